Background: an optimization exercise with open tools, aiming at small area and a short achievable clock period. Do not read the settings as production practice. At most, simulation tests tie the RTL to the original design; equivalence was not proved. Order is by start time. A run may have started before the one above it ended, and the first run may already hold edits. Not every run is shown, and edits may drop behaviour that the tests do not exercise. Function not checked in runs 1 to 3, 6 to 8 and 12: the RTL went through the layout flow alone. Power figures rest on the tool's default switching activity, not on a simulated workload.

==> flow/design.v <==
module ram_pipe (
    input  logic        clk,
    input  logic        rst,
    input  logic        req_valid,
    output logic        req_ready,
    input  logic        req_we,
    input  logic [7:0]  req_addr,
    input  logic [15:0] req_wdata,
    output logic        rsp_valid,
    output logic [15:0] rsp_rdata,
    input  logic        clr_start,
    output logic        busy
);
    logic       busy_q, ready_q;
    logic [7:0] clr_q;
    logic       busy_d;
    logic       accept;
    assign accept = req_valid & ready_q;
    always_comb begin
        if (busy_q) busy_d = (clr_q != 8'hff);
        else        busy_d = clr_start;
    end
    always_ff @(posedge clk) begin
        if (!rst) begin
            busy_q  <= 1'b1;
            ready_q <= 1'b0;
            clr_q   <= '0;
        end else begin
            busy_q  <= busy_d;
            ready_q <= ~busy_d;
            clr_q   <= clr_q + {7'd0, busy_q};
        end
    end
    assign req_ready = ready_q;
    assign busy      = busy_q;
    logic [7:0]  wa;
    logic        w_en, r_en;
    logic [15:0] rlo_q, rhi_q;    
    logic [15:0] wlo_q, whi_q;    
    logic [15:0] wlo_n_q, whi_n_q;  
    logic [15:0] wd_q;
    logic        v1_q, v2_q;
    logic [15:0] dat_q;
    assign wa   = busy_q ? clr_q : req_addr;
    assign w_en = rst & (busy_q | (accept & req_we));
    assign r_en = rst & accept & ~req_we;
    always_ff @(posedge clk) begin
        for (int i = 0; i < 16; i++) begin
            rlo_q[i] <= (req_addr[3:0] == i[3:0]);
            rhi_q[i] <= (req_addr[7:4] == i[3:0]);
            wlo_q[i] <= w_en & (wa[3:0] == i[3:0]);
            whi_q[i] <= (wa[7:4] == i[3:0]);
            wlo_n_q[i] <= ~(w_en & (wa[3:0] == i[3:0]));
            whi_n_q[i] <= ~(wa[7:4] == i[3:0]);
        end
        wd_q <= busy_q ? 16'h0000 : req_wdata;
    end
    logic [15:0] mem [256];
    logic [255:0] wsel, whold;
    always_comb begin
        for (int w = 0; w < 256; w++) begin
            wsel[w]  = ~(wlo_n_q[w % 16] | whi_n_q[w / 16]);
            whold[w] = ~(wlo_q[w % 16] & whi_q[w / 16]);
        end
    end
    always_ff @(posedge clk) begin
        for (int w = 0; w < 256; w++) begin
            mem[w] <= (wd_q & {16{wsel[w]}}) | (mem[w] & {16{whold[w]}});
        end
    end
    logic [15:0] grp [16];
    logic [15:0] rd;
    always_comb begin
        for (int h = 0; h < 16; h++) begin
            grp[h] = '0;
            for (int l = 0; l < 16; l++) begin
                grp[h] = grp[h] | (mem[h * 16 + l] & {16{rlo_q[l]}});
            end
        end
        rd = '0;
        for (int h = 0; h < 16; h++) begin
            rd = rd | (grp[h] & {16{rhi_q[h]}});
        end
    end
    always_ff @(posedge clk) begin
        if (!rst) begin
            v1_q  <= 1'b0;
            v2_q  <= 1'b0;
            dat_q <= '0;
        end else begin
            v1_q <= r_en;
            v2_q <= v1_q;
            if (v1_q) dat_q <= rd;
        end
    end
    assign rsp_valid = v2_q;
    assign rsp_rdata = dat_q;
endmodule
==> flow/run.sh <==
#!/bin/bash
# synth_recipe.tcl (not shown) runs the flow's synth.tcl, then flattens the netlist and writes it again
# the make line also repeats each setting of config.mk as NAME=value (left out here)
make -C /OpenROAD-flow-scripts/flow DESIGN_CONFIG=/design/flow/config.mk WORK_HOME=/design/flow/orfs CLKGATE_MAP_FILE= SYNTH_SCRIPT=/design/flow/synth_recipe.tcl finish
==> flow/config.mk <==
export PLATFORM = sky130hd
export DESIGN_NAME = ram_pipe
export DESIGN_NICKNAME = ram_pipe
export VERILOG_FILES = /design/flow/design.v
export SDC_FILE = /design/flow/constraint.sdc
export NUM_CORES = 4
export LEC_CHECK = 0
export ABC_CLOCK_PERIOD_IN_PS = 2000
export CAP_MARGIN = 20
export CORE_MARGIN = 2
export CORE_UTILIZATION = 50
export SETUP_SLACK_MARGIN = 1.8
export SLEW_MARGIN = 20
==> flow/constraint.sdc <==
create_clock -name core_clock -period 4.0 [get_ports {clk}]
set_input_delay 0.8000 -clock core_clock [delete_from_list [all_inputs] [get_ports {clk}]]
set_output_delay 0.8000 -clock core_clock [all_outputs]
set_load 0.01 [all_outputs]
==> reports/metrics.yaml, run 1 <==
cpPeakStageDelay_ns: 0.55
rows: 201
final_max_slew_viol_count: 0
cp_top_family: "compound AO/OA/AOI/OAI gates"
drive_gt1_frac: 0.163
via_per_inst: 7.54
wl_per_cell_microns: 37.7
hold_path.class: "input pin to flip-flop"
worstPathArrival_ns: 4.17
die_h_microns: 553
cts_hold_buf: 0
finalNonFillerCells: 17295
netlist_area_sq_um: 151000
crit_start: "rlo_q[8]"
syn_area_per_cell_sq_um: 11.5
place_congestion: 0.953
grt_overflow: 0
final_cell_mix: "5070 x a22o_1, 4145 x dfxtp_1, 772 x a221oi_1, 651 x buf_4, 444 x clkbuf_16"
slowest_stage: "a221oi_1"
fp.dieArea_sq_um: 306000
synth_nets: 13179
rrSetupSlack_ns: 0.72
critical_path_peak_fanout: 47
crit_buf_inv: 1
antenna_found_initial: 46
p_leak_uw: 0.0671
async_flop_share: 0
ys_seq_elements: 4236
cts_tree: "done"
clock_skew_ns: 0.0499
crit_required_ns: 4.88
status: "finished clean"
drv_cap: 0
dp_slack_ns: -0.0136
cts_sinks: 4236
vdd.ir_drop.worst_mv: 0.363
yosys_warnings: 3
tightest_slew_ns: 1.33
cts-root-buf: "clkbuf_16"
layout_commonest_cell: "a22o_1"
route.detailed.drc: 0
clock_latency_ns: 1.00
grt_max_degree: 113
clock_path_buffers: 4
grtUsageTotal: 0.405
first_global_vias: 122458
die_w_microns: 553
worstSetupStartpointType: "flip-flop"
h-tree-depth: 5
portBuffers: 47
clock.fmax_mhz: 305
fin_area_sq_um: 177000
cpMostUsedCell: "nand4_1"
start_util: 0.503
min_from: "rst"
synth_top_flop_cell: "dfxtp_1"
dr.pass1.iters: 10
syn_to_final_growth_pct: 17.5
ys_types: 34
power-per-cell-area_nw_per_um2: 483
placed_area_sq_um: 157000
setup_violations: 0
timing.rr.start: "rlo_q[8]"
vias: 130400
fp.coreArea_sq_um: 300000
pin_count: 48
nFillCells: 24088
worstSetupPathType: "flip-flop to flip-flop"
slew_headroom: 0.111
drt_iter0_markers: 18706
rsz0062_at_grt: "yes"
yosysSeqAreaShare: 0.563
hold_slack_ns: 0.274
path_cells: "buf_12 > a22o_1 > a221oi_1 > nand4_1 > a22oi_2 > nand4_1 > nor2_2 > a21oi_1"
dp_cells: 16270
place_hpwl_microns: 386000
grt_pass1_wl_microns: 918000
worst_setup_path_end_kind: "flip-flop"
synth_edf_count: 0
nets: 12964
numCtsBuffers: 427
worst_slack_ns: 0.717
finalCriticalPeriod_ns: 3.28
syn_inst: 13148
postRouteAntennaNets: 0
clk_pin_slew_ns: 0.06
wirelength_microns: 653000
post-route-period-util: 0.821
finalHoldViolations: 0
[sequential cells by signal (all words and copies together) (netlist names), 16 cells and up]
register	flops
rlo_q	16
wlo_q	16
wd_q	16
whi_n_q	16
mem	4096
wlo_n_q	16
rhi_q	16
dat_q	16
whi_q	16
[report_power, final]
| part | leakage [uW] | total (uW) | switching, uW | internal (uW) |
|---|---|---|---|---|
| combinational | 0.0257 | 1180 | 853 | 322 |
| clock | 0.00724 | 41900 | 17700 | 24200 |
| sequential | 0.0342 | 42400 | 200 | 42200 |
[through the flow]
step / TNS [ns] / utilization / power [uW]
floorplan: 0 / - / 43600
global placement: -0.350 / 0.523 / 44100
detailed placement: -0.0136 / 0.523 / 44100
CTS: 0 / 0.584 / 85300
global route: 0 / 0.590 / 87100
finish: 0 / 0.590 / 85400
[timing repair]
action	in CTS	in global routing
pin swaps	111	96
endpoints found under the setup margin	1154	1500
setup buffers	108	52
gates cloned	23	6
gates resized for setup	430	212
[layout make-up]
class | instances | area, sq um | area share
Timing Repair Buffer | 934 | 10100 | 0.0569
Clock buffer | 637 | 12800 | 0.0723
Sequential cell | 4236 | 85100 | 0.481
Multi-Input combinational cell | 7300 | 62000 | 0.350
Antenna cell | 36 | 90.1 | 0.000509
Tap cell | 3958 | 4950 | 0.0280
Inverter | 34 | 128 | 0.000721
Clock inverter | 160 | 1840 | 0.0104
[cell usage after synthesis (3+ instances only)]
cell type | count | area share
nand3_1 | 40 | 0.0013
buf_2 | 128 | 0.0043
nor2b_1 | 17 | 0.00071
o21ai_0 | 44 | 0.0015
nor3_1 | 12 | 0.00040
dfxtp_1 | 4236 | 0.56
xnor2_1 | 4 | 0.00023
o22ai_1 | 5 | 0.00021
a22oi_1 | 178 | 0.0089
a22o_1 | 5079 | 0.30
buf_1 | 123 | 0.0031
buf_6 | 5 | 0.00037
nor4_1 | 3 | 0.00012
a221oi_1 | 974 | 0.057
o32ai_1 | 4 | 0.00023
nand3b_1 | 3 | 0.00015
a222oi_1 | 16 | 0.0011
a21oi_1 | 16 | 0.00053
nand2_1 | 299 | 0.0075
inv_1 | 34 | 0.00085
clkbuf_1 | 1321 | 0.033
nand4_1 | 275 | 0.011
and2_1 | 13 | 0.00054
nand2b_1 | 12 | 0.00050
nor2_1 | 290 | 0.0072
a221oi_2 | 7 | 0.00070
[final timing paths]
path	endpoint	cells after the start
hold / removal	busy_q	2
hold reg to reg	mem[206][9]	1
setup reg to reg	dat_q[1]	8
setup / recovery	dat_q[1]	8
[routing by layer]
layer | up-vias | share of wire | track usage | routed length, microns
met2 | 9580 | 0.41 | 0.577 | 269000
met4 | 30 | 0.072 | 0.248 | 47300
met3 | 2139 | 0.13 | 0.121 | 84200
met5 | - | 0.00046 | 0 | 300
met1 | 66117 | 0.39 | 0.536 | 252000
li1 | 52534 | - | - | -
[cells by family (layout without fill, tap and decap cells)]
group                      after synthesis  count (layout)  share of synthesized area
AOI/OAI and AO/OA                     6326            6326                      0.365
DFF                                   4236            4236                      0.563
buffers and inverters                 1612            1765                     0.0415
and+or+nand+nor                        967             967                     0.0300
xor gates and xnor gates                 5               5                   0.000291
adders and majority gates                2               2                   0.000166
other                                    0              36                          0
==> inputs of run 2 (changes only) <==
--- a/flow/config.mk
+++ b/flow/config.mk
@@ -10,3 +10,5 @@
 export CORE_MARGIN = 2
-export CORE_UTILIZATION = 50
+export CORE_UTILIZATION = 65
+export CTS_CLUSTER_DIAMETER = 60
+export CTS_CLUSTER_SIZE = 30
 export SETUP_SLACK_MARGIN = 1.8
==> run 2 against run 1 <==
Compared with the run above:
- global-route usage is 9.4 points higher
- combinational power is 11% higher
- highest routed layer unchanged
- via count is 0.77% higher
- still clean
- worst hold slack better by 0.14 ns
- critical path depth is 2 higher
- clock skew is 0.0067 ns lower
- total power is 18% lower
- core utilization is 14 points higher
- sequential power hardly changed
- largest power group unchanged
- sequential share of layout area is 2.4 points higher
==> reports/metrics.yaml, run 2 <==
status: "finished clean"
clock_path_buffers: 3
vdd.ir_drop.worst_mv: 0.457
finalCriticalPeriod_ns: 3.35
dr.pass1.iters: 9
place_congestion: 1.00
numCtsBuffers: 203
rrSetupSlack_ns: 0.65
synth_area_leaders: "dfxtp_1 56%, a22o_1 30%, a221oi_1 5.7%"
worstSetupPathType: "flip-flop to flip-flop"
synth_nets: 13179
clock_skew_ns: 0.0432
ys_types: 34
hold_end: "wd_q[12]"
clk_pin_slew_ns: 0.11
start_util: 0.655
drt_iter0_markers: 22700
yosysTopAreaCellShare: 0.563
fin_util: 0.732
vias: 131401
power-per-cell-area_nw_per_um2: 416
synth_most_common_cell: "a22o_1"
hold_slack_ns: 0.414
worst_setup_path_end_kind: "flip-flop"
yosys.area.top_type: "dfxtp_1"
h-tree-depth: 4
yosys_warnings: 3
wl_per_cell_microns: 39.1
min_from: "req_wdata[12]"
tightest_slew_ns: 1.33
synth_edf_count: 0
pin_count: 48
crit_required_ns: 4.79
post-route-period-util: 0.838
reg2reg_depth: 10
p_leak_uw: 0.0633
fp.dieArea_sq_um: 236000
cts_sinks: 4236
portBuffers: 47
die_w_microns: 485
synthTopCellsByCount: "5079 x a22o_1, 4236 x dfxtp_1, 1321 x clkbuf_1, 974 x a221oi_1, 299 x nand2_1"
regToRegEndpoint: "dat_q[5]"
wirelength_microns: 622000
place_hpwl_microns: 361000
slew_headroom: 0.110
final_cell_mix: "5073 x a22o_1, 4147 x dfxtp_1, 749 x a221oi_1, 573 x buf_4, 279 x nand2_1"
worstSetupStartpointType: "flip-flop"
final_max_slew_viol_count: 0
yosysSeqAreaShare: 0.563
route.detailed.drc: 0
largest_reg_flops: 4096
drv_cap: 0
setup_violations: 0
syn_inst: 13148
postRouteAntennaNets: 0
worstPathArrival_ns: 4.14
async_flop_share: 0
die_h_microns: 485
antenna_found_initial: 43
first_global_vias: 120221
cts-root-buf: "clkbuf_16"
grt_pass1_wl_microns: 875000
clock_latency_ns: 0.94
ys_seq_elements: 4236
hold_path.class: "input pin to flip-flop"
cts_tree: "done"
rsz0062_at_grt: "yes"
regMostFlops: "mem"
clock.fmax_mhz: 298
grt_max_degree: 100
grt_overflow: 0
final.setup.tns_ns: 0
synth_top_flop_cell: "dfxtp_1"
netlist_area_sq_um: 151000
drive_gt1_frac: 0.139
layout_commonest_cell: "a22o_1"
timing.rr.start: "rlo_q[8]"
critical_path_peak_fanout: 13
finalHoldViolations: 0
syn_area_per_cell_sq_um: 11.5
cts_hold_buf: 0
via_per_inst: 8.27
syn_to_final_growth_pct: 11.9
fp.coreArea_sq_um: 230000
nets: 12688
rows: 176
whs_path_depth: 2
grtUsageTotal: 0.499
[run 2: cell counts after synthesis]
No cell type changed its count.
[run 2: final cells by class]
class                   count  area, sq um
flip-flops and latches   4236        85100
repair buffers            882        10100
multi-input cells        7300        62100
clock inverters           147         1950
diodes                     45          113
clock buffers             220         5330
well taps                3026         3790
fillers                 15716        61600
inverters                  34          128
[run 2: logic make-up after synthesis]
| family | synth area share |
|---|---|
| AOI/OAI and AO/OA | 0.365 |
| adders and majority gates | 0.000166 |
| buffers and inverters | 0.0415 |
| xor gates and xnor gates | 0.000291 |
| DFF | 0.563 |
| and+or+nand+nor | 0.0300 |
[run 2: where the power goes]
| part | switching (uW) | leakage [uW] | internal, uW |
|---|---|---|---|
| Combinational | 938 | 0.0256 | 374 |
| Sequential | 163 | 0.0341 | 42100 |
| Clock | 15600 | 0.00352 | 11000 |
| Total | 16700 | 0.0633 | 53500 |
[run 2: metal layers]
layer,part of all wire,wire [microns],GRT usage
met5,0.00046,287,0
met4,0.083,51600,0.332
met3,0.17,103000,0.203
met2,0.39,244000,0.672
met1,0.36,222000,0.653
[run 2: how the worst max path moves through the flow]
stage / from / end / slack [ns] / cells past startpoint
finish: rlo_q[8] / dat_q[5] / 0.65 / 10
global placement: rlo_q[13] / dat_q[8] / -0.12 / 6
detailed placement: rlo_q[0] / dat_q[10] / 0.27 / 10
floorplan: rlo_q[0] / dat_q[7] / 2.22 / 9
global route: rlo_q[13] / dat_q[8] / 0.85 / 8
CTS: rlo_q[0] / dat_q[10] / 0.97 / 10
[run 2: worst max-delay path, cell delays in order, from the launching register on]
cell and delay [ns]:
dfxtp_4 0.39, buf_12 0.18, buf_12 0.21, buf_16 0.19, a22o_1 0.22, a221oi_2 0.21, nand4_1 0.69, a22oi_2 0.54
nand4_1 0.26, nor2_1 0.22, a21oi_1 0.09
[run 2: metrics by stage]
step / power [uW] / setup slack [ns] / instance area [sq um] / std cells
after floorplan: 43600 / 2.22 / 151000 / 13148
after global placement: 44100 / -0.123 / 154000 / 15217
after detailed placement: 44100 / 0.267 / 155000 / 15232
after CTS: 69700 / 0.969 / 167000 / 15776
after global routing: 71400 / 0.846 / 168000 / 15848
final: 70200 / 0.650 / 169000 / 15890
[run 2: timing repair]
action / 4_1_cts / 5_1_grt
pin swaps: 142 / 96
setup buffers: 148 / 50
setup endpoints to repair: 653 / 362
gates cloned: 29 / 15
gates resized for setup: 519 / 138
==> inputs of run 3 (changes only) <==
--- a/flow/design.v
+++ b/flow/design.v
@@ -36,18 +36,12 @@
     logic [7:0]  wa;
-    logic        w_en, r_en;
-    logic [15:0] rlo_q, rhi_q;    
-    logic [15:0] wlo_q, whi_q;    
+    logic        w_en;
+    logic [15:0] wlo_q, whi_q;      
     logic [15:0] wlo_n_q, whi_n_q;  
     logic [15:0] wd_q;
-    logic        v1_q, v2_q;
-    logic [15:0] dat_q;
     assign wa   = busy_q ? clr_q : req_addr;
     assign w_en = rst & (busy_q | (accept & req_we));
-    assign r_en = rst & accept & ~req_we;
     always_ff @(posedge clk) begin
         for (int i = 0; i < 16; i++) begin
-            rlo_q[i] <= (req_addr[3:0] == i[3:0]);
-            rhi_q[i] <= (req_addr[7:4] == i[3:0]);
-            wlo_q[i] <= w_en & (wa[3:0] == i[3:0]);
-            whi_q[i] <= (wa[7:4] == i[3:0]);
+            wlo_q[i]   <= w_en & (wa[3:0] == i[3:0]);
+            whi_q[i]   <= (wa[7:4] == i[3:0]);
             wlo_n_q[i] <= ~(w_en & (wa[3:0] == i[3:0]));
@@ -55,5 +49,5 @@
         end
-        wd_q <= busy_q ? 16'h0000 : req_wdata;
+        if (w_en) wd_q <= busy_q ? 16'h0000 : req_wdata;
     end
-    logic [15:0] mem [256];
+    logic [15:0]  mem [256];
     logic [255:0] wsel, whold;
@@ -70,15 +64,42 @@
     end
-    logic [15:0] grp [16];
+    logic [15:0]   dlo;     
+    logic [3:0]    dmid;    
+    logic [15:0]   dhi;     
+    logic [4095:0] mem_flat;
+    logic [63:0]   cand_flat;
+    logic [15:0]   cand [4];
+    logic          hit;
+    always_comb begin
+        for (int i = 0; i < 16; i++) begin
+            dlo[i] = (req_addr[3:0] == i[3:0]);
+            dhi[i] = (req_addr[7:4] == i[3:0]);
+        end
+        for (int i = 0; i < 4; i++) dmid[i] = (req_addr[5:4] == i[1:0]);
+        for (int w = 0; w < 256; w++) mem_flat[w * 16 +: 16] = mem[w];
+        for (int j = 0; j < 4; j++) cand[j] = cand_flat[j * 16 +: 16];
+        hit = (|(wlo_q & dlo)) & (|(whi_q & dhi));
+    end
+    ram_pipe_rdsel u_rdsel (
+        .mem  (mem_flat),
+        .slo  (dlo),
+        .smid (dmid),
+        .cand (cand_flat)
+    );
+    logic [15:0] cand_q [4];
+    logic [3:0]  csel_q;
+    logic        hit_q;
+    logic        v1_q, v2_q;
+    logic [15:0] dat_q;
     logic [15:0] rd;
+    always_ff @(posedge clk) begin
+        for (int j = 0; j < 4; j++) begin
+            cand_q[j] <= cand[j];
+            csel_q[j] <= (req_addr[7:6] == j[1:0]);
+        end
+        hit_q <= hit;
+    end
     always_comb begin
-        for (int h = 0; h < 16; h++) begin
-            grp[h] = '0;
-            for (int l = 0; l < 16; l++) begin
-                grp[h] = grp[h] | (mem[h * 16 + l] & {16{rlo_q[l]}});
-            end
-        end
         rd = '0;
-        for (int h = 0; h < 16; h++) begin
-            rd = rd | (grp[h] & {16{rhi_q[h]}});
-        end
+        for (int j = 0; j < 4; j++) rd = rd | (cand_q[j] & {16{csel_q[j]}});
+        if (hit_q) rd = wd_q;
     end
@@ -90,3 +111,3 @@
         end else begin
-            v1_q <= r_en;
+            v1_q <= accept & ~req_we;
             v2_q <= v1_q;
@@ -98 +119,21 @@
 endmodule
+module ram_pipe_rdsel (
+    input  logic [4095:0] mem,
+    input  logic [15:0]   slo,
+    input  logic [3:0]    smid,
+    output logic [63:0]   cand
+);
+    logic [15:0] grp;
+    always_comb begin
+        cand = '0;
+        for (int j = 0; j < 4; j++) begin
+            for (int m = 0; m < 4; m++) begin
+                grp = '0;
+                for (int l = 0; l < 16; l++) begin
+                    grp = grp | (mem[(j * 64 + m * 16 + l) * 16 +: 16] & {16{slo[l]}});
+                end
+                cand[j * 16 +: 16] = cand[j * 16 +: 16] | (grp & {16{smid[m]}});
+            end
+        end
+    end
+endmodule
--- a/flow/config.mk
+++ b/flow/config.mk
@@ -10,6 +10,6 @@
 export CORE_MARGIN = 2
-export CORE_UTILIZATION = 65
-export CTS_CLUSTER_DIAMETER = 60
-export CTS_CLUSTER_SIZE = 30
+export CORE_UTILIZATION = 55
 export SETUP_SLACK_MARGIN = 1.8
 export SLEW_MARGIN = 20
+export SYNTH_HIERARCHICAL = 1
+export SYNTH_MINIMUM_KEEP_SIZE = 0
==> run 3 against run 2 <==
Compared with the run above:
- the layout now fails its checks (slew limit)
- via count shrank 0.64%
- non-clock buffer count is 90 higher
- die area grew 21%
==> reports/metrics.yaml, run 3 <==
slowest_stage: "a22oi_2"
hold_slack_ns: 0.389
worstSetupStartpointType: "input pin"
yosys.area.top_type: "dfxtp_1"
critical_path_peak_fanout: 8
drive_gt1_frac: 0.201
worstSetupPathType: "input pin to flip-flop"
syn_area_per_cell_sq_um: 11.4
wl_met2_microns: 266000
clock_latency_ns: 1.00
dr.pass1.iters: 6
yosys_warnings: 11
placed_area_sq_um: 161000
start_util: 0.552
die_h_microns: 533
setup_violations: 0
synth_area_leaders: "dfxtp_1 55%, a22o_1 27%, a221oi_1 4.0%"
layout_commonest_cell: "a22o_1"
route.detailed.drc: 0
clock_path_buffers: 4
worstPathArrival_ns: 3.35
top_regs: "mem x4096, cand_q x64"
crit_start: "req_addr[3]"
tightest_slew_ns: 1.59
finalHoldViolations: 0
final_cell_mix: "4768 x a22o_1, 4187 x dfxtp_1, 665 x a22oi_1, 582 x buf_4, 454 x clkbuf_16"
synthTopCellsByCount: "4800 x a22o_1, 4257 x dfxtp_1, 762 x clkbuf_1, 743 x buf_2, 738 x a22oi_1"
place_hpwl_microns: 376000
numCtsBuffers: 432
status: "failed layout checks"
drv_cap: 0
ys_types: 54
async_flop_share: 0
final_max_slew_viol_count: 52
clock_skew_ns: 0.0502
vdd.ir_drop.worst_mv: 0.406
hold_path.class: "input pin to flip-flop"
synth_most_common_cell: "a22o_1"
clock.fmax_mhz: 397
p_leak_uw: 0.0700
rsz0062_at_grt: "yes"
ys_seq_elements: 4273
grt_max_degree: 149
synth_edf_count: 16
met1_length_microns: 253000
grt_overflow: 0
portBuffers: 47
grtUsageTotal: 0.424
drt_iter0_markers: 17150
synth_top_flop_cell: "dfxtp_1"
total_power_uw: 88100
wirelength_microns: 637000
power-per-cell-area_nw_per_um2: 480
yosysSeqAreaShare: 0.557
grt_pass1_wl_microns: 901000
clk_pin_slew_ns: 0.06
crit_required_ns: 4.84
regMostFlops: "mem"
yosysTopAreaCellShare: 0.554
wl_per_cell_microns: 36.6
die_w_microns: 533
synth_nets: 13550
place_congestion: 0.926
min_from: "rst"
fin_area_sq_um: 184000
pin_count: 48
so_faults: "slew limit"
rows: 194
h-tree-depth: 5
finalCriticalPeriod_ns: 2.52
via_per_inst: 7.50
cpMostUsedCell: "buf_12"
first_global_vias: 121805
timing.rr.start: "v1_q"
syn_to_final_growth_pct: 19.2
antenna_found_initial: 28
worst_setup_path_end_kind: "flip-flop"
cpPeakStageDelay_ns: 0.42
wl_met3_microns: 75700
largest_reg_flops: 4096
vias: 130566
nets: 13345
slew_headroom: -0.0601
fp.dieArea_sq_um: 284000
cts_sinks: 4273
cts-root-buf: "clkbuf_16"
netlist_area_sq_um: 154000
postRouteAntennaNets: 0
post-route-period-util: 0.630
routed.top_layer: "met5"
fp.coreArea_sq_um: 279000
syn_inst: 13519
path_cells: "buf_12 > buf_12 > nand2b_4 > buf_6 > buf_6 > nor2_4 > buf_12 > buf_16 > buf_12 > a221oi_4 > nand4_1 > a22oi_2 > buf_4 > nand3_2"
cts_tree: "done"
[run 3: cells by family after synthesis]
kind of cell | synth area share
XOR/XNOR | 0.000341
flip-flops | 0.557
adder cells (fa/ha/maj) | 0.000163
multiplexers | 0.000845
AO/OA/AOI/OAI | 0.357
buffers and inverters | 0.0468
AND/OR/NAND/NOR | 0.0385
[run 3: layout make-up]
cell class                 count  area (sq um)
inverter                      19          76.3
tap                         3724          4660
fill                       20887         95300
sequential                  4273         85800
timing repair buffer         972         11600
clock buffer                 627         12800
multi-input combinational   7616         66700
antenna                       17          42.5
clock inverter               160          1920
[run 3: what timing repair did]
item,CTS,global route
gates resized for setup,687,309
endpoints found under the setup margin,2431,1168
setup buffers,129,56
gates cloned,49,11
pin swaps,180,194
hold buffers,0,0
[run 3: Yosys stat by module (local to each module, per instance)]
module | flops+latches | cell area (sq um) | cells inside
ram_pipe | 4273 | 131000 | 10355
ram_pipe_rdsel | 0 | 22700 | 3164
[run 3: path summary, 6_finish.rpt]
| path | slack, ns | depth (start not counted) | to |
|---|---|---|---|
| worst min register to register | 0.47 | 2 | dat_q[9] |
| worst min-delay path | 0.39 | 2 | dat_q[7] |
| worst max register to register | 1.66 | 2 | dat_q[8] |
| worst max-delay path | 1.48 | 14 | cand_q[2][8] |
[run 3: metrics by stage]
stage,std cells,worst slack (ns),TNS [ns],util
after floorplan,13519,1.68,0,-
final,17408,1.48,0,0.658
after global routing,17393,1.47,0,0.658
after CTS,17323,1.60,0,0.650
after detailed placement,16358,-0.584,-5.52,0.576
after global placement,16355,-0.621,-5.97,0.576
[run 3: routing by layer]
| layer | global-route usage | up-vias |
|---|---|---|
| met5 | 0 | - |
| met4 | 0.243 | 8 |
| met3 | 0.107 | 1625 |
| met2 | 0.604 | 8600 |
| met1 | 0.583 | 66757 |
| li1 | - | 53576 |
[run 3: report_power, final]
| part | internal, uW | switching [uW] | leakage (uW) |
|---|---|---|---|
| Clock | 24600 | 17500 | 0.00727 |
| Sequential | 42900 | 330 | 0.0345 |
| Combinational | 813 | 1920 | 0.0282 |
| Total | 68300 | 19800 | 0.0700 |
[run 3: critical path: cells and delay by family]
family	cells	cell delay, ns
AO/OA/AOI/OAI	2	0.73
buffers and inverters	8	1.17
AND/OR/NAND/NOR	4	0.60
==> inputs of run 4 (changes only) <==
--- a/flow/design.v
+++ b/flow/design.v
@@ -35,2 +35,7 @@
     assign busy      = busy_q;
+    logic ph_q;
+    always_ff @(posedge clk) begin
+        if (!rst) ph_q <= 1'b0;
+        else      ph_q <= ~ph_q;
+    end
     logic [7:0]  wa;
@@ -39,3 +44,3 @@
     logic [15:0] wlo_n_q, whi_n_q;  
-    logic [15:0] wd_q;
+    logic [15:0] wdx_q;             
     assign wa   = busy_q ? clr_q : req_addr;
@@ -49,3 +54,3 @@
         end
-        if (w_en) wd_q <= busy_q ? 16'h0000 : req_wdata;
+        if (w_en) wdx_q <= (busy_q ? 16'h0000 : req_wdata) ^ {16{~ph_q}};
     end
@@ -61,3 +66,3 @@
         for (int w = 0; w < 256; w++) begin
-            mem[w] <= (wd_q & {16{wsel[w]}}) | (mem[w] & {16{whold[w]}});
+            mem[w] <= ~((mem[w] | {16{wsel[w]}}) & (wdx_q | {16{whold[w]}}));
         end
@@ -103,3 +108,4 @@
         for (int j = 0; j < 4; j++) rd = rd | (cand_q[j] & {16{csel_q[j]}});
-        if (hit_q) rd = wd_q;
+        if (hit_q) rd = wdx_q;
+        rd = rd ^ {16{~ph_q}};
     end
--- a/flow/config.mk
+++ b/flow/config.mk
@@ -10,5 +10,7 @@
 export CORE_MARGIN = 2
-export CORE_UTILIZATION = 55
-export SETUP_SLACK_MARGIN = 1.8
-export SLEW_MARGIN = 20
+export CORE_UTILIZATION = 65
+export CTS_CLUSTER_DIAMETER = 55
+export CTS_CLUSTER_SIZE = 25
+export SETUP_SLACK_MARGIN = 1.6
+export SLEW_MARGIN = 30
 export SYNTH_HIERARCHICAL = 1
==> run 4 against run 3 <==
Compared with the run above:
- now clean on timing, DRC and antenna
- worst hold slack improved by 0.049 ns
- core utilization increased by 5.9 points
- combinational power increased by 98%
- sequential cell count increased by 1
- non-clock buffer count decreased by 295
- critical endpoint is now cand_q[2][12]
- largest cell class unchanged
- count of clock-buffer cells in the layout decreased by 362
==> reports/metrics.yaml, run 4 <==
finalCriticalPeriod_ns: 2.65
ys_seq_elements: 4274
synth_area_leaders: "dfxtp_1 60%, o22ai_1 18%, a22o_1 4.3%"
portBuffers: 47
critical_path_peak_fanout: 7
crit_required_ns: 4.79
cts_hold_buf: 0
slew_headroom: 0.215
synth_edf_count: 16
drt_iter0_markers: 20933
gr-usage-met2: 0.662
wl_per_cell_microns: 35.3
p_leak_uw: 0.0580
power-per-cell-area_nw_per_um2: 490
path_cells: "buf_8 > buf_6 > nand2b_4 > nor2_4 > buf_12 > buf_12 > a22o_1 > a221oi_1 > nand4_1 > buf_4 > a22oi_2 > nand3_1"
top_usage_layer: "met2"
place_congestion: 0.970
largest_reg_flops: 4096
worst_slack_ns: 1.35
slowest_stage: "a221oi_1"
finalHoldViolations: 0
postRouteAntennaNets: 0
fp.dieArea_sq_um: 224000
wirelength_microns: 564000
async_flop_share: 0
hold_path.class: "flip-flop to flip-flop"
dr.pass1.iters: 7
top_regs: "mem x4096, cand_q x64"
grt_overflow: 0
via_per_inst: 8.06
cts-root-buf: "clkbuf_16"
syn_area_per_cell_sq_um: 10.6
clock_latency_ns: 0.94
clk_pin_slew_ns: 0.09
vias: 128703
cpMostUsedCell: "buf_12"
worst_setup_path_end_kind: "flip-flop"
grt_use_met1: 0.632
hold_slack_ns: 0.438
first_global_vias: 117079
tightest_slew_ns: 1.18
cp_top_family: "compound AO/OA/AOI/OAI gates"
place_hpwl_microns: 345000
antenna_found_initial: 42
cpPeakStageDelay_ns: 0.55
nets: 12875
grtUsageTotal: 0.479
syn_inst: 13546
rsz0062_at_grt: "yes"
worstSetupPathType: "input pin to flip-flop"
setup_violations: 0
die_h_microns: 473
fp.coreArea_sq_um: 219000
vdd.ir_drop.worst_mv: 0.470
synth_most_common_cell: "dfxtp_1"
yosys.area.top_type: "dfxtp_1"
regMostFlops: "mem"
final_cell_mix: "4190 x dfxtp_1, 4099 x o22ai_1, 708 x a22oi_1, 703 x a22o_1, 615 x a221oi_1"
layout_commonest_cell: "dfxtp_1"
drv_cap: 0
h-tree-depth: 4
final_max_slew_viol_count: 0
cts_sinks: 4274
pin_count: 48
synth_nets: 13577
drive_gt1_frac: 0.114
grt_use_met3: 0.154
synthTopCellsByCount: "4258 x dfxtp_1, 4099 x o22ai_1, 1099 x clkbuf_1, 736 x a22oi_1, 705 x a22o_1"
route.detailed.drc: 0
syn_to_final_growth_pct: 9.99
clock_path_buffers: 3
worstPathArrival_ns: 3.43
grt_pass1_wl_microns: 807000
netlist_area_sq_um: 143000
clock.fmax_mhz: 378
ys_types: 51
yosysSeqAreaShare: 0.599
die_w_microns: 473
numCtsBuffers: 235
post-route-period-util: 0.662
status: "finished clean"
rows: 172
grt_max_degree: 173
crit_buf_inv: 5
dp_slack_ns: -0.847
yosys_warnings: 11
clock_skew_ns: 0.0361
worstSetupStartpointType: "input pin"
yosysTopAreaCellShare: 0.596
start_util: 0.652
synth_top_flop_cell: "dfxtp_1"
cts_tree: "done"
-- run 4: worst reg2reg max path, stage by stage (launching register included) --
cell     delay [ns]
dfxtp_4        1.11
nand2_1        0.85
o22ai_1        0.44
-- run 4: layer usage --
metal | wire [microns] | up-vias
met3 | 84300 | 2306
met1 | 203000 | 62975
met4 | 46100 | 24
met2 | 229000 | 10659
li1 | - | 52739
met5 | 161 | -
-- run 4: cell families after synthesis --
kind of cell    Yosys count  share of synthesized area
compound gates         6421                      0.311
flops                  4274                      0.599
buf+inv                1639                     0.0471
simple gates           1166                     0.0388
xor+xnor                 22                    0.00135
mux                      22                    0.00217
fa+ha+maj                 2                   0.000175
-- run 4: stage by stage --
step / area (sq um) / TNS [ns] / std cells / util / total power (uW)
CTS: 156000 / 0 / 15884 / 0.713 / 76500
finish: 157000 / 0 / 15961 / 0.717 / 77100
global placement: 146000 / -11.49 / 15406 / 0.668 / 49300
global route: 157000 / 0 / 15918 / 0.717 / 78500
detailed placement: 147000 / -10.76 / 15413 / 0.670 / 49400
floorplan: 143000 / 0 / 13546 / - / 46800
-- run 4: path summary, 6_finish.rpt --
kind,from,endpoint,slack [ns],depth (start not counted)
setup / recovery,req_addr[0],cand_q[2][12],1.35,12
hold / removal,mem[143][7],mem[143][7],0.44,1
setup reg to reg,wlo_q[10],mem[186][13],1.50,2
hold reg to reg,mem[143][7],mem[143][7],0.44,1
-- run 4: cell type report --
type                    instances  area, sq um
clock buffers                 265         6180
flip-flops and latches       4274        85900
repair buffers                677         7500
diodes                         50          125
multi-input cells            7633        52000
clock inverters               168         1980
fillers                     15702        62000
inverters                      23         88.8
well taps                    2871         3590
-- run 4: modules after synthesis (local to each module, per instance) --
module | copies in the design | cells | flops+latches | area (sq um)
ram_pipe_rdsel | 1 | 3164 | 0 | 22700
ram_pipe | 1 | 10382 | 4274 | 120000
-- run 4: where the power goes --
group / switching (uW) / internal [uW] / total [uW]
logic: 3650 / 1770 / 5420
clock network: 15500 / 12600 / 28100
registers: 488 / 43000 / 43500
-- run 4: timing repair --
action / in CTS / in global routing
resized for setup: 206 / 91
gates cloned: 13 / 4
setup endpoints to repair: 83 / 61
setup buffers: 25 / 15
pin swaps: 24 / 22
==> inputs of run 5 (changes only) <==
--- a/flow/config.mk
+++ b/flow/config.mk
@@ -10,5 +10,5 @@
 export CORE_MARGIN = 2
-export CORE_UTILIZATION = 65
-export CTS_CLUSTER_DIAMETER = 55
-export CTS_CLUSTER_SIZE = 25
+export CORE_UTILIZATION = 55
+export CTS_CLUSTER_DIAMETER = 60
+export CTS_CLUSTER_SIZE = 30
 export SETUP_SLACK_MARGIN = 1.6
==> run 5 against run 4 <==
Compared with the run above:
- register-to-register slack barely moved
- sequential cell count did not move
- non-clock buffer count rose by 123
- total power rose by 2.0%
- worst hold slack got worse by 0.22 ns
- still clean
- critical path depth did not move
- critical endpoint is now cand_q[0][15]
- cell count rose by 4.1%
- final area rose by 2.1%
- global-route usage fell by 6.1 points
==> reports/metrics.yaml, run 5 <==
wirelength_microns: 582000
grt_pass1_wl_microns: 827000
slew_headroom: 0.118
postRouteAntennaNets: 0
synth_area_leaders: "dfxtp_1 60%, o22ai_1 18%, a22o_1 4.3%"
grt_overflow: 0
die_w_microns: 514
placed_area_sq_um: 148000
cts_tree: "done"
final_cell_mix: "4200 x dfxtp_1, 4099 x o22ai_1, 699 x a22o_1, 691 x a22oi_1, 542 x buf_4"
synth_top_flop_cell: "dfxtp_1"
yosys_warnings: 11
top_regs: "mem x4096, cand_q x64"
syn_inst: 13546
place_congestion: 0.975
vdd.ir_drop.worst_mv: 0.414
tightest_slew_ns: 1.32
worstSetupStartpointType: "input pin"
clk_pin_slew_ns: 0.09
dr.pass1.iters: 7
wl_per_cell_microns: 35.0
drive_gt1_frac: 0.132
hold_path.class: "input pin to flip-flop"
cts_hold_buf: 0
fp.coreArea_sq_um: 259000
dp_slack_ns: -0.445
setup_violations: 0
cpMostUsedCell: "buf_4"
clock_skew_ns: 0.0666
clock_path_buffers: 4
portBuffers: 47
finalHoldViolations: 0
drt_iter0_markers: 18735
fin_area_sq_um: 161000
regMostFlops: "mem"
numCtsBuffers: 240
min_from: "rst"
synth_edf_count: 16
pin_count: 48
clock_latency_ns: 1.00
ys_seq_elements: 4274
layout_commonest_cell: "dfxtp_1"
yosys.area.top_type: "dfxtp_1"
syn_to_final_growth_pct: 12.3
async_flop_share: 0
cpPeakStageDelay_ns: 0.44
vias: 126828
path_cells: "buf_4 > buf_4 > nand2_4 > buf_6 > nor2_4 > buf_12 > bufbuf_16 > a22o_1 > a221oi_2 > nand4_1 > a22oi_2 > nand3_2"
ys_types: 51
yosysTopAreaCellShare: 0.596
via_per_inst: 7.64
synth_nets: 13577
nets: 13003
synth_most_common_cell: "dfxtp_1"
timing.rr.start: "wlo_q[15]"
antenna_found_initial: 31
route.detailed.drc: 0
place_hpwl_microns: 351000
synthTopCellsByCount: "4258 x dfxtp_1, 4099 x o22ai_1, 1099 x clkbuf_1, 736 x a22oi_1, 705 x a22o_1"
rsz0062_at_grt: "yes"
cts-root-buf: "clkbuf_16"
slowest_stage: "a22oi_2"
hold_slack_ns: 0.214
post-route-period-util: 0.633
worstPathArrival_ns: 3.34
grt_max_degree: 155
cts_sinks: 4274
worst_setup_path_end_kind: "flip-flop"
die_h_microns: 514
h-tree-depth: 4
worstSetupPathType: "input pin to flip-flop"
finalCriticalPeriod_ns: 2.53
crit_buf_inv: 5
first_global_vias: 116108
yosysSeqAreaShare: 0.599
status: "finished clean"
crit_required_ns: 4.81
worst_slack_ns: 1.47
fp.dieArea_sq_um: 264000
rows: 187
largest_reg_flops: 4096
crit_start: "req_addr[1]"
clock.fmax_mhz: 395
start_util: 0.552
netlist_area_sq_um: 143000
power-per-cell-area_nw_per_um2: 490
grtUsageTotal: 0.417
p_leak_uw: 0.0593
cp_top_family: "buffers and inverters"
critical_path_peak_fanout: 8
final_max_slew_viol_count: 0
syn_area_per_cell_sq_um: 10.6
drv_cap: 0
fin_util: 0.620
-- run 5: cell counts after synthesis --
No cell type changed its count.
-- run 5: worst paths after layout --
kind,to,slack (ns),cells past startpoint
worst max-delay path,cand_q[0][15],1.47,12
worst min-delay path,busy_q,0.21,2
worst max register to register,mem[127][13],1.50,3
worst min register to register,mem[87][6],0.44,1
-- run 5: cell families (layout without fill, tap and decap cells) --
family          count (synthesis)  count (layout)  synth area share
compound gates               6421            6421             0.311
buf+inv                      1639            1266            0.0471
other cells                     0              34                 0
xor+xnor                       22              22           0.00135
flops                        4274            4274             0.599
fa+ha+maj                       2               2          0.000175
simple gates                 1166            1166            0.0388
mux                            22              22           0.00217
-- run 5: metal layers --
layer  vias to the layer above  track usage  part of all wire
li1                      53031            -                 -
met1                     63114        0.568              0.39
met2                      9044        0.598              0.42
met3                      1615        0.116              0.13
met4                        24        0.229             0.063
met5                         -      0.00457           0.00032
-- run 5: metrics by stage --
step	setup TNS, ns	power, uW	instances
after floorplan	0	46800	13546
after global placement	-9.54	49300	16050
after detailed placement	-8.54	49400	16051
after CTS	0	78300	16554
after global routing	0	80400	16579
final	0	78700	16609
-- run 5: worst reg2reg max path, stage by stage (launching register included) --
cell and delay [ns]:
dfxtp_2 1.06, buf_4 0.46, nand2_1 0.53, o22ai_1 0.36
-- run 5: final cells by class --
class                           instances  area [sq um]
Antenna cell                           34          85.1
Clock buffer                          254          6200
Clock inverter                        189          2560
Fill cell                           20992         98400
Inverter                               23          86.3
Multi-Input combinational cell       7633         52700
Sequential cell                      4274         85800
Tap cell                             3402          4260
Timing Repair Buffer                  800          8850
-- run 5: timing repair --
action | in CTS | in global routing
setup buffers | 37 | 10
gates resized for setup | 308 | 175
gates cloned | 23 | 8
endpoints found under the setup margin | 97 | 69
pin swaps | 63 | 81
-- run 5: Yosys stat by module (local to each module, per instance) --
module,times used,flip-flops and latches,cells inside,cell area [sq um]
ram_pipe,1,4274,10382,120000
ram_pipe_rdsel,1,0,3164,22700
-- run 5: power breakdown --
part	internal, uW	total (uW)	leakage, uW	switching, uW
Combinational	1860	5520	0.0190	3670
Sequential	43100	43500	0.0360	444
Clock	12800	29600	0.00424	16900
Total	57700	78700	0.0593	21000
==> inputs of run 6 (changes only) <==
--- a/flow/design.v
+++ b/flow/design.v
@@ -70,7 +70,7 @@
     logic [15:0]   dlo;     
-    logic [3:0]    dmid;    
+    logic [1:0]    dmid;    
     logic [15:0]   dhi;     
     logic [4095:0] mem_flat;
-    logic [63:0]   cand_flat;
-    logic [15:0]   cand [4];
+    logic [127:0]  cand_flat;
+    logic [15:0]   cand [8];
     logic          hit;
@@ -81,5 +81,6 @@
         end
-        for (int i = 0; i < 4; i++) dmid[i] = (req_addr[5:4] == i[1:0]);
+        dmid[0] = ~req_addr[4];
+        dmid[1] = req_addr[4];
         for (int w = 0; w < 256; w++) mem_flat[w * 16 +: 16] = mem[w];
-        for (int j = 0; j < 4; j++) cand[j] = cand_flat[j * 16 +: 16];
+        for (int j = 0; j < 8; j++) cand[j] = cand_flat[j * 16 +: 16];
         hit = (|(wlo_q & dlo)) & (|(whi_q & dhi));
@@ -92,4 +93,4 @@
     );
-    logic [15:0] cand_q [4];
-    logic [3:0]  csel_q;
+    logic [15:0] cand_q [8];
+    logic [7:0]  csel_q;
     logic        hit_q;
@@ -99,5 +100,5 @@
     always_ff @(posedge clk) begin
-        for (int j = 0; j < 4; j++) begin
+        for (int j = 0; j < 8; j++) begin
             cand_q[j] <= cand[j];
-            csel_q[j] <= (req_addr[7:6] == j[1:0]);
+            csel_q[j] <= (req_addr[7:5] == j[2:0]);
         end
@@ -107,3 +108,3 @@
         rd = '0;
-        for (int j = 0; j < 4; j++) rd = rd | (cand_q[j] & {16{csel_q[j]}});
+        for (int j = 0; j < 8; j++) rd = rd | (cand_q[j] & {16{csel_q[j]}});
         if (hit_q) rd = wdx_q;
@@ -128,4 +129,4 @@
     input  logic [15:0]   slo,
-    input  logic [3:0]    smid,
-    output logic [63:0]   cand
+    input  logic [1:0]    smid,
+    output logic [127:0]  cand
 );
@@ -134,7 +135,7 @@
         cand = '0;
-        for (int j = 0; j < 4; j++) begin
-            for (int m = 0; m < 4; m++) begin
+        for (int j = 0; j < 8; j++) begin
+            for (int m = 0; m < 2; m++) begin
                 grp = '0;
                 for (int l = 0; l < 16; l++) begin
-                    grp = grp | (mem[(j * 64 + m * 16 + l) * 16 +: 16] & {16{slo[l]}});
+                    grp = grp | (mem[(j * 32 + m * 16 + l) * 16 +: 16] & {16{slo[l]}});
                 end
--- a/flow/config.mk
+++ b/flow/config.mk
@@ -10,6 +10,6 @@
 export CORE_MARGIN = 2
-export CORE_UTILIZATION = 55
-export CTS_CLUSTER_DIAMETER = 60
-export CTS_CLUSTER_SIZE = 30
-export SETUP_SLACK_MARGIN = 1.6
+export CORE_UTILIZATION = 60
+export CTS_CLUSTER_DIAMETER = 55
+export CTS_CLUSTER_SIZE = 25
+export SETUP_SLACK_MARGIN = 1.8
 export SLEW_MARGIN = 30
==> run 6 against run 5 <==
Compared with the run above:
- still clean
- area after synthesis rose by 1.2%
- critical path depth fell by 9
- cell count fell by 1.8%
==> reports/metrics.yaml, run 6 <==
status: "finished clean"
die_w_microns: 495
ys_types: 57
rows: 180
dp_slack_ns: -0.00580
setup_violations: 0
final.setup.tns_ns: 0
die_h_microns: 495
p_leak_uw: 0.0615
min_from: "req_addr[4]"
grt_max_degree: 155
fp.coreArea_sq_um: 240000
crit_start: "wlo_q[11]"
rsz0062_at_grt: "yes"
antenna_found_initial: 23
cts_tree: "done"
syn_inst: 13448
synth_top_flop_cell: "dfxtp_1"
vias: 128268
yosys.area.top_type: "dfxtp_1"
wirelength_microns: 581000
crit_required_ns: 4.85
timing.rr.start: "wlo_q[11]"
grtUsageTotal: 0.447
dr.pass1.iters: 9
cts_hold_buf: 0
synth_area_leaders: "dfxtp_1 60%, o22ai_1 18%, a22o_1 7.0%"
drt_iter0_markers: 18300
fin_util: 0.692
place_hpwl_microns: 346000
h-tree-depth: 5
async_flop_share: 0
drv_cap: 0
worstSetupStartpointType: "flip-flop"
syn_area_per_cell_sq_um: 10.8
regMostFlops: "mem"
wl_per_cell_microns: 35.6
worst_setup_path_end_kind: "flip-flop"
clock_path_buffers: 4
grt_overflow: 0
portBuffers: 47
numCtsBuffers: 294
vdd.ir_drop.worst_mv: 0.476
clock_skew_ns: 0.0589
hold_path.class: "input pin to flip-flop"
pin_count: 48
largest_reg_flops: 4096
final_max_slew_viol_count: 0
slew_headroom: 0.171
final_cell_mix: "4250 x dfxtp_1, 4098 x o22ai_1, 1148 x a22o_1, 570 x a221oi_2, 490 x buf_4"
worst_slack_ns: 1.63
clock_latency_ns: 0.98
yosys_warnings: 11
via_per_inst: 7.86
clock.fmax_mhz: 422
clk_pin_slew_ns: 0.09
yosysSeqAreaShare: 0.602
drive_gt1_frac: 0.167
post-route-period-util: 0.592
critical_path_peak_fanout: 16
tightest_slew_ns: 1.24
ys_seq_elements: 4342
synthTopCellsByCount: "4326 x dfxtp_1, 4098 x o22ai_1, 1158 x clkbuf_1, 1153 x a22o_1, 1024 x a221oi_1"
postRouteAntennaNets: 0
grt_pass1_wl_microns: 825000
synth_nets: 13479
nets: 12917
power-per-cell-area_nw_per_um2: 501
route.detailed.drc: 0
top_regs: "mem x4096, cand_q x128"
finalHoldViolations: 0
netlist_area_sq_um: 145000
worstSetupPathType: "flip-flop to flip-flop"
cts_sinks: 4342
fp.dieArea_sq_um: 245000
worstPathArrival_ns: 3.22
yosysTopAreaCellShare: 0.598
synth_edf_count: 16
start_util: 0.602
syn_to_final_growth_pct: 14.9
first_global_vias: 118015
place_congestion: 0.961
synth_most_common_cell: "dfxtp_1"
finalCriticalPeriod_ns: 2.37
layout_commonest_cell: "dfxtp_1"
cts-root-buf: "clkbuf_16"
-- run 6: kinds of logic after synthesis --
| logic type | Yosys count | share of synthesized area |
|---|---|---|
| AO/OA/AOI/OAI | 6423 | 0.316 |
| XOR/XNOR | 22 | 0.00133 |
| adder cells (fa/ha/maj) | 2 | 0.000173 |
| buffers and inverters | 1644 | 0.0469 |
| flip-flops | 4342 | 0.602 |
| multiplexers | 8 | 0.000907 |
| AND/OR/NAND/NOR | 1007 | 0.0332 |
-- run 6: timing repair --
item | 4_1_cts | 5_1_grt
hold endpoints to repair | 0 | 0
cloned | 27 | 19
resized for setup | 251 | 133
pin swaps | 51 | 48
setup endpoints to repair | 344 | 229
setup buffers | 95 | 45
-- run 6: final timing paths --
| kind | endpoint | slack, ns | depth (start not counted) |
|---|---|---|---|
| worst max register to register | mem[91][13] | 1.63 | 3 |
| worst min register to register | mem[10][2] | 0.44 | 1 |
| worst max-delay path | mem[91][13] | 1.63 | 3 |
| worst min-delay path | cand_q[4][15] | 0.32 | 2 |
-- run 6: power breakdown --
group          internal [uW]  switching [uW]
registers              43900             611
clock network          16700           16300
logic                   2150            3630
total                  62700           20600
-- run 6: cell type report --
| type | instances | area [sq um] |
|---|---|---|
| sequential | 4342 | 87200 |
| fill | 17442 | 73900 |
| multi-input combinational | 7463 | 55800 |
| timing repair buffer | 769 | 9080 |
| clock buffer | 342 | 7870 |
| tap | 3185 | 3990 |
| clock inverter | 166 | 2250 |
| antenna | 35 | 87.6 |
| inverter | 16 | 62.6 |
-- run 6: worst max-delay path, cell delays in order, from the launching register on --
cell	delay [ns]
dfxtp_2	0.62
buf_4	0.71
nand2_1	0.60
o22ai_1	0.34
-- run 6: routing by layer --
layer,share of wire,track usage
met1,0.37,0.586
met2,0.42,0.638
met3,0.13,0.134
met4,0.077,0.293
met5,0.00024,0
-- run 6: through the flow --
step / cells / total power, uW / cell area (sq um) / hold WS [ns]
floorplan: 13448 / 48300 / 150000 / 0.412
CTS: 16217 / 82700 / 165000 / 0.287
finish: 16318 / 83300 / 166000 / 0.318
global placement: 15583 / 50500 / 152000 / 0.418
detailed placement: 15587 / 50600 / 152000 / 0.427
global route: 16287 / 84900 / 166000 / 0.300
-- run 6: Yosys stat by module, one instance, submodules excluded --
module	flops+latches	cells	area [sq um]	copies in the design
ram_pipe_rdsel	0	2908	22600	1
ram_pipe	4342	10540	122000	1
==> inputs of run 7 (changes only) <==
--- a/flow/config.mk
+++ b/flow/config.mk
@@ -10,6 +10,7 @@
 export CORE_MARGIN = 2
-export CORE_UTILIZATION = 60
-export CTS_CLUSTER_DIAMETER = 55
-export CTS_CLUSTER_SIZE = 25
-export SETUP_SLACK_MARGIN = 1.8
+export CORE_UTILIZATION = 70
+export CTS_CLUSTER_DIAMETER = 60
+export CTS_CLUSTER_SIZE = 30
+export PLACE_DENSITY = 0.75
+export SETUP_SLACK_MARGIN = 1.9
 export SLEW_MARGIN = 30
==> run 7 against run 6 <==
Compared with the run above:
- sequential power about the same
- first-iteration DRC count increased by 21%
- via count increased by 1.2%
- total power decreased by 8.9%
- largest power group unchanged
- non-clock buffer count decreased by 211
- area after synthesis unchanged
- still clean
- worst setup slack got worse by 0.13 ns
- critical path type is now input pin to flip-flop
- sequential share of layout area increased by 1.2 points
- critical endpoint is now cand_q[7][14]
- register-to-register slack improved by 0.02 ns
- combinational power decreased by 2%
- final area decreased by 2.3%
- maximum frequency decreased by 5.2%
==> reports/metrics.yaml, run 7 <==
hold_path.class: "input pin to flip-flop"
netlist_area_sq_um: 145000
synth_most_common_cell: "dfxtp_1"
placed_area_sq_um: 149000
wl_per_cell_microns: 36.7
tightest_slew_ns: 1.17
comb_power_share: 0.075
p_leak_uw: 0.0593
vdd.ir_drop.worst_mv: 0.497
cts_hold_buf: 0
route.detailed.drc: 0
portBuffers: 47
slowest_stage: "a22o_4"
syn_to_final_growth_pct: 12.3
async_flop_share: 0
synth_nets: 13479
drv_cap: 0
die_h_microns: 459
cpPeakStageDelay_ns: 0.39
finalCriticalPeriod_ns: 2.50
synth_top_flop_cell: "dfxtp_1"
status: "finished clean"
total_power_uw: 75900
p_int_uw: 56600
ys_seq_elements: 4342
pwr-share-clk: 0.338
crit_required_ns: 4.81
worstSetupPathType: "input pin to flip-flop"
cts_tree: "done"
post-route-period-util: 0.624
wirelength_microns: 567000
worstPathArrival_ns: 3.31
switching_power_uw: 19300
clock.fmax_mhz: 400
via_per_inst: 8.40
rows: 166
grt_max_degree: 135
die_w_microns: 459
swShare: 0.254
cts_sinks: 4342
clock_latency_ns: 0.93
fp.dieArea_sq_um: 210000
worst_slack_ns: 1.50
place_hpwl_microns: 325000
numCtsBuffers: 198
synthTopCellsByCount: "4326 x dfxtp_1, 4098 x o22ai_1, 1158 x clkbuf_1, 1153 x a22o_1, 1024 x a221oi_1"
power-per-cell-area_nw_per_um2: 467
ff_latch_area_sq_um: 87300
clock_skew_ns: 0.0447
path_cells: "buf_8 > buf_12 > buf_6 > nand2b_4 > nor2_4 > buf_12 > buf_6 > a22o_1 > a221oi_1 > nand4_1 > a22o_4"
syn_inst: 13448
slew_headroom: 0.222
final_cell_mix: "4248 x dfxtp_1, 4098 x o22ai_1, 1132 x a22o_1, 641 x a221oi_2, 308 x a221oi_1"
grt_overflow: 0
pin_count: 48
grtUsageTotal: 0.499
drt_iter0_markers: 22059
layout_commonest_cell: "dfxtp_1"
rsz0062_at_grt: "yes"
final_max_slew_viol_count: 0
yosysSeqAreaShare: 0.602
dp_slack_ns: -0.0748
clock_path_buffers: 3
ys_types: 57
worst_setup_path_end_kind: "flip-flop"
postRouteAntennaNets: 0
synth_area_leaders: "dfxtp_1 60%, o22ai_1 18%, a22o_1 7.0%"
h-tree-depth: 4
critical_path_peak_fanout: 36
fin_area_sq_um: 163000
cts-root-buf: "clkbuf_16"
worstSetupStartpointType: "input pin"
first_global_vias: 117568
p_seq_frac: 0.587
yosys.area.top_type: "dfxtp_1"
nFillCells: 12525
largest_reg_flops: 4096
yosysTopAreaCellShare: 0.598
nets: 12610
fin_util: 0.793
clk_pin_slew_ns: 0.10
setup_violations: 0
regMostFlops: "mem"
dp_cells: 14894
finalNonFillerCells: 15444
drive_gt1_frac: 0.158
place_congestion: 0.991
synth_edf_count: 16
finalHoldViolations: 0
grt_pass1_wl_microns: 798000
multi_input_area_sq_um: 57300
top_regs: "mem x4096, cand_q x128"
antenna_found_initial: 33
dr.pass1.iters: 16
yosys_warnings: 11
syn_area_per_cell_sq_um: 10.8
vias: 129805
fp.coreArea_sq_um: 205000
start_util: 0.706
-- run 7: cell counts after synthesis --
No cell type changed its count.
-- run 7: logic make-up after synthesis --
family	Yosys count	share of synthesized area
AOI/OAI and AO/OA	6423	0.316
xor gates and xnor gates	22	0.00133
adders and majority gates	2	0.000173
buffers and inverters	1644	0.0469
DFF	4342	0.602
muxes	8	0.000907
and+or+nand+nor	1007	0.0332
-- run 7: what timing repair did --
action	4_1_cts	5_1_grt
gates cloned	30	40
setup endpoints to repair	1224	1253
setup buffers	54	47
resized for setup	406	293
pin swaps	70	139
-- run 7: area by class of cell --
class                   instances  share of cell area
well taps                    2688              0.0207
repair buffers                558              0.0473
diodes                         35            0.000539
flip-flops and latches       4342               0.537
clock inverters               124             0.00957
inverters                      16            0.000385
clock buffers                 218              0.0323
multi-input cells            7463               0.352
-- run 7: per-module statistics from Yosys, one instance, submodules excluded --
module          cell area (sq um)  flip-flops and latches  copies in the design  cells inside
ram_pipe                   122000                    4342                     1         10540
ram_pipe_rdsel              22600                       0                     1          2908
-- run 7: worst max-delay path: cells and delay by family --
kind,cells,cell delay [ns]
and+or+nand+nor,3,0.62
AOI/OAI and AO/OA,3,1.07
buffers and inverters,5,0.72
-- run 7: power groups by stage --
stage	clock network, uW	registers, uW	logic [uW]
floorplan	0	45200	3070
global placement	0	45400	4700
detailed placement	0	45500	4800
CTS	25300	44500	5040
global route	26900	44600	5690
finish	25600	44600	5670
-- run 7: metrics by stage --
stage	setup TNS, ns	hold slack, ns
2_1_floorplan	0	0.412
6_report	0	0.326
5_1_grt	0	0.303
4_1_cts	0	0.288
3_5_place_dp	-0.139	0.427
3_3_place_gp	-0.151	0.417
-- run 7: worst paths after layout --
kind | startpoint | to | slack (ns) | depth (start not counted)
worst max register to register | csel_q[2] | dat_q[14] | 1.65 | 4
worst min register to register | mem[245][6] | mem[245][6] | 0.44 | 1
worst max-delay path | req_addr[0] | cand_q[7][14] | 1.50 | 11
worst min-delay path | req_addr[4] | cand_q[6][14] | 0.33 | 2
-- run 7: routing by layer --
metal  wire [microns]  share of wire  GRT usage  vias to the layer above
met2           229000           0.40      0.698                    11245
met5              313        0.00055    0.00367                        -
met3            87300           0.15      0.169                     2764
met4            54300          0.096      0.354                       34
li1                 -              -          -                    52476
met1           195000           0.34      0.645                    63286
==> inputs of run 8 (changes only) <==
--- a/flow/config.mk
+++ b/flow/config.mk
@@ -10,7 +10,6 @@
 export CORE_MARGIN = 2
-export CORE_UTILIZATION = 70
-export CTS_CLUSTER_DIAMETER = 60
-export CTS_CLUSTER_SIZE = 30
-export PLACE_DENSITY = 0.75
-export SETUP_SLACK_MARGIN = 1.9
+export CORE_UTILIZATION = 60
+export CTS_CLUSTER_DIAMETER = 55
+export CTS_CLUSTER_SIZE = 25
+export SETUP_SLACK_MARGIN = 2.2
 export SLEW_MARGIN = 30
==> run 8 against run 7 <==
Compared with the run above:
- worst setup slack improved by 0.27 ns
- final area up 7.6%
- count of clock-buffer cells in the layout is 126 higher
- sequential power about the same
- wire length up 9.2%
- area after synthesis unchanged
- non-clock buffer count rose by 394
- maximum frequency rose by 12%
==> reports/metrics.yaml, run 8 <==
synth_nets: 13479
syn_to_final_growth_pct: 20.8
yosysSeqAreaShare: 0.602
syn_inst: 13448
slowest_stage: "dfxtp_2"
layout_commonest_cell: "dfxtp_1"
antenna_found_initial: 28
hold_slack_ns: 0.389
worstSetupPathType: "flip-flop to primary output"
ff_latch_area_sq_um: 87300
nFillCells: 16396
synth_most_common_cell: "dfxtp_1"
final_cell_mix: "4239 x dfxtp_1, 4098 x o22ai_1, 1101 x a22o_1, 649 x a221oi_2, 419 x buf_4"
yosysTopAreaCellShare: 0.598
nets: 13106
start_util: 0.602
tightest_slew_ns: 1.29
dp_slack_ns: -0.103
hold_path.class: "input pin to flip-flop"
ys_seq_elements: 4342
worst_setup_path_end_kind: "primary output"
clock_path_buffers: 4
synth_area_leaders: "dfxtp_1 60%, o22ai_1 18%, a22o_1 7.0%"
worstSetupStartpointType: "flip-flop"
die_w_microns: 495
numCtsBuffers: 300
synth_top_flop_cell: "dfxtp_1"
cpPeakStageDelay_ns: 0.36
drive_gt1_frac: 0.212
dr.pass1.iters: 7
die_h_microns: 495
cp.depth: 1
rsz0062_at_grt: "yes"
clock.fmax_mhz: 450
finalCriticalPeriod_ns: 2.22
place_hpwl_microns: 346000
grtUsageTotal: 0.475
grt_max_degree: 139
regMostFlops: "mem"
post-route-period-util: 0.556
ys_types: 57
h-tree-depth: 5
worst_slack_ns: 1.78
yosys_warnings: 11
grt_overflow: 0
dp_cells: 15491
final_max_slew_viol_count: 0
cp_top_family: "flip-flops"
first_global_vias: 121009
crit_required_ns: 3.20
path_cells: "buf_6"
fp.dieArea_sq_um: 245000
rows: 180
status: "finished clean"
crit_buf_inv: 1
synthTopCellsByCount: "4326 x dfxtp_1, 4098 x o22ai_1, 1158 x clkbuf_1, 1153 x a22o_1, 1024 x a221oi_1"
synth_edf_count: 16
finalNonFillerCells: 16511
multi_input_area_sq_um: 59600
reg2reg_depth: 8
drt_iter0_markers: 20126
wl_per_cell_microns: 37.5
route.detailed.drc: 0
cts-root-buf: "clkbuf_16"
syn_area_per_cell_sq_um: 10.8
wirelength_microns: 619000
top_regs: "mem x4096, cand_q x128"
via_per_inst: 7.99
yosys.area.top_type: "dfxtp_1"
drv_cap: 0
power-per-cell-area_nw_per_um2: 482
total_power_uw: 84400
pin_count: 48
vdd.ir_drop.worst_mv: 0.489
slew_headroom: 0.140
setup_violations: 0
critical_path_peak_fanout: 2
netlist_area_sq_um: 145000
fp.coreArea_sq_um: 240000
rrSetupSlack_ns: 1.98
final.setup.tns_ns: 0
clk_pin_slew_ns: 0.09
vias: 132002
async_flop_share: 0
worstPathArrival_ns: 1.42
clock_skew_ns: 0.0735
place_congestion: 0.947
clock_latency_ns: 1.00
grt_pass1_wl_microns: 866000
finalHoldViolations: 0
portBuffers: 47
postRouteAntennaNets: 0
largest_reg_flops: 4096
cts_sinks: 4342
cts_tree: "done"
whs_path_depth: 2
p_leak_uw: 0.0647
run 8: cell counts after synthesis:
No cell type changed its count.
run 8: per-module statistics from Yosys (local to each module, per instance):
| module | cells inside | copies in the design |
|---|---|---|
| ram_pipe | 10540 | 1 |
| ram_pipe_rdsel | 2908 | 1 |
run 8: worst reg2reg max path, cell delays in order, from the launching register on:
cell and delay, ns:
dfxtp_4 0.43, buf_12 0.18, buf_6 0.13, buf_6 0.10, a22oi_2 0.38, nand4_1 0.18, buf_6 0.19, or2_0 0.21
a31oi_1 0.15
run 8: metal layers:
metal,global-route usage,share of wire,vias to the layer above
met5,0,0.00035,-
met4,0.330,0.084,28
li1,-,-,53665
met3,0.146,0.14,2402
met2,0.675,0.41,10229
met1,0.617,0.36,65678
run 8: final timing paths:
check                                 start       endpoint
worst max-delay path              dat_q[12]  rsp_rdata[12]
worst min-delay path            req_addr[4]  cand_q[1][14]
worst max register to register    csel_q[3]       dat_q[9]
worst min register to register  mem[77][11]    mem[77][11]
run 8: final cells by class:
class                           instances  area share
Antenna cell                           24    0.000343
Sequential cell                      4342       0.499
Clock inverter                        185      0.0136
Tap cell                             3185      0.0228
Inverter                               16    0.000358
Clock buffer                          344      0.0457
Multi-Input combinational cell       7463       0.341
Timing Repair Buffer                  952      0.0776
run 8: repair_timing:
item	4_1_cts	5_1_grt
resized for setup	1018	374
endpoints found under the setup margin	4149	1480
cloned	101	22
pin swaps	281	229
hold buffers	0	0
setup buffers	224	117
run 8: stage by stage:
step | instance area [sq um] | utilization
floorplan | 149000 | -
global placement | 151000 | 0.627
detailed placement | 151000 | 0.629
CTS | 171000 | 0.713
global route | 175000 | 0.728
finish | 175000 | 0.728
run 8: logic make-up after synthesis:
group	share of synthesized area
flip-flops	0.602
adder cells (fa/ha/maj)	0.000173
buffers and inverters	0.0469
AND/OR/NAND/NOR	0.0332
XOR/XNOR	0.00133
multiplexers	0.000907
AO/OA/AOI/OAI	0.316
run 8: report_power, final:
part / internal, uW / total [uW] / switching (uW) / leakage, uW
clock: 16600 / 33500 / 16900 / 0.00503
combinational: 2460 / 6350 / 3900 / 0.0230
sequential: 43900 / 44500 / 630 / 0.0366
==> inputs of run 9 (changes only) <==
--- a/flow/design.v
+++ b/flow/design.v
@@ -70,3 +70,2 @@
     logic [15:0]   dlo;     
-    logic [1:0]    dmid;    
     logic [15:0]   dhi;     
@@ -81,4 +80,2 @@
         end
-        dmid[0] = ~req_addr[4];
-        dmid[1] = req_addr[4];
         for (int w = 0; w < 256; w++) mem_flat[w * 16 +: 16] = mem[w];
@@ -87,8 +84,14 @@
     end
-    ram_pipe_rdsel u_rdsel (
-        .mem  (mem_flat),
-        .slo  (dlo),
-        .smid (dmid),
-        .cand (cand_flat)
-    );
+    for (genvar j = 0; j < 8; j++) begin : g_rdsel
+        logic [31:0] sel;
+        ram_pipe_rddec u_rddec (
+            .addr (req_addr[4:0]),
+            .sel  (sel)
+        );
+        ram_pipe_rdsel u_rdsel (
+            .mem  (mem_flat[j * 512 +: 512]),
+            .sel  (sel),
+            .cand (cand_flat[j * 16 +: 16])
+        );
+    end
     logic [15:0] cand_q [8];
@@ -126,19 +129,19 @@
 endmodule
+module ram_pipe_rddec (
+    input  logic [4:0]  addr,
+    output logic [31:0] sel
+);
+    always_comb begin
+        for (int i = 0; i < 32; i++) sel[i] = (addr == i[4:0]);
+    end
+endmodule
 module ram_pipe_rdsel (
-    input  logic [4095:0] mem,
-    input  logic [15:0]   slo,
-    input  logic [1:0]    smid,
-    output logic [127:0]  cand
+    input  logic [511:0] mem,
+    input  logic [31:0]  sel,
+    output logic [15:0]  cand
 );
-    logic [15:0] grp;
     always_comb begin
         cand = '0;
-        for (int j = 0; j < 8; j++) begin
-            for (int m = 0; m < 2; m++) begin
-                grp = '0;
-                for (int l = 0; l < 16; l++) begin
-                    grp = grp | (mem[(j * 32 + m * 16 + l) * 16 +: 16] & {16{slo[l]}});
-                end
-                cand[j * 16 +: 16] = cand[j * 16 +: 16] | (grp & {16{smid[m]}});
-            end
+        for (int i = 0; i < 32; i++) begin
+            cand = cand | (mem[i * 16 +: 16] & {16{sel[i]}});
         end
--- a/flow/config.mk
+++ b/flow/config.mk
@@ -10,6 +10,7 @@
 export CORE_MARGIN = 2
-export CORE_UTILIZATION = 60
-export CTS_CLUSTER_DIAMETER = 55
-export CTS_CLUSTER_SIZE = 25
-export SETUP_SLACK_MARGIN = 2.2
+export CORE_UTILIZATION = 70
+export CTS_CLUSTER_DIAMETER = 60
+export CTS_CLUSTER_SIZE = 30
+export PLACE_DENSITY = 0.75
+export SETUP_SLACK_MARGIN = 1.9
 export SLEW_MARGIN = 30
==> run 9 against run 8 <==
Compared with the run above:
- maximum frequency down 8.2%
- total power shrank 12%
- final area decreased by 8.9%
- worst hold slack better by 0.016 ns
- via count up 0.35%
- still clean
- area after synthesis rose by 1.5%
- register-to-register slack worse by 0.19 ns
- wire length is 8.3% lower
- sequential share of layout area rose by 4.8 points
- die area fell by 13%
- sequential cell count unchanged
- global-route usage up 2.5 points
- largest cell class unchanged
==> reports/metrics.yaml, run 9 <==
status: "finished clean"
syn_area_per_cell_sq_um: 10.5
final_max_slew_viol_count: 0
portBuffers: 47
cts_hold_buf: 0
largest_reg_flops: 4096
die_w_microns: 462
dr.pass1.iters: 12
drive_gt1_frac: 0.139
async_flop_share: 0
postRouteAntennaNets: 0
place_hpwl_microns: 345000
cpPeakStageDelay_ns: 0.65
wl_per_cell_microns: 34.9
regMostFlops: "mem"
cts-root-buf: "clkbuf_16"
cp_top_family: "simple AND/OR/NAND/NOR gates"
cts_sinks: 4342
start_util: 0.703
finalHoldViolations: 0
clock_path_buffers: 3
ys_types: 53
top_regs: "mem x4096, cand_q x128"
grtUsageTotal: 0.500
grt_pass1_wl_microns: 805000
dp_cells: 15569
rows: 168
final_cell_mix: "4241 x dfxtp_1, 4112 x o22ai_1, 1749 x a22oi_1, 513 x nand4_1, 384 x buf_4"
synthTopCellsByCount: "4326 x dfxtp_1, 4112 x o22ai_1, 2072 x a22oi_1, 1207 x clkbuf_1, 545 x nor2_1"
synth_mux_area_frac: 0.00160
syn_to_final_growth_pct: 8.43
synth_xor_area_frac: 0.00131
crit_buf_inv: 5
final.setup.tns_ns: 0
antenna_found_initial: 73
place_congestion: 1.11
power-per-cell-area_nw_per_um2: 468
clock.fmax_mhz: 413
critical_path_peak_fanout: 16
rsz0062_at_grt: "yes"
synth_edf_count: 16
synth-adder-area-share: 0.000170
slew_headroom: 0.200
tightest_slew_ns: 1.20
first_global_vias: 118905
yosys_warnings: 12
fp.dieArea_sq_um: 214000
yosys.area.top_type: "dfxtp_1"
hold_path.class: "input pin to flip-flop"
synth_top_flop_cell: "dfxtp_1"
die_h_microns: 462
setup_violations: 0
slowest_stage: "or4_4"
cpMostUsedCell: "buf_16"
route.detailed.drc: 0
numCtsBuffers: 200
vias: 132461
syn_inst: 14066
drt_iter0_markers: 23486
crit_required_ns: 4.79
netlist_area_sq_um: 147000
wirelength_microns: 567000
h-tree-depth: 4
hold_slack_ns: 0.405
drv_cap: 0
finalCriticalPeriod_ns: 2.42
worstSetupStartpointType: "input pin"
yosysSeqAreaShare: 0.592
worstSetupPathType: "input pin to flip-flop"
grt_overflow: 0
ys_seq_elements: 4342
post-route-period-util: 0.605
worst_setup_path_end_kind: "flip-flop"
vdd.ir_drop.worst_mv: 0.612
clock_skew_ns: 0.0435
pin_count: 48
finalNonFillerCells: 16237
synth_most_common_cell: "dfxtp_1"
yosys.area_share.simple: 0.0589
grt_max_degree: 142
cts_tree: "done"
layout_commonest_cell: "dfxtp_1"
path_cells: "buf_16 > buf_16 > buf_12 > buf_8 > nand3b_1 > nor2_1 > buf_4 > a22oi_2 > nand4_1 > or4_4"
fp.coreArea_sq_um: 209000
synth_nets: 14097
clock_latency_ns: 0.94
clk_pin_slew_ns: 0.11
p_leak_uw: 0.0573
yosysTopAreaCellShare: 0.589
nets: 13243
via_per_inst: 8.16
synth_comb_area_leader: "compound AO/OA/AOI/OAI gates"
synth_compound_area_frac: 0.287
worstPathArrival_ns: 3.22
synth_area_leaders: "dfxtp_1 59%, o22ai_1 18%, a22oi_1 11%"
run 9: final timing paths:
| check | from | cells past startpoint | slack [ns] | to |
|---|---|---|---|---|
| worst min register to register | mem[155][7] | 1 | 0.44 | mem[155][7] |
| worst max-delay path | req_addr[0] | 10 | 1.58 | cand_q[5][13] |
| worst min-delay path | req_addr[5] | 2 | 0.41 | csel_q[2] |
| worst max register to register | csel_q[3] | 6 | 1.79 | dat_q[5] |
run 9: logic make-up after synthesis:
| logic type | after synthesis |
|---|---|
| AO/OA/AOI/OAI | 6286 |
| flip-flops | 4342 |
| buffers and inverters | 1720 |
| AND/OR/NAND/NOR | 1683 |
| XOR/XNOR | 22 |
| multiplexers | 11 |
| adder cells (fa/ha/maj) | 2 |
run 9: cell type report:
class | count | area, sq um
inverter | 34 | 128
clock inverter | 133 | 1780
sequential | 4342 | 87300
multi-input combinational | 8006 | 54700
clock buffer | 219 | 5250
fill | 13864 | 49800
tap | 2805 | 3510
antenna | 70 | 175
timing repair buffer | 628 | 6600
run 9: routing by layer:
layer  GRT usage  vias to the layer above  part of all wire
met3       0.200                     2909              0.16
met1       0.633                    64018              0.35
li1            -                    53841                 -
met5     0.00701                        -            0.0013
met2       0.695                    11621              0.41
met4       0.346                       72             0.088
run 9: modules after synthesis (local to each module, per instance):
module | cells | copies in the design
ram_pipe_rddec | 47 | 8
ram_pipe | 10490 | 1
ram_pipe_rdsel | 400 | 8
run 9: stage by stage:
stage / util / setup WS (ns) / total power, uW / area, sq um
detailed placement: 0.700 / 0.278 / 48700 / 146000
finish: 0.762 / 1.58 / 74700 / 159000
global route: 0.761 / 1.60 / 75900 / 159000
global placement: 0.696 / 0.156 / 48600 / 146000
CTS: 0.744 / 1.66 / 73800 / 156000
floorplan: - / 1.81 / 47000 / 147000
run 9: power breakdown:
part	total, uW	switching, uW	internal (uW)
logic	4390	3110	1280
registers	44200	433	43800
clock network	26100	15200	10800
total	74700	18800	55900
run 9: repair_timing:
action / CTS / global route
cloned: 17 / 15
endpoints found under the setup margin: 875 / 405
gates resized for setup: 422 / 484
setup buffers: 52 / 156
pin swaps: 105 / 295
==> inputs of run 10 (changes only) <==
--- a/flow/config.mk
+++ b/flow/config.mk
@@ -10,7 +10,7 @@
 export CORE_MARGIN = 2
-export CORE_UTILIZATION = 70
+export CORE_UTILIZATION = 65
 export CTS_CLUSTER_DIAMETER = 60
 export CTS_CLUSTER_SIZE = 30
-export PLACE_DENSITY = 0.75
-export SETUP_SLACK_MARGIN = 1.9
+export PLACE_DENSITY = 0.72
+export SETUP_SLACK_MARGIN = 2.1
 export SLEW_MARGIN = 30
==> run 10 against run 9 <==
Compared with the run above:
- register-to-register slack gained 0.22 ns
- total power grew 1.4%
- final area grew 3.5%
- clock skew is essentially flat
- worst setup slack gained 0.079 ns
- still clean on timing, DRC and antenna
- wire length grew 3.6%
- critical path depth grew 1
- sequential cell count is the same
- count of clock-buffer cells in the layout grew 2
- synthesized cell count is the same
==> reports/metrics.yaml, run 10 <==
vdd.ir_drop.worst_mv: 0.539
worst_slack_ns: 1.66
synth_edf_count: 16
ys_seq_elements: 4342
regMostFlops: "mem"
finalCriticalPeriod_ns: 2.34
drive_gt1_frac: 0.182
final.setup.tns_ns: 0
postRouteAntennaNets: 0
place_congestion: 1.02
cts_sinks: 4342
fp.dieArea_sq_um: 230000
ff_latch_area_sq_um: 87300
yosys.area.top_type: "dfxtp_1"
drv_cap: 0
async_flop_share: 0
setup_violations: 0
clock_path_buffers: 3
top_regs: "mem x4096, cand_q x128"
clock_skew_ns: 0.0433
die_h_microns: 480
post-route-period-util: 0.585
yosys_warnings: 12
syn_inst: 14066
final_cell_mix: "4248 x dfxtp_1, 4112 x o22ai_1, 1432 x a22oi_1, 648 x a22oi_2, 514 x buf_4"
synthTopCellsByCount: "4326 x dfxtp_1, 4112 x o22ai_1, 2072 x a22oi_1, 1207 x clkbuf_1, 545 x nor2_1"
first_global_vias: 119153
grt_overflow: 0
reg2reg_depth: 3
cts_tree: "done"
portBuffers: 47
synth_top_flop_cell: "dfxtp_1"
critical_path_peak_fanout: 8
clock_latency_ns: 0.94
worstSetupStartpointType: "input pin"
regToRegEndpoint: "mem[253][4]"
rrSetupSlack_ns: 2.01
vias: 132184
worstPathArrival_ns: 3.16
syn_to_final_growth_pct: 12.2
grt_pass1_wl_microns: 830000
wl_per_cell_microns: 35.2
numCtsBuffers: 207
final_max_slew_viol_count: 0
dp_slack_ns: 0.162
h-tree-depth: 4
cts-root-buf: "clkbuf_16"
start_util: 0.654
synth_area_leaders: "dfxtp_1 59%, o22ai_1 18%, a22oi_1 11%"
hold_end: "hit_q"
synth_most_common_cell: "dfxtp_1"
tightest_slew_ns: 1.14
whs_path_depth: 3
via_per_inst: 7.92
p_leak_uw: 0.0594
rsz0062_at_grt: "yes"
worstSetupPathType: "input pin to flip-flop"
slowest_stage: "or4_1"
drt_iter0_markers: 22252
die_w_microns: 480
worst_setup_path_end_kind: "flip-flop"
nFillCells: 15729
layout_commonest_cell: "dfxtp_1"
cts_hold_buf: 0
slew_headroom: 0.242
yosysSeqAreaShare: 0.592
antenna_found_initial: 56
crit_required_ns: 4.82
clk_pin_slew_ns: 0.11
timing.rr.start: "whi_q[15]"
synth_nets: 14097
multi_input_area_sq_um: 56700
finalHoldViolations: 0
wirelength_microns: 588000
rows: 174
largest_reg_flops: 4096
fp.coreArea_sq_um: 225000
power-per-cell-area_nw_per_um2: 459
yosysTopAreaCellShare: 0.589
hold_path.class: "input pin to flip-flop"
status: "finished clean"
clock.fmax_mhz: 427
nets: 13529
netlist_area_sq_um: 147000
path_cells: "buf_16 > buf_12 > buf_16 > buf_8 > nand3b_1 > buf_6 > nor2_4 > buf_8 > a22oi_2 > nand4_1 > or4_1"
cpPeakStageDelay_ns: 0.56
route.detailed.drc: 0
pin_count: 48
min_from: "req_addr[4]"
syn_area_per_cell_sq_um: 10.5
grtUsageTotal: 0.479
place_hpwl_microns: 361000
grt_max_degree: 148
dr.pass1.iters: 17
ys_types: 53
-- run 10: cell count changes in the layout (fill, tap and decap cells not counted), moves of 20 or more --
cell / delta
diode_2: -33
buf_12: +38
buf_6: +81
nor2_2: -79
a22oi_1: -317
buf_4: +130
nand2_1: -33
dfxtp_2: -26
nand2_2: +33
a22oi_2: +317
nor2_4: +77
buf_8: +20
-- run 10: layer usage --
layer | GRT usage | up-vias | share of wire
li1 | - | 54455 | -
met1 | 0.620 | 64359 | 0.35
met2 | 0.671 | 10847 | 0.41
met3 | 0.164 | 2469 | 0.15
met4 | 0.335 | 54 | 0.088
met5 | 0.00601 | - | 0.0013
-- run 10: critical path: cells and delay by family --
family / cells / cell delay [ns]
compound gates: 1 / 0.28
simple gates: 4 / 1.12
buf+inv: 6 / 0.93
-- run 10: logic make-up (layout without fill, tap and decap cells) --
| family | after synthesis | count (layout) | share of synthesized area |
|---|---|---|---|
| adder cells (fa/ha/maj) | 2 | 2 | 0.000170 |
| AO/OA/AOI/OAI | 6286 | 6286 | 0.287 |
| XOR/XNOR | 22 | 22 | 0.00131 |
| AND/OR/NAND/NOR | 1683 | 1690 | 0.0589 |
| multiplexers | 11 | 11 | 0.00160 |
| other | 0 | 37 | 0 |
| flip-flops | 4342 | 4342 | 0.592 |
| buffers and inverters | 1720 | 1308 | 0.0588 |
-- run 10: layout make-up --
cell class / count / share of cell area
Sequential cell: 4342 / 0.529
Multi-Input combinational cell: 8011 / 0.344
Timing Repair Buffer: 902 / 0.0580
Clock buffer: 221 / 0.0329
Tap cell: 2992 / 0.0227
Clock inverter: 151 / 0.0118
Inverter: 34 / 0.000774
Antenna cell: 37 / 0.000561
-- run 10: timing repair --
item | 4_1_cts | 5_1_grt
pin swaps | 357 | 384
endpoints found under the setup margin | 3056 | 966
resized for setup | 1074 | 467
gates cloned | 44 | 22
setup buffers | 195 | 179
-- run 10: per-module statistics from Yosys, one instance, submodules excluded --
module	cells inside	cell area (sq um)	flip-flops and latches
ram_pipe	10490	122000	4342
ram_pipe_rdsel	400	2950	0
ram_pipe_rddec	47	221	0
-- run 10: worst max path at each step --
stage                     slack [ns]            end         from  cells after the start
final                           1.66   cand_q[3][1]  req_addr[1]                     11
after global placement          0.09   cand_q[3][2]  req_addr[4]                      7
after detailed placement        0.16   cand_q[3][5]  req_addr[4]                      7
after floorplan                 1.81  cand_q[1][10]  req_addr[4]                      8
after global routing            1.67  rsp_rdata[10]    dat_q[10]                      1
after CTS                       1.69   rsp_rdata[7]     dat_q[7]                      1
-- run 10: power by group --
| group | internal, uW | switching [uW] | total [uW] |
|---|---|---|---|
| Clock | 11200 | 15700 | 26800 |
| Sequential | 43700 | 477 | 44200 |
| Combinational | 1460 | 3160 | 4620 |
| Total | 56400 | 19300 | 75700 |
-- run 10: metrics by stage --
step	power (uW)	cell area, sq um	hold slack (ns)	std cells	util
global route	77100	165000	0.372	16661	0.733
global placement	48700	147000	0.418	15835	0.652
detailed placement	48800	147000	0.428	15840	0.655
finish	75700	165000	0.394	16690	0.733
floorplan	47100	147000	0.412	14066	-
CTS	74900	161000	0.371	16451	0.716
==> inputs of run 11 (changes only) <==
--- a/flow/config.mk
+++ b/flow/config.mk
@@ -10,7 +10,6 @@
 export CORE_MARGIN = 2
-export CORE_UTILIZATION = 65
-export CTS_CLUSTER_DIAMETER = 60
-export CTS_CLUSTER_SIZE = 30
-export PLACE_DENSITY = 0.72
-export SETUP_SLACK_MARGIN = 2.1
+export CORE_UTILIZATION = 60
+export CTS_CLUSTER_DIAMETER = 55
+export CTS_CLUSTER_SIZE = 25
+export SETUP_SLACK_MARGIN = 2.2
 export SLEW_MARGIN = 30
==> run 11 against run 10 <==
Compared with the run above:
- still clean
- via count increased by 1.3%
- maximum frequency decreased by 1.8%
- worst hold slack got worse by 0.0091 ns
- non-clock buffer count increased by 171
- final area increased by 3.8%
- worst setup slack got worse by 0.042 ns
- global-route usage decreased by 2.2 points
- critical path type is now flip-flop to primary output
==> reports/metrics.yaml, run 11 <==
cpPeakStageDelay_ns: 0.45
pin_count: 48
final_cell_mix: "4245 x dfxtp_1, 4112 x o22ai_1, 1335 x a22oi_1, 745 x a22oi_2, 521 x buf_4"
top_regs: "mem x4096, cand_q x128"
swShare: 0.252
layout_commonest_cell: "dfxtp_1"
async_flop_share: 0
status: "finished clean"
start_util: 0.604
yosys.area.top_type: "dfxtp_1"
regMostFlops: "mem"
vdd.ir_drop.worst_mv: 0.480
p_leak_uw: 0.0621
worstPathArrival_ns: 1.58
slowest_stage: "dfxtp_4"
cts_hold_buf: 0
hold_slack_ns: 0.385
finalCriticalPeriod_ns: 2.38
h-tree-depth: 5
via_per_inst: 7.77
worstSetupPathType: "flip-flop to primary output"
total_power_uw: 81600
pwr-share-clk: 0.400
synth_most_common_cell: "dfxtp_1"
drive_gt1_frac: 0.213
crit_required_ns: 3.20
netlist_area_sq_um: 147000
wirelength_microns: 605000
fin_util: 0.703
grt_overflow: 0
die_w_microns: 499
yosysSeqAreaShare: 0.592
numCtsBuffers: 292
final.setup.tns_ns: 0
first_global_vias: 121526
slew_headroom: 0.231
largest_reg_flops: 4096
drv_cap: 0
drt_iter0_markers: 20924
clock_path_buffers: 4
dr.pass1.iters: 12
rsz0062_at_grt: "yes"
finalHoldViolations: 0
synth_edf_count: 16
power-per-cell-area_nw_per_um2: 477
post-route-period-util: 0.596
synth_top_flop_cell: "dfxtp_1"
vias: 133881
wl_per_cell_microns: 35.1
p_seq_frac: 0.541
syn_area_per_cell_sq_um: 10.5
switching_power_uw: 20600
fp.dieArea_sq_um: 249000
yosys_warnings: 12
postRouteAntennaNets: 0
fin_area_sq_um: 171000
cts_tree: "done"
clock.fmax_mhz: 419
die_h_microns: 499
clk_pin_slew_ns: 0.09
place_congestion: 1.05
syn_to_final_growth_pct: 16.5
portBuffers: 47
crit_buf_inv: 1
ys_types: 53
final_max_slew_viol_count: 0
yosysTopAreaCellShare: 0.589
synthTopCellsByCount: "4326 x dfxtp_1, 4112 x o22ai_1, 2072 x a22oi_1, 1207 x clkbuf_1, 545 x nor2_1"
synth_nets: 14097
antenna_found_initial: 74
clock_skew_ns: 0.0554
comb_power_share: 0.059
tightest_slew_ns: 1.15
ys_seq_elements: 4342
cp_top_family: "flip-flops"
worstSetupStartpointType: "flip-flop"
synth_area_leaders: "dfxtp_1 59%, o22ai_1 18%, a22oi_1 11%"
grt_max_degree: 143
critical_path_peak_fanout: 2
grtUsageTotal: 0.457
grt_pass1_wl_microns: 856000
place_hpwl_microns: 360000
cts_sinks: 4342
route.detailed.drc: 0
rows: 181
placed_area_sq_um: 147000
setup_violations: 0
nets: 13793
p_int_uw: 61000
cts-root-buf: "clkbuf_16"
fp.coreArea_sq_um: 243000
hold_path.class: "input pin to flip-flop"
clock_latency_ns: 1.02
worst_setup_path_end_kind: "primary output"
syn_inst: 14066
path_cells: "buf_6"
[run 11: path summary, 6_finish.rpt]
| check | cells past startpoint | slack (ns) | startpoint | endpoint |
|---|---|---|---|---|
| setup / recovery | 1 | 1.62 | dat_q[10] | rsp_rdata[10] |
| hold / removal | 4 | 0.38 | req_addr[1] | wlo_n_q[9] |
| setup reg to reg | 5 | 1.77 | csel_q[2] | dat_q[8] |
| hold reg to reg | 1 | 0.44 | mem[48][3] | mem[48][3] |
[run 11: modules after synthesis, one instance, submodules excluded]
| module | flip-flops and latches | area [sq um] | copies in the design | cells inside |
|---|---|---|---|---|
| ram_pipe_rddec | 0 | 221 | 8 | 47 |
| ram_pipe_rdsel | 0 | 2950 | 8 | 400 |
| ram_pipe | 4342 | 122000 | 1 | 10490 |
[run 11: kinds of logic after synthesis]
| group | after synthesis | synth area share |
|---|---|---|
| AO/OA/AOI/OAI | 6286 | 0.287 |
| flip-flops | 4342 | 0.592 |
| buffers and inverters | 1720 | 0.0588 |
| AND/OR/NAND/NOR | 1683 | 0.0589 |
| XOR/XNOR | 22 | 0.00131 |
| multiplexers | 11 | 0.00160 |
| adder cells (fa/ha/maj) | 2 | 0.000170 |
[run 11: routing by layer]
metal | global-route usage | routed length, microns | up-vias | share of wire
met4 | 0.299 | 49100 | 56 | 0.081
li1 | - | - | 55056 | -
met3 | 0.151 | 83900 | 2425 | 0.14
met5 | 0.00424 | 381 | - | 0.00063
met2 | 0.646 | 249000 | 10280 | 0.41
met1 | 0.596 | 223000 | 66064 | 0.37
[run 11: cell type report]
class	instances	area, sq um
Clock buffer	323	7600
Clock inverter	192	2410
Timing Repair Buffer	1073	11800
Sequential cell	4342	87300
Antenna cell	45	113
Multi-Input combinational cell	8019	57900
Inverter	34	133
Tap cell	3202	4010
Fill cell	17603	72300
[run 11: power by group through the flow]
| stage | clock [uW] | combinational, uW | sequential (uW) |
|---|---|---|---|
| after floorplan | 0 | 2090 | 45000 |
| after global placement | 0 | 3550 | 45200 |
| after detailed placement | 0 | 3650 | 45200 |
| after CTS | 32500 | 4310 | 44100 |
| after global routing | 34100 | 4820 | 44200 |
| final | 32700 | 4820 | 44200 |
[run 11: repair_timing]
| action | in CTS | in global routing |
|---|---|---|
| resized for setup | 1479 | 493 |
| pin swaps | 578 | 387 |
| setup endpoints to repair | 3459 | 1190 |
| gates cloned | 84 | 20 |
| setup buffers | 346 | 183 |
[run 11: metrics by stage]
step	setup slack (ns)	cells
after floorplan	1.81	14066
after global placement	0.236	16025
after detailed placement	0.386	16033
after CTS	1.68	16978
after global routing	1.62	17195
final	1.62	17230
==> inputs of run 12 (changes only) <==
--- a/flow/design.v
+++ b/flow/design.v
@@ -72,4 +72,4 @@
     logic [4095:0] mem_flat;
-    logic [127:0]  cand_flat;
-    logic [15:0]   cand [8];
+    logic [255:0]  cand_flat;
+    logic [15:0]   cand [16];
     logic          hit;
@@ -81,3 +81,3 @@
         for (int w = 0; w < 256; w++) mem_flat[w * 16 +: 16] = mem[w];
-        for (int j = 0; j < 8; j++) cand[j] = cand_flat[j * 16 +: 16];
+        for (int j = 0; j < 16; j++) cand[j] = cand_flat[j * 16 +: 16];
         hit = (|(wlo_q & dlo)) & (|(whi_q & dhi));
@@ -85,5 +85,5 @@
     for (genvar j = 0; j < 8; j++) begin : g_rdsel
-        logic [31:0] sel;
+        logic [15:0] sel;
         ram_pipe_rddec u_rddec (
-            .addr (req_addr[4:0]),
+            .addr (req_addr[3:0]),
             .sel  (sel)
@@ -93,7 +93,7 @@
             .sel  (sel),
-            .cand (cand_flat[j * 16 +: 16])
+            .cand (cand_flat[j * 32 +: 32])
         );
     end
-    logic [15:0] cand_q [8];
-    logic [7:0]  csel_q;
+    logic [15:0] cand_q [16];
+    logic [15:0] csel_q;
     logic        hit_q;
@@ -103,5 +103,5 @@
     always_ff @(posedge clk) begin
-        for (int j = 0; j < 8; j++) begin
+        for (int j = 0; j < 16; j++) begin
             cand_q[j] <= cand[j];
-            csel_q[j] <= (req_addr[7:5] == j[2:0]);
+            csel_q[j] <= (req_addr[7:4] == j[3:0]);
         end
@@ -111,3 +111,3 @@
         rd = '0;
-        for (int j = 0; j < 8; j++) rd = rd | (cand_q[j] & {16{csel_q[j]}});
+        for (int j = 0; j < 16; j++) rd = rd | (cand_q[j] & {16{csel_q[j]}});
         if (hit_q) rd = wdx_q;
@@ -130,7 +130,7 @@
 module ram_pipe_rddec (
-    input  logic [4:0]  addr,
-    output logic [31:0] sel
+    input  logic [3:0]  addr,
+    output logic [15:0] sel
 );
     always_comb begin
-        for (int i = 0; i < 32; i++) sel[i] = (addr == i[4:0]);
+        for (int i = 0; i < 16; i++) sel[i] = (addr == i[3:0]);
     end
@@ -139,4 +139,4 @@
     input  logic [511:0] mem,
-    input  logic [31:0]  sel,
-    output logic [15:0]  cand
+    input  logic [15:0]  sel,
+    output logic [31:0]  cand
 );
@@ -144,4 +144,6 @@
         cand = '0;
-        for (int i = 0; i < 32; i++) begin
-            cand = cand | (mem[i * 16 +: 16] & {16{sel[i]}});
+        for (int k = 0; k < 2; k++) begin
+            for (int i = 0; i < 16; i++) begin
+                cand[k * 16 +: 16] = cand[k * 16 +: 16] | (mem[(k * 16 + i) * 16 +: 16] & {16{sel[i]}});
+            end
         end
--- a/flow/config.mk
+++ b/flow/config.mk
@@ -10,6 +10,7 @@
 export CORE_MARGIN = 2
-export CORE_UTILIZATION = 60
-export CTS_CLUSTER_DIAMETER = 55
-export CTS_CLUSTER_SIZE = 25
-export SETUP_SLACK_MARGIN = 2.2
+export CORE_UTILIZATION = 70
+export CTS_CLUSTER_DIAMETER = 60
+export CTS_CLUSTER_SIZE = 30
+export PLACE_DENSITY = 0.75
+export SETUP_SLACK_MARGIN = 1.9
 export SLEW_MARGIN = 30
==> run 12 against run 11 <==
Compared with the run above:
- sequential power is 3% higher
- combinational power fell by 5.8%
- clock skew down 0.016 ns
- cell count fell by 8.5%
- maximum frequency is 0.95% lower
- largest power group unchanged
- still clean on timing, DRC and antenna
- worst setup slack got worse by 0.023 ns
- area after synthesis increased by 2.1%
- first-iteration DRC count up 3.2%
- largest cell class unchanged
==> reports/metrics.yaml, run 12 <==
wirelength_microns: 565000
grtUsageTotal: 0.491
hold_path.class: "flip-flop to flip-flop"
worstSetupPathType: "flip-flop to flip-flop"
synth_edf_count: 16
pwr-share-clk: 0.351
whs_path_depth: 1
hold_end: "mem[199][8]"
crit_required_ns: 4.80
top_regs: "mem x4096, cand_q x256"
fp.dieArea_sq_um: 218000
antenna_found_initial: 41
die_w_microns: 467
rsz0062_at_grt: "yes"
clock_skew_ns: 0.0397
vias: 130117
cts-root-buf: "clkbuf_16"
drt_iter0_markers: 21601
rrSetupSlack_ns: 1.59
final.setup.tns_ns: 0
rows: 169
yosysTopAreaCellShare: 0.595
synth_mux_area_frac: 0.00236
regToRegEndpoint: "dat_q[11]"
synth_area_leaders: "dfxtp_1 60%, o22ai_1 17%, a221oi_1 5.9%"
slew_headroom: 0.227
worstSetupStartpointType: "flip-flop"
fin_util: 0.754
yosys.area.top_type: "dfxtp_1"
grt_max_degree: 169
switching_power_uw: 19000
worst_slack_ns: 1.59
cts_sinks: 4478
synth_top_flop_cell: "dfxtp_1"
dp_slack_ns: 0.459
async_flop_share: 0
fp.coreArea_sq_um: 213000
syn_area_per_cell_sq_um: 11.0
vdd.ir_drop.worst_mv: 0.562
clk_pin_slew_ns: 0.11
synth-adder-area-share: 0.000167
status: "finished clean"
tightest_slew_ns: 1.16
comb_power_share: 0.059
syn_inst: 13617
via_per_inst: 8.25
critical_path_peak_fanout: 6
ys_types: 55
start_util: 0.706
wl_per_cell_microns: 35.8
regMostFlops: "mem"
postRouteAntennaNets: 0
pin_count: 48
clock_latency_ns: 0.92
synthTopCellsByCount: "4462 x dfxtp_1, 4099 x o22ai_1, 1282 x clkbuf_1, 1008 x a221oi_1, 1008 x a22o_1"
clock_path_buffers: 3
nets: 12773
final_max_slew_viol_count: 0
largest_reg_flops: 4096
worst_setup_path_end_kind: "flip-flop"
timing.rr.start: "csel_q[0]"
final_cell_mix: "4370 x dfxtp_1, 4099 x o22ai_1, 1008 x a22o_1, 909 x a221oi_1, 380 x buf_4"
yosysSeqAreaShare: 0.598
place_hpwl_microns: 346000
netlist_area_sq_um: 150000
numCtsBuffers: 204
syn_to_final_growth_pct: 6.77
reg2reg_depth: 6
die_h_microns: 467
p_leak_uw: 0.0590
drv_cap: 0
post-route-period-util: 0.602
drive_gt1_frac: 0.113
layout_commonest_cell: "dfxtp_1"
nFillCells: 14118
min_from: "mem[199][8]"
first_global_vias: 118777
power-per-cell-area_nw_per_um2: 482
swShare: 0.247
p_int_uw: 58200
place_congestion: 1.04
h-tree-depth: 4
synth_nets: 13648
p_seq_frac: 0.590
route.detailed.drc: 0
setup_violations: 0
yosys.area_share.simple: 0.0436
yosys_warnings: 12
cts_hold_buf: 0
synth_most_common_cell: "dfxtp_1"
clock.fmax_mhz: 415
worstPathArrival_ns: 3.21
finalHoldViolations: 0
grt_overflow: 0
cts_tree: "done"
ys_seq_elements: 4478
finalCriticalPeriod_ns: 2.41
synth_xor_area_frac: 0.00222
portBuffers: 47
grt_pass1_wl_microns: 809000
synth_compound_area_frac: 0.301
dr.pass1.iters: 9
synth_comb_area_leader: "compound AO/OA/AOI/OAI gates"
==> run 12: cell count changes after synthesis, sizes merged, moves of 29 or more <==
cell | before | now
a221oi | 0 | 1024
a22o | 0 | 1024
a22oi | 2080 | 96
and4b | 1 | 33
and4bb | 0 | 48
buf | 455 | 298
clkbuf | 1231 | 1285
dfxtp | 4326 | 4462
nand2b | 37 | 8
nand4 | 513 | 273
nor2 | 545 | 330
nor4b | 0 | 32
or4 | 128 | 0
==> run 12: layout make-up <==
type / instances / area [sq um] / share of cell area
repair buffers: 501 / 4790 / 0.0299
multi-input cells: 7545 / 54400 / 0.339
inverters: 12 / 45.0 / 0.000281
diodes: 49 / 123 / 0.000765
well taps: 2821 / 3530 / 0.0220
clock buffers: 231 / 5490 / 0.0342
clock inverters: 136 / 1830 / 0.0114
flip-flops and latches: 4478 / 90000 / 0.562
==> run 12: worst max path at each step <==
stage | startpoint | to | slack [ns] | cells past startpoint
floorplan | req_addr[1] | cand_q[0][0] | 2.04 | 6
global placement | req_addr[3] | cand_q[9][9] | 0.35 | 6
detailed placement | req_addr[0] | cand_q[1][15] | 0.46 | 7
CTS | dat_q[13] | rsp_rdata[13] | 1.68 | 1
global route | csel_q[0] | dat_q[15] | 1.64 | 6
finish | csel_q[0] | dat_q[11] | 1.59 | 6
==> run 12: kinds of logic (layout without fill, tap and decap cells) <==
kind of cell | count (synthesis) | after routing
adders and majority gates | 2 | 2
buffers and inverters | 1595 | 880
other | 0 | 49
DFF | 4478 | 4478
xor gates and xnor gates | 38 | 38
and+or+nand+nor | 1133 | 1134
muxes | 27 | 27
AOI/OAI and AO/OA | 6344 | 6344
==> run 12: metal layers <==
metal,vias to the layer above,part of all wire,track usage
met1,63572,0.35,0.633
li1,53105,-,-
met4,30,0.085,0.344
met2,10930,0.41,0.679
met5,-,0.00056,0.00242
met3,2480,0.15,0.182
==> run 12: worst max-delay path: stages, from the launching register on <==
cell and delay [ns]:
dfxtp_4 0.44, buf_4 0.22, buf_4 0.15, a22oi_2 0.46
nand3_2 0.26, a2111oi_4 0.44, mux2_4 0.33
==> run 12: per-stage QoR <==
step           power, uW  cells  hold slack [ns]  cell area (sq um)
6_report           77200  15773            0.439             160000
5_1_grt            78700  15729            0.448             160000
4_1_cts            76600  15676            0.442             159000
3_5_place_dp       50700  15279            0.427             150000
3_3_place_gp       50600  15276            0.417             150000
2_1_floorplan      49100  13617            0.412             150000
==> run 12: modules after synthesis (local to each module, per instance) <==
module / cells / times used
ram_pipe: 10769 / 1
ram_pipe_rddec: 20 / 8
ram_pipe_rdsel: 336 / 8
==> run 12: repair_timing <==
| action | CTS | global route |
|---|---|---|
| setup endpoints to repair | 1144 | 675 |
| gates resized for setup | 347 | 128 |
| pin swaps | 47 | 39 |
| setup buffers | 29 | 41 |
| cloned | 1 | 4 |
==> run 12: power by group through the flow <==
stage / combinational (uW) / clock [uW] / sequential (uW)
2_1_floorplan: 2690 / 0 / 46400
3_3_place_gp: 3990 / 0 / 46600
4_1_cts: 4160 / 26900 / 45600
3_5_place_dp: 4080 / 0 / 46600
6_report: 4540 / 27100 / 45600
5_1_grt: 4590 / 28500 / 45600
==> inputs of run 13 (changes only) <==
--- a/flow/design.v
+++ b/flow/design.v
@@ -72,4 +72,4 @@
     logic [4095:0] mem_flat;
-    logic [255:0]  cand_flat;
-    logic [15:0]   cand [16];
+    logic [127:0]  cand_flat;
+    logic [15:0]   cand [8];
     logic          hit;
@@ -81,3 +81,3 @@
         for (int w = 0; w < 256; w++) mem_flat[w * 16 +: 16] = mem[w];
-        for (int j = 0; j < 16; j++) cand[j] = cand_flat[j * 16 +: 16];
+        for (int j = 0; j < 8; j++) cand[j] = cand_flat[j * 16 +: 16];
         hit = (|(wlo_q & dlo)) & (|(whi_q & dhi));
@@ -85,5 +85,5 @@
     for (genvar j = 0; j < 8; j++) begin : g_rdsel
-        logic [15:0] sel;
+        logic [31:0] sel;
         ram_pipe_rddec u_rddec (
-            .addr (req_addr[3:0]),
+            .addr (req_addr[4:0]),
             .sel  (sel)
@@ -93,7 +93,7 @@
             .sel  (sel),
-            .cand (cand_flat[j * 32 +: 32])
+            .cand (cand_flat[j * 16 +: 16])
         );
     end
-    logic [15:0] cand_q [16];
-    logic [15:0] csel_q;
+    logic [15:0] cand_q [8];
+    logic [7:0]  csel_q;
     logic        hit_q;
@@ -103,5 +103,5 @@
     always_ff @(posedge clk) begin
-        for (int j = 0; j < 16; j++) begin
+        for (int j = 0; j < 8; j++) begin
             cand_q[j] <= cand[j];
-            csel_q[j] <= (req_addr[7:4] == j[3:0]);
+            csel_q[j] <= (req_addr[7:5] == j[2:0]);
         end
@@ -111,3 +111,3 @@
         rd = '0;
-        for (int j = 0; j < 16; j++) rd = rd | (cand_q[j] & {16{csel_q[j]}});
+        for (int j = 0; j < 8; j++) rd = rd | (cand_q[j] & {16{csel_q[j]}});
         if (hit_q) rd = wdx_q;
@@ -130,7 +130,7 @@
 module ram_pipe_rddec (
-    input  logic [3:0]  addr,
-    output logic [15:0] sel
+    input  logic [4:0]  addr,
+    output logic [31:0] sel
 );
     always_comb begin
-        for (int i = 0; i < 16; i++) sel[i] = (addr == i[3:0]);
+        for (int i = 0; i < 32; i++) sel[i] = (addr == i[4:0]);
     end
@@ -139,4 +139,4 @@
     input  logic [511:0] mem,
-    input  logic [15:0]  sel,
-    output logic [31:0]  cand
+    input  logic [31:0]  sel,
+    output logic [15:0]  cand
 );
@@ -144,6 +144,4 @@
         cand = '0;
-        for (int k = 0; k < 2; k++) begin
-            for (int i = 0; i < 16; i++) begin
-                cand[k * 16 +: 16] = cand[k * 16 +: 16] | (mem[(k * 16 + i) * 16 +: 16] & {16{sel[i]}});
-            end
+        for (int i = 0; i < 32; i++) begin
+            cand = cand | (mem[i * 16 +: 16] & {16{sel[i]}});
         end
--- a/flow/config.mk
+++ b/flow/config.mk
@@ -11,6 +11,6 @@
 export CORE_UTILIZATION = 70
-export CTS_CLUSTER_DIAMETER = 60
-export CTS_CLUSTER_SIZE = 30
+export CTS_CLUSTER_DIAMETER = 55
+export CTS_CLUSTER_SIZE = 25
 export PLACE_DENSITY = 0.75
-export SETUP_SLACK_MARGIN = 1.9
+export SETUP_SLACK_MARGIN = 2.0
 export SLEW_MARGIN = 30
==> run 13 against run 12 <==
Compared with the run above:
- worst setup slack gained 0.016 ns
- sequential share of layout area down 2.7 points
- clock skew is 0.0064 ns lower
- count of clock-buffer cells in the layout grew 37
- sequential power decreased by 3%
- critical path type is now input pin to flip-flop
- area after synthesis is 2.1% lower
- via count is 3.2% higher
- sequential cell count fell by 136
==> reports/metrics.yaml, run 13 <==
fin_area_sq_um: 163000
fp.coreArea_sq_um: 209000
clock.fmax_mhz: 418
power-per-cell-area_nw_per_um2: 471
wirelength_microns: 575000
antenna_found_initial: 68
clk_pin_slew_ns: 0.10
synthTopCellsByCount: "4326 x dfxtp_1, 4112 x o22ai_1, 2072 x a22oi_1, 1207 x clkbuf_1, 545 x nor2_1"
place_congestion: 1.05
timing.rr.start: "wlo_q[8]"
async_flop_share: 0
top_regs: "mem x4096, cand_q x128"
route.detailed.drc: 0
final_cell_mix: "4247 x dfxtp_1, 4112 x o22ai_1, 1512 x a22oi_1, 568 x a22oi_2, 513 x nand4_1"
crit_path_end: "cand_q[2][9]"
cts-root-buf: "clkbuf_16"
total_power_uw: 76800
hold_path.class: "flip-flop to flip-flop"
via_per_inst: 8.18
clock_latency_ns: 0.94
pin_count: 48
grt_pass1_wl_microns: 810000
worstPathArrival_ns: 3.19
vdd.ir_drop.worst_mv: 0.578
clock_path_buffers: 3
die_h_microns: 462
placed_area_sq_um: 147000
syn_inst: 14066
rrSetupSlack_ns: 1.85
first_global_vias: 118803
h-tree-depth: 4
synth_area_leaders: "dfxtp_1 59%, o22ai_1 18%, a22oi_1 11%"
layout_commonest_cell: "dfxtp_1"
die_w_microns: 462
fin_util: 0.779
tightest_slew_ns: 1.25
synth_edf_count: 16
yosysSeqAreaShare: 0.592
crit_required_ns: 4.79
post-route-period-util: 0.598
postRouteAntennaNets: 0
slew_headroom: 0.168
rows: 168
wl_per_cell_microns: 35.1
nFillCells: 13441
yosysTopAreaCellShare: 0.589
p_leak_uw: 0.0589
worstSetupStartpointType: "input pin"
clock_skew_ns: 0.0334
portBuffers: 47
worstSetupPathType: "input pin to flip-flop"
cts_sinks: 4342
finalCriticalPeriod_ns: 2.39
crit_start: "req_addr[0]"
largest_reg_flops: 4096
fp.dieArea_sq_um: 214000
yosys_warnings: 12
reg2reg_depth: 2
final_max_slew_viol_count: 0
drive_gt1_frac: 0.167
synth_nets: 14097
syn_to_final_growth_pct: 10.9
cts_tree: "done"
status: "finished clean"
netlist_area_sq_um: 147000
grt_overflow: 0
vias: 134274
rsz0062_at_grt: "yes"
place_hpwl_microns: 349000
setup_violations: 0
yosys.area.top_type: "dfxtp_1"
grt_max_degree: 152
regMostFlops: "mem"
whs_path_depth: 1
start_util: 0.703
finalHoldViolations: 0
synth_most_common_cell: "dfxtp_1"
nets: 13427
drt_iter0_markers: 25471
dr.pass1.iters: 13
numCtsBuffers: 228
syn_area_per_cell_sq_um: 10.5
ys_seq_elements: 4342
critical_path_peak_fanout: 16
drv_cap: 0
synth_top_flop_cell: "dfxtp_1"
regToRegEndpoint: "mem[168][14]"
ys_types: 53
grtUsageTotal: 0.504
worst_setup_path_end_kind: "flip-flop"
run 13: power breakdown:
group	total (uW)	internal (uW)	switching, uW
sequential	44300	43700	529
combinational	4440	1350	3090
clock	28100	12900	15200
total	76800	58000	18800
run 13: layout make-up:
class / instances / area [sq um] / share of cell area
diodes: 48 / 120 / 0.000737
clock buffers: 268 / 6280 / 0.0385
clock inverters: 128 / 1680 / 0.0103
inverters: 34 / 128 / 0.000783
multi-input cells: 8008 / 55800 / 0.343
flip-flops and latches: 4342 / 87300 / 0.535
well taps: 2805 / 3510 / 0.0215
repair buffers: 782 / 8170 / 0.0501
run 13: cells by family after synthesis:
logic type	Yosys count	share of synthesized area
xor+xnor	22	0.00131
compound gates	6286	0.287
buf+inv	1720	0.0588
mux	11	0.00160
simple gates	1683	0.0589
fa+ha+maj	2	0.000170
flops	4342	0.592
run 13: through the flow:
stage / TNS [ns] / hold slack (ns) / std cells / setup slack, ns
floorplan: 0 / 0.412 / 14066 / 1.81
global placement: -0.403 / 0.418 / 15645 / -0.176
detailed placement: -0.267 / 0.427 / 15651 / -0.104
CTS: 0 / 0.440 / 16148 / 1.74
global route: 0 / 0.446 / 16372 / 1.68
finish: 0 / 0.437 / 16415 / 1.61
run 13: critical path, cell delays in order:
cell      delay [ns]
buf_16          0.18
buf_8           0.17
buf_16          0.18
nand3b_1        0.21
nor2_1          0.11
buf_6           0.18
a22oi_1         0.54
nand4_1         0.20
or4_1           0.55
run 13: timing repair:
action | in CTS | in global routing
endpoints found under the setup margin | 2290 | 761
hold buffers | 0 | 0
resized for setup | 655 | 589
cloned | 15 | 26
setup buffers | 86 | 191
pin swaps | 183 | 361
run 13: how the worst min path moves through the flow:
| stage | slack, ns | end | startpoint |
|---|---|---|---|
| final | 0.44 | mem[112][9] | mem[112][9] |
| after global routing | 0.45 | mem[95][9] | mem[95][9] |
| after CTS | 0.44 | mem[176][10] | mem[176][10] |
| after detailed placement | 0.43 | mem[120][14] | mem[120][14] |
| after global placement | 0.42 | mem[62][11] | mem[62][11] |
| after floorplan | 0.41 | mem[113][14] | mem[113][14] |
run 13: routing by layer:
metal | wire, microns | GRT usage
met5 | 578 | 0.00226
met2 | 229000 | 0.693
met4 | 52400 | 0.340
met1 | 199000 | 0.660
met3 | 93800 | 0.183
run 13: Yosys stat by module, one instance, submodules excluded:
module / copies in the design / area (sq um) / cells inside / flops+latches
ram_pipe: 1 / 122000 / 10490 / 4342
ram_pipe_rdsel: 8 / 2950 / 400 / 0
ram_pipe_rddec: 8 / 221 / 47 / 0
==> inputs of run 14 (changes only) <==
--- a/flow/design.v
+++ b/flow/design.v
@@ -72,4 +72,4 @@
     logic [4095:0] mem_flat;
-    logic [127:0]  cand_flat;
-    logic [15:0]   cand [8];
+    logic [255:0]  cand_flat;
+    logic [15:0]   cand [16];
     logic          hit;
@@ -81,3 +81,3 @@
         for (int w = 0; w < 256; w++) mem_flat[w * 16 +: 16] = mem[w];
-        for (int j = 0; j < 8; j++) cand[j] = cand_flat[j * 16 +: 16];
+        for (int j = 0; j < 16; j++) cand[j] = cand_flat[j * 16 +: 16];
         hit = (|(wlo_q & dlo)) & (|(whi_q & dhi));
@@ -85,5 +85,5 @@
     for (genvar j = 0; j < 8; j++) begin : g_rdsel
-        logic [31:0] sel;
+        logic [15:0] sel;
         ram_pipe_rddec u_rddec (
-            .addr (req_addr[4:0]),
+            .addr (req_addr[3:0]),
             .sel  (sel)
@@ -93,8 +93,9 @@
             .sel  (sel),
-            .cand (cand_flat[j * 16 +: 16])
+            .cand (cand_flat[j * 32 +: 32])
         );
     end
-    logic [15:0] cand_q [8];
-    logic [7:0]  csel_q;
-    logic        hit_q;
+    logic [15:0] cand_q [16];
+    logic [15:0] rs_q;
+    logic        rf_q, rx_q;
+    logic        r_en;
     logic        v1_q, v2_q;
@@ -102,14 +103,15 @@
     logic [15:0] rd;
+    assign r_en = rst & accept & ~req_we;
     always_ff @(posedge clk) begin
-        for (int j = 0; j < 8; j++) begin
+        for (int j = 0; j < 16; j++) begin
             cand_q[j] <= cand[j];
-            csel_q[j] <= (req_addr[7:5] == j[2:0]);
+            rs_q[j]   <= r_en & ~hit & (req_addr[7:4] == j[3:0]);
         end
-        hit_q <= hit;
+        rf_q <= r_en & hit;
+        rx_q <= r_en & ph_q;
     end
     always_comb begin
-        rd = '0;
-        for (int j = 0; j < 8; j++) rd = rd | (cand_q[j] & {16{csel_q[j]}});
-        if (hit_q) rd = wdx_q;
-        rd = rd ^ {16{~ph_q}};
+        rd = wdx_q & {16{rf_q}};
+        for (int j = 0; j < 16; j++) rd = rd | (cand_q[j] & {16{rs_q[j]}});
+        rd = (rd ^ {16{rx_q}}) | (dat_q & {16{~v1_q}});
     end
@@ -121,5 +123,5 @@
         end else begin
-            v1_q <= accept & ~req_we;
-            v2_q <= v1_q;
-            if (v1_q) dat_q <= rd;
+            v1_q  <= r_en;
+            v2_q  <= v1_q;
+            dat_q <= rd;
         end
@@ -130,7 +132,7 @@
 module ram_pipe_rddec (
-    input  logic [4:0]  addr,
-    output logic [31:0] sel
+    input  logic [3:0]  addr,
+    output logic [15:0] sel
 );
     always_comb begin
-        for (int i = 0; i < 32; i++) sel[i] = (addr == i[4:0]);
+        for (int i = 0; i < 16; i++) sel[i] = (addr == i[3:0]);
     end
@@ -139,4 +141,4 @@
     input  logic [511:0] mem,
-    input  logic [31:0]  sel,
-    output logic [15:0]  cand
+    input  logic [15:0]  sel,
+    output logic [31:0]  cand
 );
@@ -144,4 +146,6 @@
         cand = '0;
-        for (int i = 0; i < 32; i++) begin
-            cand = cand | (mem[i * 16 +: 16] & {16{sel[i]}});
+        for (int k = 0; k < 2; k++) begin
+            for (int i = 0; i < 16; i++) begin
+                cand[k * 16 +: 16] = cand[k * 16 +: 16] | (mem[(k * 16 + i) * 16 +: 16] & {16{sel[i]}});
+            end
         end
--- a/flow/config.mk
+++ b/flow/config.mk
@@ -11,6 +11,6 @@
 export CORE_UTILIZATION = 70
-export CTS_CLUSTER_DIAMETER = 55
-export CTS_CLUSTER_SIZE = 25
+export CTS_CLUSTER_DIAMETER = 60
+export CTS_CLUSTER_SIZE = 30
 export PLACE_DENSITY = 0.75
-export SETUP_SLACK_MARGIN = 2.0
+export SETUP_SLACK_MARGIN = 1.9
 export SLEW_MARGIN = 30
==> run 14 against run 13 <==
Compared with the run above:
- register-to-register slack got worse by 0.13 ns
- first-iteration DRC count fell by 11%
- worst setup slack got worse by 0.018 ns
- wire length fell by 3.2%
- non-clock buffer count fell by 272
- critical path depth fell by 8
- sequential share of layout area rose by 3.0 points
==> reports/metrics.yaml, run 14 <==
slew_headroom: 0.216
hold_path.class: "input pin to flip-flop"
worst_slack_ns: 1.59
hold_slack_ns: 0.365
fin_area_sq_um: 159000
whs_path_depth: 3
grt_overflow: 0
crit_required_ns: 3.20
status: "finished clean"
final.setup.tns_ns: 0
tightest_slew_ns: 1.18
synth_edf_count: 16
placed_area_sq_um: 150000
drt_iter0_markers: 22696
worstSetupPathType: "flip-flop to primary output"
layout_commonest_cell: "dfxtp_1"
die_w_microns: 467
regToRegEndpoint: "mem[227][11]"
finalHoldViolations: 0
path_cells: "buf_6"
rrSetupSlack_ns: 1.72
top_regs: "mem x4096, cand_q x256"
grt_pass1_wl_microns: 800000
vias: 128946
syn_to_final_growth_pct: 6.20
async_flop_share: 0
fin_util: 0.749
ys_types: 54
final_cell_mix: "4379 x dfxtp_1, 4097 x o22ai_1, 1054 x a22o_1, 964 x a221oi_1, 387 x buf_4"
worst_setup_path_end_kind: "primary output"
wl_per_cell_microns: 35.5
power-per-cell-area_nw_per_um2: 480
via_per_inst: 8.22
rows: 169
cts_hold_buf: 0
cpPeakStageDelay_ns: 0.51
place_hpwl_microns: 344000
antenna_found_initial: 51
portBuffers: 47
dr.pass1.iters: 10
grtUsageTotal: 0.486
pwr-share-clk: 0.341
clock_skew_ns: 0.0484
min_from: "req_addr[4]"
nets: 12723
drv_cap: 0
syn_inst: 13556
synth_nets: 13587
hold_end: "rs_q[5]"
route.detailed.drc: 0
timing.rr.start: "wlo_q[3]"
post-route-period-util: 0.602
drive_gt1_frac: 0.110
clk_pin_slew_ns: 0.11
dp_slack_ns: 0.281
yosys.area.top_type: "dfxtp_1"
first_global_vias: 117656
h-tree-depth: 4
fp.dieArea_sq_um: 218000
pin_count: 48
synth_most_common_cell: "dfxtp_1"
wirelength_microns: 557000
grt_max_degree: 171
synthTopCellsByCount: "4463 x dfxtp_1, 4097 x o22ai_1, 1317 x clkbuf_1, 1056 x a221oi_1, 1056 x a22o_1"
fp.coreArea_sq_um: 213000
rsz0062_at_grt: "yes"
clock_latency_ns: 0.95
cts_tree: "done"
yosys_warnings: 12
setup_violations: 0
p_seq_frac: 0.598
crit_start: "dat_q[1]"
place_congestion: 1.03
clock.fmax_mhz: 415
numCtsBuffers: 202
regMostFlops: "mem"
finalCriticalPeriod_ns: 2.41
slowest_stage: "dfxtp_4"
synth_top_flop_cell: "dfxtp_1"
cts-root-buf: "clkbuf_16"
synth_area_leaders: "dfxtp_1 60%, o22ai_1 17%, a221oi_1 6.2%"
worstSetupStartpointType: "flip-flop"
switching_power_uw: 18900
cts_sinks: 4479
cp_top_family: "flip-flops"
comb_power_share: 0.061
worstPathArrival_ns: 1.61
yosysSeqAreaShare: 0.599
p_int_uw: 57400
largest_reg_flops: 4096
start_util: 0.705
vdd.ir_drop.worst_mv: 0.580
crit_buf_inv: 1
reg2reg_depth: 3
yosysTopAreaCellShare: 0.596
clock_path_buffers: 3
critical_path_peak_fanout: 2
postRouteAntennaNets: 0
die_h_microns: 467
syn_area_per_cell_sq_um: 11.1
final_max_slew_viol_count: 0
netlist_area_sq_um: 150000
p_leak_uw: 0.0586
swShare: 0.248
ys_seq_elements: 4479
## run 14: cell count changes after synthesis, sizes merged, moves of 128 or more
cell / previous run / this run
dfxtp: 4326 / 4463
a221oi: 0 / 1072
nand4: 513 / 258
or4: 128 / 0
nor2: 545 / 267
a22oi: 2080 / 16
a22o: 0 / 1072
buf: 455 / 261
## run 14: worst min-delay path, stage by stage
cell and delay [ns]:
clkbuf_2 0.21, nand2b_4 0.19, nor4_2 0.07
## run 14: final cells by class
class,instances,area [sq um]
inverters,36,139
diodes,27,67.6
clock buffers,221,5320
well taps,2821,3530
multi-input cells,7463,53700
repair buffers,510,4870
flip-flops and latches,4479,90000
clock inverters,129,1580
fillers,14442,53300
## run 14: how the worst max path moves through the flow
stage	endpoint	depth (start not counted)
3_3_place_gp	cand_q[0][12]	6
4_1_cts	busy	1
5_1_grt	rsp_rdata[1]	1
3_5_place_dp	cand_q[0][12]	6
6_report	rsp_rdata[1]	1
2_1_floorplan	rs_q[4]	8
## run 14: power groups by stage
stage,Combinational (uW),Clock [uW],Sequential [uW]
6_report,4650,26100,45600
4_1_cts,4290,25800,45600
2_1_floorplan,2640,0,46400
3_5_place_dp,4210,0,46600
3_3_place_gp,4120,0,46600
5_1_grt,4700,27500,45600
## run 14: per-module statistics from Yosys (local to each module, per instance)
module	flip-flops and latches	copies in the design	cells	area, sq um
ram_pipe_rdsel	0	8	336	2830
ram_pipe_rddec	0	8	20	277
ram_pipe	4479	1	10708	125000
## run 14: timing repair
action	CTS	global route
hold endpoints to repair	0	0
cloned	2	4
gates resized for setup	263	146
setup endpoints to repair	1181	831
setup buffers	6	23
pin swaps	3	7
## run 14: stage by stage
step / power (uW) / instances
finish: 76300 / 15686
global route: 77800 / 15663
CTS: 75700 / 15627
detailed placement: 50800 / 15269
global placement: 50700 / 15262
floorplan: 49000 / 13556
## run 14: logic make-up after synthesis
kind of cell               count (synthesis)  share of synthesized area
AOI/OAI and AO/OA                       6320                      0.301
xor gates and xnor gates                  22                    0.00129
adders and majority gates                  2                   0.000167
buffers and inverters                   1614                     0.0525
DFF                                     4479                      0.599
muxes                                      8                   0.000952
and+or+nand+nor                         1111                     0.0448
## run 14: metal layers
metal,share of wire,global-route usage
met1,0.36,0.643
met2,0.40,0.660
met3,0.16,0.186
met4,0.079,0.320
met5,0.00077,0.00373

static timing again, ports no longer ideal:
How much do the figures lean on ideal ports? The routed layouts below were timed once more, with nothing changed but the port constraints.
Step 1 sets driving cells, clkbuf_16 on the clock port and buf_2 on the other inputs (assumed; they add their load-dependent delay and slew).
Step 2 adds t to the input delays and takes it off the output delays; t is the mean of the earliest and latest rising clock arrival at the registers after step 1. Input paths then give back, and output paths get back, about the clock's delay inside the block.
Slacks: ideal / step 1 / step 2; pairs: ideal / step 1.
| run | shift t [ns] | setup WS [ns] | worst slew at a driven data input, ns |
|---|---|---|---|
| run 1 | 1.073 | 0.717 / 0.717 / 0.717 | 0.14 |
| run 2 | 1.014 | 0.650 / 0.650 / 0.650 | 0.05 |
| run 3 | 1.083 | 1.480 / 1.526 / 0.443 | 0.15 |
| run 4 | 1.026 | 1.353 / 1.378 / 0.352 | 0.18 |
| run 5 | 1.075 | 1.466 / 1.497 / 0.468 | 0.22 |
| run 6 | 1.050 | 1.632 / 1.632 / 0.633 | 0.18 |
| run 7 | 1.017 | 1.502 / 1.520 / 0.503 | 0.18 |
| run 8 | 1.058 | 1.777 / 1.678 / 0.665 | 0.28 |
| run 9 | 1.017 | 1.579 / 1.354 / 0.337 | 0.50 |
| run 10 | 1.022 | 1.658 / 1.406 / 0.384 | 0.45 |
| run 11 | 1.076 | 1.616 / 1.455 / 0.379 | 0.42 |
| run 12 | 1.012 | 1.593 / 1.538 / 0.586 | 0.44 |
| run 13 | 1.016 | 1.609 / 1.319 / 0.302 | 0.45 |
| run 14 | 1.026 | 1.591 / 1.492 / 0.563 | 0.40 |
The setup slack of run 13, which loses most, moves by -0.290 ns with the drivers and by -1.307 ns with both steps.
